From an optimization exercise on the open Yosys and OpenROAD flow, aimed at small area, a short achievable clock period and few clock cycles per item; shortcuts taken in it are not production practice. RTL that was checked went through simulation tests only; none was proved equivalent to the original. Runs are listed by start time; runs that overlapped did not see each other's results, and the first one shown may already differ from the original design. Some runs may be left out. An edit can pass the tests and still lose a function that they never use. For runs 2 and 4, only the layout was checked, not whether the RTL still works.

==> flow/design.v <==
package fpu_ss_pkg;
  typedef logic [31:0] xlen_t;
  typedef logic [31:0] flen_t;
  typedef logic [4:0]  reg_addr_t;
  typedef logic [3:0]  instr_id_t;
  typedef logic [4:0]  fflags_t;
  typedef logic [2:0]  frm_t;
  typedef logic [11:0] csr_addr_t;
  typedef enum logic [3:0] {
    OpNone,
    OpSgnj,
    OpSgnjn,
    OpSgnjx,
    OpMvWX,
    OpMvXW,
    OpFeq,
    OpFlt,
    OpFle,
    OpCsrRw,
    OpCsrRs,
    OpCsrRc
  } fp_op_e;
  localparam logic [6:0] OPC_OP_FP  = 7'b1010011;
  localparam logic [6:0] OPC_SYSTEM = 7'b1110011;
  localparam logic [6:0] FUNCT7_SGNJ  = 7'b0010000;
  localparam logic [6:0] FUNCT7_CMP   = 7'b1010000;
  localparam logic [6:0] FUNCT7_MV_XW = 7'b1110000;
  localparam logic [6:0] FUNCT7_MV_WX = 7'b1111000;
  localparam csr_addr_t CSR_FFLAGS = 12'h001;
  localparam csr_addr_t CSR_FRM    = 12'h002;
  localparam csr_addr_t CSR_FCSR   = 12'h003;
  localparam int unsigned NUM_FP_REGS = 32;
  localparam fflags_t FLAG_NV = 5'b10000;
  localparam int unsigned QNAN_BIT = 22;
endpackage
`timescale 1ns/1ps
module fpu_ss_predecoder (
  input  fpu_ss_pkg::xlen_t     instr_i,
  output logic                  accept_o,
  output fpu_ss_pkg::fp_op_e    op_o,
  output logic                  rd_is_fp_o,
  output fpu_ss_pkg::csr_addr_t csr_addr_o
);
  logic [6:0] opcode;
  logic [6:0] funct7;
  logic [2:0] funct3;
  fpu_ss_pkg::reg_addr_t  rs2;
  logic       csr_known;
  assign opcode     = instr_i[6:0];
  assign funct3     = instr_i[14:12];
  assign rs2        = instr_i[24:20];
  assign funct7     = instr_i[31:25];
  assign csr_addr_o = instr_i[31:20];
  assign csr_known = (csr_addr_o == fpu_ss_pkg::CSR_FFLAGS) || (csr_addr_o == fpu_ss_pkg::CSR_FRM) ||
                     (csr_addr_o == fpu_ss_pkg::CSR_FCSR);
  always_comb begin
    op_o = fpu_ss_pkg::OpNone;
    if (opcode == fpu_ss_pkg::OPC_OP_FP) begin
      case (funct7)
        fpu_ss_pkg::FUNCT7_SGNJ: begin
          case (funct3)
            3'b000:  op_o = fpu_ss_pkg::OpSgnj;
            3'b001:  op_o = fpu_ss_pkg::OpSgnjn;
            3'b010:  op_o = fpu_ss_pkg::OpSgnjx;
            default: op_o = fpu_ss_pkg::OpNone;
          endcase
        end
        fpu_ss_pkg::FUNCT7_CMP: begin
          case (funct3)
            3'b010:  op_o = fpu_ss_pkg::OpFeq;
            3'b001:  op_o = fpu_ss_pkg::OpFlt;
            3'b000:  op_o = fpu_ss_pkg::OpFle;
            default: op_o = fpu_ss_pkg::OpNone;
          endcase
        end
        fpu_ss_pkg::FUNCT7_MV_XW: if (rs2 == '0 && funct3 == 3'b000) op_o = fpu_ss_pkg::OpMvXW;
        fpu_ss_pkg::FUNCT7_MV_WX: if (rs2 == '0 && funct3 == 3'b000) op_o = fpu_ss_pkg::OpMvWX;
        default:      op_o = fpu_ss_pkg::OpNone;
      endcase
    end else if (opcode == fpu_ss_pkg::OPC_SYSTEM && csr_known) begin
      case (funct3)
        3'b001:  op_o = fpu_ss_pkg::OpCsrRw;
        3'b010:  op_o = fpu_ss_pkg::OpCsrRs;
        3'b011:  op_o = fpu_ss_pkg::OpCsrRc;
        default: op_o = fpu_ss_pkg::OpNone;
      endcase
    end
  end
  assign accept_o   = (op_o != fpu_ss_pkg::OpNone);
  assign rd_is_fp_o = (op_o == fpu_ss_pkg::OpSgnj) || (op_o == fpu_ss_pkg::OpSgnjn) || (op_o == fpu_ss_pkg::OpSgnjx) ||
                      (op_o == fpu_ss_pkg::OpMvWX);
endmodule
`timescale 1ns/1ps
module fpu_ss_regfile (
  input  logic                  clk_i,
  input  fpu_ss_pkg::reg_addr_t raddr_a_i,
  input  fpu_ss_pkg::reg_addr_t raddr_b_i,
  input  fpu_ss_pkg::reg_addr_t waddr_i,
  input  fpu_ss_pkg::flen_t     wdata_i,
  input  logic                  we_i,
  output fpu_ss_pkg::flen_t     rdata_a_o,
  output fpu_ss_pkg::flen_t     rdata_b_o
);
  fpu_ss_pkg::flen_t regs_q [fpu_ss_pkg::NUM_FP_REGS];
  always_ff @(posedge clk_i) begin
    if (we_i) begin
      regs_q[waddr_i] <= wdata_i;
    end
  end
  assign rdata_a_o = regs_q[raddr_a_i];
  assign rdata_b_o = regs_q[raddr_b_i];
endmodule
`timescale 1ns/1ps
module fpu_ss_csr (
  input  logic                  clk_i,
  input  logic                  reset_i,
  input  logic                  csr_we_i,
  input  fpu_ss_pkg::fp_op_e    op_i,
  input  fpu_ss_pkg::csr_addr_t csr_addr_i,
  input  fpu_ss_pkg::xlen_t     wdata_i,
  input  fpu_ss_pkg::fflags_t   flags_set_i,
  input  logic                  flags_we_i,
  output fpu_ss_pkg::xlen_t     rdata_o,
  output fpu_ss_pkg::fflags_t   fflags_o,
  output fpu_ss_pkg::frm_t      frm_o
);
  fpu_ss_pkg::fflags_t fflags_q;
  fpu_ss_pkg::frm_t    frm_q;
  fpu_ss_pkg::xlen_t   csr_new;
  logic    wr_fflags;
  logic    wr_frm;
  always_comb begin
    case (csr_addr_i)
      fpu_ss_pkg::CSR_FFLAGS: rdata_o = {27'b0, fflags_q};
      fpu_ss_pkg::CSR_FRM:    rdata_o = {29'b0, frm_q};
      fpu_ss_pkg::CSR_FCSR:   rdata_o = {24'b0, frm_q, fflags_q};
      default:    rdata_o = '0;
    endcase
  end
  always_comb begin
    case (op_i)
      fpu_ss_pkg::OpCsrRw: csr_new = wdata_i;
      fpu_ss_pkg::OpCsrRs: csr_new = rdata_o | wdata_i;
      fpu_ss_pkg::OpCsrRc: csr_new = rdata_o & ~wdata_i;
      default: csr_new = rdata_o;
    endcase
  end
  assign wr_fflags = csr_we_i && (csr_addr_i == fpu_ss_pkg::CSR_FFLAGS || csr_addr_i == fpu_ss_pkg::CSR_FCSR);
  assign wr_frm    = csr_we_i && (csr_addr_i == fpu_ss_pkg::CSR_FRM || csr_addr_i == fpu_ss_pkg::CSR_FCSR);
  always_ff @(posedge clk_i) begin
    if (reset_i) begin
      fflags_q <= '0;
      frm_q    <= '0;
    end else begin
      if (wr_fflags) begin
        fflags_q <= csr_new[4:0];
      end else if (flags_we_i) begin
        fflags_q <= fflags_q | flags_set_i;
      end
      if (wr_frm) begin
        frm_q <= (csr_addr_i == fpu_ss_pkg::CSR_FCSR) ? csr_new[7:5] : csr_new[2:0];
      end
    end
  end
  assign fflags_o = fflags_q;
  assign frm_o    = frm_q;
endmodule
`timescale 1ns/1ps
module fpu_ss_exec (
  input  fpu_ss_pkg::fp_op_e  op_i,
  input  fpu_ss_pkg::flen_t   rs1_fp_i,
  input  fpu_ss_pkg::flen_t   rs2_fp_i,
  input  fpu_ss_pkg::xlen_t   rs1_int_i,
  input  fpu_ss_pkg::xlen_t   csr_rdata_i,
  output fpu_ss_pkg::xlen_t   result_o,
  output fpu_ss_pkg::fflags_t flags_o
);
  logic a_nan;
  logic b_nan;
  logic any_nan;
  logic any_snan;
  logic both_zero;
  logic eq;
  logic lt;
  assign a_nan = (&rs1_fp_i[30:23]) & (|rs1_fp_i[22:0]);
  assign b_nan = (&rs2_fp_i[30:23]) & (|rs2_fp_i[22:0]);
  assign any_nan = a_nan | b_nan;
  assign any_snan = (a_nan & ~rs1_fp_i[fpu_ss_pkg::QNAN_BIT]) | (b_nan & ~rs2_fp_i[fpu_ss_pkg::QNAN_BIT]);
  assign both_zero = (rs1_fp_i[30:0] == '0) && (rs2_fp_i[30:0] == '0);
  assign eq = (rs1_fp_i == rs2_fp_i) || both_zero;
  always_comb begin
    if (rs1_fp_i[31] != rs2_fp_i[31]) begin
      lt = rs1_fp_i[31] & ~both_zero;
    end else if (rs1_fp_i[31]) begin
      lt = rs1_fp_i[30:0] > rs2_fp_i[30:0];
    end else begin
      lt = rs1_fp_i[30:0] < rs2_fp_i[30:0];
    end
  end
  always_comb begin
    result_o = '0;
    flags_o  = '0;
    case (op_i)
      fpu_ss_pkg::OpSgnj:  result_o = {rs2_fp_i[31], rs1_fp_i[30:0]};
      fpu_ss_pkg::OpSgnjn: result_o = {~rs2_fp_i[31], rs1_fp_i[30:0]};
      fpu_ss_pkg::OpSgnjx: result_o = {rs1_fp_i[31] ^ rs2_fp_i[31], rs1_fp_i[30:0]};
      fpu_ss_pkg::OpMvWX:  result_o = rs1_int_i;
      fpu_ss_pkg::OpMvXW:  result_o = rs1_fp_i;
      fpu_ss_pkg::OpFeq: begin
        result_o = {31'b0, eq & ~any_nan};
        if (any_snan) flags_o = fpu_ss_pkg::FLAG_NV;
      end
      fpu_ss_pkg::OpFlt: begin
        result_o = {31'b0, lt & ~any_nan};
        if (any_nan) flags_o = fpu_ss_pkg::FLAG_NV;
      end
      fpu_ss_pkg::OpFle: begin
        result_o = {31'b0, (lt | eq) & ~any_nan};
        if (any_nan) flags_o = fpu_ss_pkg::FLAG_NV;
      end
      fpu_ss_pkg::OpCsrRw, fpu_ss_pkg::OpCsrRs, fpu_ss_pkg::OpCsrRc: result_o = csr_rdata_i;
      default: result_o = '0;
    endcase
  end
endmodule
`timescale 1ns/1ps
module fpu_ss_controller (
  input  logic                    clk_i,
  input  logic                    reset_i,
  input  logic                    issue_valid_i,
  input  logic                    accept_i,
  input  fpu_ss_pkg::fp_op_e      op_i,
  input  logic                    rd_is_fp_i,
  input  fpu_ss_pkg::reg_addr_t   rd_i,
  input  fpu_ss_pkg::instr_id_t   id_i,
  input  fpu_ss_pkg::xlen_t       exec_result_i,
  input  fpu_ss_pkg::fflags_t     exec_flags_i,
  input  logic                    result_ready_i,
  output logic                    issue_ready_o,
  output logic                    fpr_we_o,
  output logic                    csr_we_o,
  output logic                    flags_we_o,
  output fpu_ss_pkg::fflags_t     flags_o,
  output logic                    result_valid_o,
  output fpu_ss_pkg::instr_id_t   result_id_o,
  output fpu_ss_pkg::reg_addr_t   result_rd_o,
  output fpu_ss_pkg::xlen_t       result_data_o,
  output logic                    result_we_o
);
  logic      fire;
  logic      is_csr;
  logic      is_cmp;
  logic      result_valid_q;
  fpu_ss_pkg::instr_id_t result_id_q;
  fpu_ss_pkg::reg_addr_t result_rd_q;
  fpu_ss_pkg::xlen_t     result_data_q;
  logic      result_we_q;
  assign issue_ready_o = !(result_valid_q && !result_ready_i);
  assign fire = issue_valid_i && issue_ready_o && accept_i;
  assign is_csr = (op_i == fpu_ss_pkg::OpCsrRw) || (op_i == fpu_ss_pkg::OpCsrRs) || (op_i == fpu_ss_pkg::OpCsrRc);
  assign is_cmp = (op_i == fpu_ss_pkg::OpFeq) || (op_i == fpu_ss_pkg::OpFlt) || (op_i == fpu_ss_pkg::OpFle);
  assign fpr_we_o   = fire && rd_is_fp_i;
  assign csr_we_o   = fire && is_csr;
  assign flags_we_o = fire && is_cmp;
  assign flags_o    = flags_we_o ? exec_flags_i : '0;
  always_ff @(posedge clk_i) begin
    if (reset_i) begin
      result_valid_q <= 1'b0;
    end else if (fire) begin
      result_valid_q <= 1'b1;
    end else if (result_ready_i) begin
      result_valid_q <= 1'b0;
    end
  end
  always_ff @(posedge clk_i) begin
    if (fire) begin
      result_id_q   <= id_i;
      result_rd_q   <= rd_i;
      result_data_q <= exec_result_i;
      result_we_q   <= ~rd_is_fp_i;
    end
  end
  assign result_valid_o = result_valid_q;
  assign result_id_o    = result_id_q;
  assign result_rd_o    = result_rd_q;
  assign result_data_o  = result_data_q;
  assign result_we_o    = result_we_q;
endmodule
`timescale 1ns/1ps
module fpu_ss (
  input  logic                  clk_i,
  input  logic                  reset_i,
  input  logic                  issue_valid_i,
  output logic                  issue_ready_o,
  input  fpu_ss_pkg::xlen_t     issue_instr_i,
  input  fpu_ss_pkg::xlen_t     issue_rs1_i,
  input  fpu_ss_pkg::instr_id_t issue_id_i,
  output logic                  issue_accept_o,
  output logic                  issue_writeback_o,
  output logic                  result_valid_o,
  input  logic                  result_ready_i,
  output fpu_ss_pkg::instr_id_t result_id_o,
  output fpu_ss_pkg::reg_addr_t result_rd_o,
  output fpu_ss_pkg::xlen_t     result_data_o,
  output logic                  result_we_o
);
  fpu_ss_pkg::reg_addr_t rs1_addr;
  fpu_ss_pkg::reg_addr_t rs2_addr;
  fpu_ss_pkg::reg_addr_t rd_addr;
  fpu_ss_pkg::fp_op_e    op;
  logic      rd_is_fp;
  fpu_ss_pkg::csr_addr_t csr_addr;
  fpu_ss_pkg::flen_t     fpr_rdata_a;
  fpu_ss_pkg::flen_t     fpr_rdata_b;
  logic      fpr_we;
  fpu_ss_pkg::xlen_t     csr_rdata;
  logic      csr_we;
  logic      flags_we;
  fpu_ss_pkg::fflags_t   flags_set;
  fpu_ss_pkg::xlen_t     exec_result;
  fpu_ss_pkg::fflags_t   exec_flags;
  assign rd_addr  = issue_instr_i[11:7];
  assign rs1_addr = issue_instr_i[19:15];
  assign rs2_addr = issue_instr_i[24:20];
  assign issue_writeback_o = ~rd_is_fp;
  fpu_ss_predecoder fpu_ss_predecoder_i (
    .instr_i    (issue_instr_i),
    .accept_o   (issue_accept_o),
    .op_o       (op),
    .rd_is_fp_o (rd_is_fp),
    .csr_addr_o (csr_addr)
  );
  fpu_ss_regfile fpu_ss_regfile_i (
    .clk_i     (clk_i),
    .raddr_a_i (rs1_addr),
    .raddr_b_i (rs2_addr),
    .waddr_i   (rd_addr),
    .wdata_i   (exec_result),
    .we_i      (fpr_we),
    .rdata_a_o (fpr_rdata_a),
    .rdata_b_o (fpr_rdata_b)
  );
  fpu_ss_csr fpu_ss_csr_i (
    .clk_i       (clk_i),
    .reset_i     (reset_i),
    .csr_we_i    (csr_we),
    .op_i        (op),
    .csr_addr_i  (csr_addr),
    .wdata_i     (issue_rs1_i),
    .flags_set_i (flags_set),
    .flags_we_i  (flags_we),
    .rdata_o     (csr_rdata),
    .fflags_o    (),
    .frm_o       ()
  );
  fpu_ss_exec fpu_ss_exec_i (
    .op_i        (op),
    .rs1_fp_i    (fpr_rdata_a),
    .rs2_fp_i    (fpr_rdata_b),
    .rs1_int_i   (issue_rs1_i),
    .csr_rdata_i (csr_rdata),
    .result_o    (exec_result),
    .flags_o     (exec_flags)
  );
  fpu_ss_controller fpu_ss_controller_i (
    .clk_i          (clk_i),
    .reset_i        (reset_i),
    .issue_valid_i  (issue_valid_i),
    .accept_i       (issue_accept_o),
    .op_i           (op),
    .rd_is_fp_i     (rd_is_fp),
    .rd_i           (rd_addr),
    .id_i           (issue_id_i),
    .exec_result_i  (exec_result),
    .exec_flags_i   (exec_flags),
    .result_ready_i (result_ready_i),
    .issue_ready_o  (issue_ready_o),
    .fpr_we_o       (fpr_we),
    .csr_we_o       (csr_we),
    .flags_we_o     (flags_we),
    .flags_o        (flags_set),
    .result_valid_o (result_valid_o),
    .result_id_o    (result_id_o),
    .result_rd_o    (result_rd_o),
    .result_data_o  (result_data_o),
    .result_we_o    (result_we_o)
  );
endmodule
==> flow/run.sh <==
#!/bin/bash
# synth_recipe.tcl (not shown) runs the flow's synth.tcl, then flattens the netlist and writes it again
# the make line also repeats each setting of config.mk as NAME=value (left out here)
make -C /OpenROAD-flow-scripts/flow DESIGN_CONFIG=/design/flow/config.mk WORK_HOME=/design/flow/orfs CLKGATE_MAP_FILE= SYNTH_SCRIPT=/design/flow/synth_recipe.tcl finish
==> flow/config.mk <==
export PLATFORM = sky130hd
export DESIGN_NAME = fpu_ss
export DESIGN_NICKNAME = fpu_ss
export VERILOG_FILES = /design/flow/design.v
export SDC_FILE = /design/flow/constraint.sdc
export NUM_CORES = 4
export LEC_CHECK = 0
export CAP_MARGIN = 20
export CORE_MARGIN = 2
export CORE_UTILIZATION = 40
export SLEW_MARGIN = 20
==> flow/constraint.sdc <==
create_clock -name core_clock -period 5.0 [get_ports {clk_i}]
set_input_delay 1.0000 -clock core_clock [delete_from_list [all_inputs] [get_ports {clk_i}]]
set_output_delay 1.0000 -clock core_clock [all_outputs]
set_load 0.01 [all_outputs]
==> notes.md, run 1 <==
status timing/DRC/antenna clean; area share of and/or/nand/nor cells after synthesis 0.0438; total global routing overflow 0; GP Congestion 0.945; worst-path fanout max 3; Worst R2R Path Depth 15; Synth area leader edfxtp_1; Storage cell area 32200 µm²; clock latency on the worst-skew pair 760 ps; Crit path required time 4000 ps; sequential-to-total area share from yosys stat 0.630; R2R Path End fpu_ss_regfile_i.regs_q[13][0]$_DFFE_PP_; Die ar. 131000 µm²; # setup viols final 0; Detailed Route WL 189000 µm; XOR/XNOR share of the synthesized area 0.000343; synthesis-stage register bit count 1075; Via density 6.41; Clock Sinks 1075; Worst Hold Depth 2; Critical Path Source Type input pin; total track usage 0.287; die width 362 µm; CTS hold repair buffers 0; pin count of the biggest net entering global routing 34; post-synth cell types 73; number of DRC markers in iteration 0 4714; # fillers 10227; TritonCTS clock tree done; ranking of synthesized cells by area edfxtp_1, mux4_2, mux2i_1, a22oi_1, nand2_1; Starting Density 0.402; crit path kind in -> out; syn avg cell area 17.4 µm²; Final Slew Violations 0; CP Capture Type primary output; Clock Pin Slew Worst Setup and Hold Paths 60 ps; vias 34273; proportion of layout cells with a drive suffix above 1 0.349; Die Height 362 µm; area grow syn2layout 26.3%; Slew HR 0.346; hold_ws 455 ps; Rows 131; CTS H-tree depth 3; most used flip-flop cell after synthesis edfxtp_1; adder-cell share of the synthesized area 0.00759; Async S/R FF share, synth 0; setup_tns 0 ps; warnings from Yosys 5; vias in the first global route 34899; Hold Path Sink fpu_ss_csr_i.fflags_q[3]$_SDFFE_PP0P_; n_diodes 0; area occupied by multi-input gates 18300 µm²; Max Cap Viol 0; drt pass-1 iters 8; HP Start fpu_ss_csr_i.fflags_q[3]$_SDFFE_PP0P_; Port Buffer Count 117; clk buf depth 3; Critical Path AT 3890 ps; clk root buf clkbuf_16; global-route wire length before repair 265000 µm; Post-Route Skew 39.2 ps; CTS Buf Count 111; DRC viols 0; EDFF count, synth 1066; post-route minimum period 4890 ps; Hold Crit Class reg -> reg; Final ANT Viol Nets 0; final net count 3690; DR WL/cell 35.4 µm; Yosys top cell area share 0.626; cell area after synthesis 51100 µm²; fmax 205 MHz; Reg2Reg Launch Point fpu_ss_regfile_i.regs_q[28][1]$_DFFE_PP_; core area 127000 µm²; Top Ports 118; Compound-Gate Fraction of Synth Area 0.0563; mux share of post-synthesis cell area 0.242; initial antenna violation count 9; placed wire-length estimate 129000 µm; largest family of logic cells by synthesized area multiplexers; Worst Tran Pin Value 980 ps; final period utilization 0.978; Fin. Hold Viols 0; Cells after Synth 2946; reg2reg setup slack 390 ps
## cell families after synthesis
kind of cell	count (synthesis)
compound gates	394
mux	751
simple gates	462
xor+xnor	2
buf+inv	231
fa+ha+maj	31
flops	1075
## state kept, by name, summed over array words and instances (netlist names)
| register | flops |
|---|---|
| fpu_ss_csr_i.fflags_q | 5 |
| fpu_ss_controller_i.result_rd_q | 5 |
| fpu_ss_controller_i.result_valid_q | 1 |
| fpu_ss_controller_i.result_data_q | 32 |
| fpu_ss_controller_i.result_we_q | 1 |
| fpu_ss_csr_i.frm_q | 3 |
| fpu_ss_regfile_i.regs_q | 1024 |
| fpu_ss_controller_i.result_id_q | 4 |
## final cells by class
class	instances	share of cell area
Clock buffer	131	0.0448
Clock inverter	76	0.0144
Inverter	18	0.00107
Multi-Input combinational cell	1640	0.283
Sequential cell	1075	0.498
Tap cell	1662	0.0322
Timing Repair Buffer	741	0.126
## worst max path at each step
| stage | startpoint | end | slack [ps] | cells after the start |
|---|---|---|---|---|
| 6_report | issue_instr_i[0] | issue_writeback_o | 110 | 11 |
| 3_3_place_gp | issue_instr_i[20] | fpu_ss_regfile_i.regs_q[26][0]$_DFFE_PP_ | -610 | 19 |
| 4_1_cts | issue_instr_i[20] | issue_accept_o | 40 | 13 |
| 3_5_place_dp | issue_instr_i[20] | fpu_ss_regfile_i.regs_q[27][0]$_DFFE_PP_ | -590 | 19 |
| 2_1_floorplan | issue_instr_i[22] | fpu_ss_regfile_i.regs_q[28][0]$_DFFE_PP_ | -280 | 15 |
| 5_1_grt | issue_instr_i[1] | issue_accept_o | -20 | 12 |
## cells in the mapped netlist, drive strengths merged (4+ instances only)
cell / n
mux4: 384
a221o: 8
buf: 127
o21a: 4
nand3: 90
nand4: 31
nor4: 12
o221ai: 10
dfxtp: 9
nand2: 128
mux2: 27
a31oi: 9
a22oi: 155
a22o: 26
o21bai: 5
ha: 31
a21o: 7
inv: 16
o22ai: 29
nand3b: 6
or4: 7
nor3: 24
o211ai: 11
and2: 10
nor2: 99
o21ai: 31
mux2i: 340
or2: 5
nand2b: 9
clkbuf: 86
a21oi: 37
o31ai: 7
a211oi: 19
nor2b: 22
a222oi: 6
a2111oi: 5
edfxtp: 1066
## repair_timing
item	4_1_cts	5_1_grt
endpoints found under the setup margin	2	35
setup buffers	0	1
gates resized for setup	1	8
## worst max-delay path, stage by stage
cell and delay [ps]:
clkdlybuf4s50_1 470, nand2_1 80, or4_4 520, buf_4 190, nor4_2 240, buf_4 160, nand2_1 50, nand2_1 90
nor2_1 60, mux2_2 430, clkdlybuf4s50_1 600
## cell usage in the layout (no fill, tap or decap), types with 34 or more instances in the layout
cell type        synthesis  routed
a21oi_1                 37      36
a22oi_1                155     155
buf_12                   0     182
buf_4                   13     444
clkbuf_16                0     112
clkdlybuf4s50_1          0     108
edfxtp_1              1066    1066
mux2i_1                340     339
mux4_2                 384     384
nand2_1                128     128
nand3_1                 90      87
nor2_1                  99      64
nor2_4                   0      34
## through the flow
stage,util,worst slack [ps],instances,instance area (µm²)
detailed placement,0.477,-593,5136,60700
floorplan,-,-285,2946,51600
global route,0.508,-19.3,5343,64600
global placement,0.477,-606,5136,60700
CTS,0.507,35.9,5343,64500
finish,0.508,111,5343,64600
## per-layer routing
layer | part of all wire | vias to the layer above | track usage
li1 | - | 13737 | -
met1 | 0.37 | 17816 | 0.376
met2 | 0.46 | 2215 | 0.452
met3 | 0.10 | 497 | 0.0660
met4 | 0.057 | 8 | 0.145
met5 | 0.00029 | - | 0
Testbench counts, summed over its fixed seeds: cycles 24,008, items 24,000.
Power of run 1 is not shown: the default activity estimate is doubtful for this run.
==> run 2: changes to the inputs <==
==> flow/design.v (replaced) <==
package fpu_ss_pkg;
  typedef logic [31:0] xlen_t;
  typedef logic [31:0] flen_t;
  typedef logic [4:0]  reg_addr_t;
  typedef logic [3:0]  instr_id_t;
  typedef logic [4:0]  fflags_t;
  typedef logic [2:0]  frm_t;
  typedef logic [11:0] csr_addr_t;
  typedef enum logic [3:0] {
    OpNone,
    OpSgnj,
    OpSgnjn,
    OpSgnjx,
    OpMvWX,
    OpMvXW,
    OpFeq,
    OpFlt,
    OpFle,
    OpCsrRw,
    OpCsrRs,
    OpCsrRc
  } fp_op_e;
  localparam logic [6:0] OPC_OP_FP  = 7'b1010011;
  localparam logic [6:0] OPC_SYSTEM = 7'b1110011;
  localparam logic [6:0] FUNCT7_SGNJ  = 7'b0010000;
  localparam logic [6:0] FUNCT7_CMP   = 7'b1010000;
  localparam logic [6:0] FUNCT7_MV_XW = 7'b1110000;
  localparam logic [6:0] FUNCT7_MV_WX = 7'b1111000;
  localparam csr_addr_t CSR_FFLAGS = 12'h001;
  localparam csr_addr_t CSR_FRM    = 12'h002;
  localparam csr_addr_t CSR_FCSR   = 12'h003;
  localparam int unsigned NUM_FP_REGS = 32;
  localparam fflags_t FLAG_NV = 5'b10000;
  localparam int unsigned QNAN_BIT = 22;
endpackage
`timescale 1ns/1ps
module fpu_ss (
  input  logic                  clk_i,
  input  logic                  reset_i,
  input  logic                  issue_valid_i,
  output logic                  issue_ready_o,
  input  fpu_ss_pkg::xlen_t     issue_instr_i,
  input  fpu_ss_pkg::xlen_t     issue_rs1_i,
  input  fpu_ss_pkg::instr_id_t issue_id_i,
  output logic                  issue_accept_o,
  output logic                  issue_writeback_o,
  output logic                  result_valid_o,
  input  logic                  result_ready_i,
  output fpu_ss_pkg::instr_id_t result_id_o,
  output fpu_ss_pkg::reg_addr_t result_rd_o,
  output fpu_ss_pkg::xlen_t     result_data_o,
  output logic                  result_we_o
);
  logic [6:0]  opcode;
  logic [2:0]  funct3;
  logic [4:0]  rs2;
  logic [6:0]  funct7;
  logic        is_op_fp;
  logic        is_system;
  logic        f3_lt3;
  logic        dec_sgnj;
  logic        dec_cmp;
  logic        dec_mv;
  logic        dec_csr;
  assign opcode = issue_instr_i[6:0];
  assign funct3 = issue_instr_i[14:12];
  assign rs2    = issue_instr_i[24:20];
  assign funct7 = issue_instr_i[31:25];
  assign is_op_fp  = (opcode == 7'b1010011);
  assign is_system = (opcode == 7'b1110011);
  assign f3_lt3    = ~funct3[2] & ~(funct3[1] & funct3[0]);
  assign dec_sgnj = is_op_fp && funct7 == 7'b0010000 && f3_lt3;
  assign dec_cmp  = is_op_fp && funct7 == 7'b1010000 && f3_lt3;
  assign dec_mv   = is_op_fp && funct7[6:4] == 3'b111 && funct7[2:0] == 3'b000 &&
                    rs2 == 5'd0 && funct3 == 3'b000;
  assign dec_csr  = is_system && issue_instr_i[31:22] == 10'd0 && issue_instr_i[21:20] != 2'b00 &&
                    ~funct3[2] && funct3[1:0] != 2'b00;
  assign issue_accept_o = dec_sgnj | dec_cmp | dec_mv | dec_csr;
  assign issue_writeback_o = issue_instr_i[5] | (issue_instr_i[31] & ~issue_instr_i[28]);
  logic                  p_valid_q;
  logic [4:0]            p_rs1_q;
  logic [4:0]            p_rs2_q;
  logic [4:0]            p_rd_q;
  logic [3:0]            p_id_q;
  logic [1:0]            p_f3_q;
  logic                  p_csr_q;     
  logic                  p_f7_6_q;    
  logic                  p_f7_5_q;    
  logic                  p_f7_3_q;    
  logic [31:0]           p_int_q;
  logic                  r_valid_q;
  logic                  r_free;
  logic                  p_adv;
  assign r_free        = ~r_valid_q | result_ready_i;
  assign p_adv         = p_valid_q & r_free;
  assign issue_ready_o = ~p_valid_q | r_free;
  always_ff @(posedge clk_i) begin
    if (reset_i) begin
      p_valid_q <= 1'b0;
    end else if (issue_ready_o) begin
      p_valid_q <= issue_valid_i & issue_accept_o;
    end
  end
  always_ff @(posedge clk_i) begin
    if (issue_ready_o) begin
      p_rs1_q  <= issue_instr_i[19:15];
      p_rs2_q  <= issue_instr_i[24:20];
      p_rd_q   <= issue_instr_i[11:7];
      p_id_q   <= issue_id_i;
      p_f3_q   <= issue_instr_i[13:12];
      p_csr_q  <= issue_instr_i[5];
      p_f7_6_q <= issue_instr_i[31];
      p_f7_5_q <= issue_instr_i[30];
      p_f7_3_q <= issue_instr_i[28];
      p_int_q  <= issue_rs1_i;
    end
  end
  logic op_sgnj, op_mvwx, op_mvxw, op_cmp, op_fpw;
  assign op_sgnj = ~p_csr_q & ~p_f7_6_q;
  assign op_mvwx = ~p_csr_q & p_f7_3_q;
  assign op_mvxw = ~p_csr_q & p_f7_5_q & ~p_f7_3_q;
  assign op_cmp  = ~p_csr_q & p_f7_6_q & ~p_f7_5_q;
  assign op_fpw  = op_sgnj | op_mvwx;
  logic [31:0] regs_q [32];
  logic [31:0] sel_a;
  logic [31:0] sel_b;
  logic [31:0] a;
  logic [31:0] b;
  always_comb begin
    sel_a = '0;
    sel_b = '0;
    sel_a[p_rs1_q] = 1'b1;
    sel_b[p_rs2_q] = 1'b1;
  end
  always_comb begin
    a = '0;
    b = '0;
    for (int i = 0; i < 32; i++) begin
      a = a | ({32{sel_a[i]}} & regs_q[i]);
      b = b | ({32{sel_b[i]}} & regs_q[i]);
    end
  end
  logic        sgn;
  logic [31:0] fp_wdata;
  always_comb begin
    case (p_f3_q)
      2'b00:   sgn = b[31];
      2'b01:   sgn = ~b[31];
      default: sgn = a[31] ^ b[31];
    endcase
  end
  assign fp_wdata = op_mvwx ? p_int_q : {sgn, a[30:0]};
  always_ff @(posedge clk_i) begin
    for (int i = 0; i < 32; i++) begin
      if (p_adv && op_fpw && p_rd_q == 5'(i)) begin
        regs_q[i] <= fp_wdata;
      end
    end
  end
  logic a_nan, b_nan, any_nan, any_snan, both_zero, mag_eq, mag_lt, eq, lt, cmp_res, nv;
  assign a_nan     = (&a[30:23]) & (|a[22:0]);
  assign b_nan     = (&b[30:23]) & (|b[22:0]);
  assign any_nan   = a_nan | b_nan;
  assign any_snan  = (a_nan & ~a[22]) | (b_nan & ~b[22]);
  assign both_zero = ~(|a[30:0]) & ~(|b[30:0]);
  assign mag_eq    = (a[30:0] == b[30:0]);
  assign mag_lt    = (a[30:0] < b[30:0]);
  assign eq        = (mag_eq & (a[31] == b[31])) | both_zero;
  always_comb begin
    if (a[31] != b[31]) begin
      lt = a[31] & ~both_zero;
    end else if (a[31]) begin
      lt = ~mag_lt & ~mag_eq;
    end else begin
      lt = mag_lt;
    end
  end
  always_comb begin
    case (p_f3_q)
      2'b10:   cmp_res = eq;
      2'b01:   cmp_res = lt;
      default: cmp_res = lt | eq;
    endcase
    cmp_res = cmp_res & ~any_nan;
    nv      = (p_f3_q == 2'b10) ? any_snan : any_nan;
  end
  logic [4:0] fflags_q;
  logic [2:0] frm_q;
  logic [7:0] csr_old;
  logic [7:0] csr_new;
  always_comb begin
    case (p_rs2_q[1:0])
      2'b01:   csr_old = {3'b0, fflags_q};
      2'b10:   csr_old = {5'b0, frm_q};
      default: csr_old = {frm_q, fflags_q};
    endcase
    case (p_f3_q)
      2'b01:   csr_new = p_int_q[7:0];
      2'b10:   csr_new = csr_old | p_int_q[7:0];
      default: csr_new = csr_old & ~p_int_q[7:0];
    endcase
  end
  always_ff @(posedge clk_i) begin
    if (reset_i) begin
      fflags_q <= '0;
      frm_q    <= '0;
    end else if (p_adv) begin
      if (p_csr_q) begin
        if (p_rs2_q[0]) fflags_q <= csr_new[4:0];
        if (p_rs2_q[1]) frm_q <= p_rs2_q[0] ? csr_new[7:5] : csr_new[2:0];
      end else if (op_cmp && nv) begin
        fflags_q[4] <= 1'b1;
      end
    end
  end
  logic [31:0] res;
  logic [3:0]  r_id_q;
  logic [4:0]  r_rd_q;
  logic [31:0] r_data_q;
  logic        r_we_q;
  always_comb begin
    if (op_cmp)       res = {31'b0, cmp_res};
    else if (p_csr_q) res = {24'b0, csr_old};
    else if (op_mvwx) res = p_int_q;
    else if (op_mvxw) res = a;
    else              res = {sgn, a[30:0]};
  end
  always_ff @(posedge clk_i) begin
    if (reset_i) begin
      r_valid_q <= 1'b0;
    end else if (r_free) begin
      r_valid_q <= p_valid_q;
    end
  end
  always_ff @(posedge clk_i) begin
    if (r_free) begin
      r_id_q   <= p_id_q;
      r_rd_q   <= p_rd_q;
      r_data_q <= res;
      r_we_q   <= ~op_fpw;
    end
  end
  assign result_valid_o = r_valid_q;
  assign result_id_o    = r_id_q;
  assign result_rd_o    = r_rd_q;
  assign result_data_o  = r_data_q;
  assign result_we_o    = r_we_q;
endmodule
==> notes.md, run 2 <==
ranking of synthesized cells by area edfxtp_1, a22oi_1, a221oi_1, nand2_1, a222oi_1; Rows 133; global-route wire length before repair 414000 µm; most common cell in the netlist edfxtp_1; crit path from p_rs1_q[1]$_DFFE_PP_; proportion of layout cells with a drive suffix above 1 0.291; Reg2Reg Launch Point p_rs1_q[1]$_DFFE_PP_; Via density 7.39; Detailed Route WL 316000 µm; Port Buffer Count 117; warnings from Yosys 2; setup_tns -513 ps; Clock Pin Slew Worst Setup and Hold Paths 60 ps; # setup viols final 2; cell area after synthesis 52800 µm²; status failed layout checks; crit path kind reg -> reg; Worst R2R Path Depth 23; initial antenna violation count 14; post-route minimum period 5430 ps; worst-path fanout max 10; CTS H-tree depth 3; die width 367 µm; EDFF count, synth 1123; synth cell count leaders edfxtp_1, nand2_1, a22oi_1, clkbuf_1, a21oi_1; setup slack after layout -434 ps; placed wire-length estimate 213000 µm; Yosys top cell area share 0.639; DR WL/cell 46.3 µm; commonest non-fill, non-tap cell in the layout edfxtp_1; CP Capture Type flop; fmax 184 MHz; Die ar. 135000 µm²; clock latency on the worst-skew pair 830 ps; total track usage 0.454; Starting Density 0.402; area grow syn2layout 32.5%; Fin. Hold Viols 0; # fillers 11122; commonest non-fill, non-tap cells in the layout edfxtp_1, buf_4, nand2_1; Crit path required time 5620 ps; TritonCTS clock tree done; synthesis-stage register bit count 1133; Post-Route Skew 50.2 ps; Regs by FF count regs_q: 1024 flops, p_int_q: 32 flops, r_data_q: 32 flops; Critical Path Source Type flop; number of DRC markers in iteration 0 11470; vias 50383; Top Ports 118; Worst Setup EP r_data_q[0]$_DFFE_PN_; sequential-to-total area share from yosys stat 0.642; reg2reg setup slack -430 ps; Slew HR 0.317; DRC viols 0; Synth area leader edfxtp_1; violated layout checks negative setup slack; Async S/R FF share, synth 0; R2R Path End r_data_q[0]$_DFFE_PN_; Hold Crit Class reg -> reg; most used flip-flop cell after synthesis edfxtp_1; Final Slew Violations 0; clk root buf clkbuf_16; syn avg cell area 13.0 µm²; total global routing overflow 0; Clock Sinks 1133; Worst Tran Pin Value 1020 ps; core area 131000 µm²; RSZ-0062 raised after global routing yes; GP Congestion 1.08; Largest Register regs_q; Cells after Synth 4077; post-synth cell types 88; final net count 5061; Final ANT Viol Nets 0; clk buf depth 3; vias in the first global route 46093; drt pass-1 iters 12; Die Height 367 µm; Max Cap Viol 0; Critical Path AT 6050 ps; pin count of the biggest net entering global routing 35; max reg flops 1024; CTS Buf Count 121; final period utilization 1.09
==> run 2: how the worst min path moves through the flow <==
stage,slack [ps],start,to,depth (start not counted)
after detailed placement,410,p_id_q[1]$_DFFE_PP_,r_id_q[1]$_DFFE_PN_,0
after global routing,420,p_id_q[3]$_DFFE_PP_,r_id_q[3]$_DFFE_PN_,0
after CTS,420,p_id_q[3]$_DFFE_PP_,r_id_q[3]$_DFFE_PN_,0
after global placement,400,p_id_q[0]$_DFFE_PP_,r_id_q[0]$_DFFE_PN_,0
final,420,p_id_q[0]$_DFFE_PP_,r_id_q[0]$_DFFE_PN_,0
after floorplan,400,p_id_q[0]$_DFFE_PP_,r_id_q[0]$_DFFE_PN_,0
==> run 2: logic make-up (layout without fill, tap and decap cells) <==
group	count (synthesis)	in the layout	share of synthesized area
DFF	1133	1133	0.642
AOI/OAI and AO/OA	1399	1399	0.199
other	0	15	0
muxes	139	139	0.0278
adders and majority gates	41	41	0.00957
and+or+nand+nor	963	963	0.0890
xor gates and xnor gates	11	12	0.00225
buffers and inverters	391	1365	0.0296
==> run 2: cell type report <==
class | count | area [µm²] | share of cell area
Timing Repair Buffer | 1096 | 10800 | 0.154
Antenna cell | 15 | 37.5 | 0.000536
Multi-Input combinational cell | 2554 | 18800 | 0.269
Tap cell | 1755 | 2200 | 0.0314
Clock inverter | 85 | 976 | 0.0139
Clock buffer | 139 | 3110 | 0.0444
Inverter | 45 | 181 | 0.00259
Sequential cell | 1133 | 33900 | 0.485
==> run 2: through the flow <==
step | setup slack (ps) | instances | cell area (µm²) | hold WS, ps | util
floorplan | -6.25 | 4077 | 53200 | 400 | -
global placement | -1730 | 6497 | 64200 | 402 | 0.489
detailed placement | -1600 | 6498 | 64200 | 408 | 0.489
CTS | -281 | 6785 | 69400 | 424 | 0.529
global route | -457 | 6809 | 69900 | 423 | 0.533
finish | -434 | 6822 | 70000 | 421 | 0.533
==> run 2: worst max-delay path, stage by stage, from the launching register on <==
cell       delay, ps
edfxtp_1         460
buf_6            170
buf_4            140
or3b_2           520
buf_4            160
o22a_2           270
nand2_2          110
buf_4            110
buf_6            150
buf_6            220
a22oi_1          130
o22a_1           230
o2111a_1         290
inv_1             90
ha_1             240
a21o_1           200
a21o_1           180
maj3_1           370
a21o_1           200
a221oi_2         280
buf_4            190
a2bb2oi_2        140
a22oi_2           70
o31ai_1          280
==> run 2: repair_timing <==
| item | CTS | global route |
|---|---|---|
| endpoints found under the setup margin | 35 | 35 |
| hold buffers | 0 | 0 |
| resized for setup | 103 | 69 |
| pin swaps | 44 | 55 |
| gates cloned | 1 | 2 |
| setup buffers | 65 | 20 |
==> run 2: metal layers <==
layer / track usage / part of all wire / up-vias
met5: 0 / 0.00011 / -
met4: 0.302 / 0.085 / 4
met3: 0.167 / 0.16 / 1357
met2: 0.628 / 0.40 / 5363
met1: 0.593 / 0.35 / 24992
li1: - / - / 18667
Power of run 2 is not shown: the default activity estimate is doubtful for this run.
==> run 3: changes to the inputs <==
==> flow/design.v (replaced) <==
package fpu_ss_pkg;
  typedef logic [31:0] xlen_t;
  typedef logic [31:0] flen_t;
  typedef logic [4:0]  reg_addr_t;
  typedef logic [3:0]  instr_id_t;
  typedef logic [4:0]  fflags_t;
  typedef logic [2:0]  frm_t;
  typedef logic [11:0] csr_addr_t;
  typedef enum logic [3:0] {
    OpNone,
    OpSgnj,
    OpSgnjn,
    OpSgnjx,
    OpMvWX,
    OpMvXW,
    OpFeq,
    OpFlt,
    OpFle,
    OpCsrRw,
    OpCsrRs,
    OpCsrRc
  } fp_op_e;
  localparam logic [6:0] OPC_OP_FP  = 7'b1010011;
  localparam logic [6:0] OPC_SYSTEM = 7'b1110011;
  localparam logic [6:0] FUNCT7_SGNJ  = 7'b0010000;
  localparam logic [6:0] FUNCT7_CMP   = 7'b1010000;
  localparam logic [6:0] FUNCT7_MV_XW = 7'b1110000;
  localparam logic [6:0] FUNCT7_MV_WX = 7'b1111000;
  localparam csr_addr_t CSR_FFLAGS = 12'h001;
  localparam csr_addr_t CSR_FRM    = 12'h002;
  localparam csr_addr_t CSR_FCSR   = 12'h003;
  localparam int unsigned NUM_FP_REGS = 32;
  localparam fflags_t FLAG_NV = 5'b10000;
  localparam int unsigned QNAN_BIT = 22;
endpackage
`timescale 1ns/1ps
module fpu_ss_aoi3 (
  input  logic [2:0]  sel_i,
  input  logic [31:0] d0_i,
  input  logic [31:0] d1_i,
  input  logic [31:0] d2_i,
  output logic [31:0] n_o
);
  assign n_o = ~(({32{sel_i[0]}} & d0_i) | ({32{sel_i[1]}} & d1_i) | ({32{sel_i[2]}} & d2_i));
endmodule
module fpu_ss_aoi2 (
  input  logic [1:0]  sel_i,
  input  logic [31:0] d0_i,
  input  logic [31:0] d1_i,
  output logic [31:0] n_o
);
  assign n_o = ~(({32{sel_i[0]}} & d0_i) | ({32{sel_i[1]}} & d1_i));
endmodule
module fpu_ss_rdport (
  input  logic [31:0]   sel_i,     
  input  logic [1023:0] regs_i,    
  output logic [31:0]   rdata_o
);
  logic [31:0] n [11];
  for (genvar g = 0; g < 10; g++) begin : g_aoi3
    fpu_ss_aoi3 u_aoi3 (
      .sel_i (sel_i[3*g +: 3]),
      .d0_i  (regs_i[32*(3*g)   +: 32]),
      .d1_i  (regs_i[32*(3*g+1) +: 32]),
      .d2_i  (regs_i[32*(3*g+2) +: 32]),
      .n_o   (n[g])
    );
  end
  fpu_ss_aoi2 u_aoi2 (
    .sel_i (sel_i[31:30]),
    .d0_i  (regs_i[32*30 +: 32]),
    .d1_i  (regs_i[32*31 +: 32]),
    .n_o   (n[10])
  );
  always_comb begin
    rdata_o = '1;
    for (int g = 0; g < 11; g++) rdata_o = rdata_o & n[g];
    rdata_o = ~rdata_o;
  end
endmodule
`timescale 1ns/1ps
module fpu_ss (
  input  logic                  clk_i,
  input  logic                  reset_i,
  input  logic                  issue_valid_i,
  output logic                  issue_ready_o,
  input  fpu_ss_pkg::xlen_t     issue_instr_i,
  input  fpu_ss_pkg::xlen_t     issue_rs1_i,
  input  fpu_ss_pkg::instr_id_t issue_id_i,
  output logic                  issue_accept_o,
  output logic                  issue_writeback_o,
  output logic                  result_valid_o,
  input  logic                  result_ready_i,
  output fpu_ss_pkg::instr_id_t result_id_o,
  output fpu_ss_pkg::reg_addr_t result_rd_o,
  output fpu_ss_pkg::xlen_t     result_data_o,
  output logic                  result_we_o
);
  logic [6:0]  opcode;
  logic [2:0]  funct3;
  logic [4:0]  rs2;
  logic [6:0]  funct7;
  logic        is_op_fp;
  logic        is_system;
  logic        f3_lt3;
  logic        dec_sgnj;
  logic        dec_cmp;
  logic        dec_mv;
  logic        dec_csr;
  logic        dec_fpw;
  assign opcode = issue_instr_i[6:0];
  assign funct3 = issue_instr_i[14:12];
  assign rs2    = issue_instr_i[24:20];
  assign funct7 = issue_instr_i[31:25];
  assign is_op_fp  = (opcode == 7'b1010011);
  assign is_system = (opcode == 7'b1110011);
  assign f3_lt3    = ~funct3[2] & ~(funct3[1] & funct3[0]);
  assign dec_sgnj = is_op_fp && funct7 == 7'b0010000 && f3_lt3;
  assign dec_cmp  = is_op_fp && funct7 == 7'b1010000 && f3_lt3;
  assign dec_mv   = is_op_fp && funct7[6:4] == 3'b111 && funct7[2:0] == 3'b000 &&
                    rs2 == 5'd0 && funct3 == 3'b000;
  assign dec_csr  = is_system && issue_instr_i[31:22] == 10'd0 && issue_instr_i[21:20] != 2'b00 &&
                    ~funct3[2] && funct3[1:0] != 2'b00;
  assign dec_fpw  = dec_sgnj | (dec_mv & funct7[3]);
  assign issue_accept_o = dec_sgnj | dec_cmp | dec_mv | dec_csr;
  assign issue_writeback_o = issue_instr_i[5] | (issue_instr_i[31] & ~issue_instr_i[28]);
  logic op_csr, op_sgnj, op_mvwx, op_mvxw, op_cmp;
  assign op_csr  = issue_instr_i[5];
  assign op_sgnj = ~issue_instr_i[5] & ~issue_instr_i[31];
  assign op_mvwx = ~issue_instr_i[5] & issue_instr_i[28];
  assign op_mvxw = ~issue_instr_i[5] & issue_instr_i[30] & ~issue_instr_i[28];
  assign op_cmp  = ~issue_instr_i[5] & issue_instr_i[31] & ~issue_instr_i[30];
  logic q_valid_q;
  logic r_valid_q;
  logic r_free;
  logic issue_go;
  assign r_free        = ~r_valid_q | result_ready_i;
  assign issue_ready_o = ~q_valid_q | r_free;
  assign issue_go      = issue_valid_i & issue_ready_o;
  logic [1023:0] regs_q;
  logic [31:0]   sel_a;
  logic [31:0]   sel_b;
  logic [31:0]   a;
  logic [31:0]   b;
  always_comb begin
    sel_a = '0;
    sel_b = '0;
    sel_a[issue_instr_i[19:15]] = 1'b1;
    sel_b[issue_instr_i[24:20]] = 1'b1;
  end
  fpu_ss_rdport u_rdport_a (
    .sel_i   (sel_a),
    .regs_i  (regs_q),
    .rdata_o (a)
  );
  fpu_ss_rdport u_rdport_b (
    .sel_i   (sel_b),
    .regs_i  (regs_q),
    .rdata_o (b)
  );
  logic        sgn;
  logic [31:0] fp_wdata;
  always_comb begin
    case (funct3[1:0])
      2'b00:   sgn = b[31];
      2'b01:   sgn = ~b[31];
      default: sgn = a[31] ^ b[31];
    endcase
  end
  assign fp_wdata = funct7[3] ? issue_rs1_i : {sgn, a[30:0]};
  always_ff @(posedge clk_i) begin
    for (int i = 0; i < 32; i++) begin
      if (issue_go && dec_fpw && issue_instr_i[11:7] == 5'(i)) begin
        regs_q[32*i +: 32] <= fp_wdata;
      end
    end
  end
  logic       a_nan, b_nan, any_nan, any_snan, both_zero, nv;
  logic [7:0] grp_gt;
  logic [7:0] grp_lt;
  assign a_nan     = (&a[30:23]) & (|a[22:0]);
  assign b_nan     = (&b[30:23]) & (|b[22:0]);
  assign any_nan   = a_nan | b_nan;
  assign any_snan  = (a_nan & ~a[22]) | (b_nan & ~b[22]);
  assign both_zero = ~(|a[30:0]) & ~(|b[30:0]);
  assign nv        = funct3[1] ? any_snan : any_nan;
  always_comb begin
    for (int g = 0; g < 7; g++) begin
      grp_gt[g] = a[4*g +: 4] > b[4*g +: 4];
      grp_lt[g] = a[4*g +: 4] < b[4*g +: 4];
    end
    grp_gt[7] = a[30:28] > b[30:28];
    grp_lt[7] = a[30:28] < b[30:28];
  end
  logic [4:0] fflags_q;
  logic [2:0] frm_q;
  logic [7:0] csr_old;
  logic [7:0] csr_new;
  always_comb begin
    case (issue_instr_i[21:20])
      2'b01:   csr_old = {3'b0, fflags_q};
      2'b10:   csr_old = {5'b0, frm_q};
      default: csr_old = {frm_q, fflags_q};
    endcase
    case (funct3[1:0])
      2'b01:   csr_new = issue_rs1_i[7:0];
      2'b10:   csr_new = csr_old | issue_rs1_i[7:0];
      default: csr_new = csr_old & ~issue_rs1_i[7:0];
    endcase
  end
  always_ff @(posedge clk_i) begin
    if (reset_i) begin
      fflags_q <= '0;
      frm_q    <= '0;
    end else if (issue_go) begin
      if (dec_csr) begin
        if (issue_instr_i[20]) fflags_q <= csr_new[4:0];
        if (issue_instr_i[21]) frm_q <= issue_instr_i[20] ? csr_new[7:5] : csr_new[2:0];
      end else if (dec_cmp && nv) begin
        fflags_q[4] <= 1'b1;
      end
    end
  end
  logic [31:0] x;
  logic [31:0] q_x_q;
  logic        q_cmp_q;
  logic [1:0]  q_f3_q;
  logic [3:0]  q_id_q;
  logic [4:0]  q_rd_q;
  logic        q_we_q;
  always_comb begin
    if (op_cmp)       x = {12'b0, a[31], b[31], both_zero, any_nan, grp_gt, grp_lt};
    else if (op_csr)  x = {24'b0, csr_old};
    else if (op_mvwx) x = issue_rs1_i;
    else if (op_mvxw) x = a;
    else              x = {sgn, a[30:0]};
  end
  always_ff @(posedge clk_i) begin
    if (reset_i) begin
      q_valid_q <= 1'b0;
    end else if (issue_ready_o) begin
      q_valid_q <= issue_valid_i & issue_accept_o;
    end
  end
  always_ff @(posedge clk_i) begin
    if (issue_ready_o) begin
      q_x_q   <= x;
      q_cmp_q <= op_cmp;
      q_f3_q  <= funct3[1:0];
      q_id_q  <= issue_id_i;
      q_rd_q  <= issue_instr_i[11:7];
      q_we_q  <= ~(op_sgnj | op_mvwx);
    end
  end
  logic [7:0] c_gt, c_lt;
  logic       c_a31, c_b31, c_zero, c_nan;
  logic       mag_gt, mag_lt, eq, lt, cmp_res;
  assign {c_a31, c_b31, c_zero, c_nan, c_gt, c_lt} = q_x_q[19:0];
  always_comb begin
    mag_gt = 1'b0;
    mag_lt = 1'b0;
    for (int g = 0; g < 8; g++) begin
      mag_gt = c_gt[g] | (~c_lt[g] & mag_gt);
      mag_lt = c_lt[g] | (~c_gt[g] & mag_lt);
    end
    eq = (~mag_gt & ~mag_lt & (c_a31 == c_b31)) | c_zero;
    if (c_a31 != c_b31) lt = c_a31 & ~c_zero;
    else if (c_a31)     lt = mag_gt;
    else                lt = mag_lt;
    case (q_f3_q)
      2'b10:   cmp_res = eq;
      2'b01:   cmp_res = lt;
      default: cmp_res = lt | eq;
    endcase
    cmp_res = cmp_res & ~c_nan;
  end
  logic [3:0]  r_id_q;
  logic [4:0]  r_rd_q;
  logic [31:0] r_data_q;
  logic        r_we_q;
  always_ff @(posedge clk_i) begin
    if (reset_i) begin
      r_valid_q <= 1'b0;
    end else if (r_free) begin
      r_valid_q <= q_valid_q;
    end
  end
  always_ff @(posedge clk_i) begin
    if (r_free) begin
      r_id_q   <= q_id_q;
      r_rd_q   <= q_rd_q;
      r_data_q <= q_cmp_q ? {31'b0, cmp_res} : q_x_q;
      r_we_q   <= q_we_q;
    end
  end
  assign result_valid_o = r_valid_q;
  assign result_id_o    = r_id_q;
  assign result_rd_o    = r_rd_q;
  assign result_data_o  = r_data_q;
  assign result_we_o    = r_we_q;
endmodule
--- a/flow/config.mk
+++ b/flow/config.mk
@@ -10,2 +10,3 @@
 export CORE_UTILIZATION = 40
 export SLEW_MARGIN = 20
+export SYNTH_HIERARCHICAL = 1
==> notes.md, run 3 <==
TritonCTS clock tree done; Crit-path slowest cell a222oi_1; fmax 200 MHz; Final ANT Viol Nets 0; Crit path required time 5650 ps; placed wire-length estimate 140000 µm; Starting Density 0.403; Post-Route Skew 36.9 ps; Cells after Synth 2879; post-synth cell types 64; Hold Crit Class reg -> reg; most frequent CP cell buf_4; synth cell count leaders edfxtp_1, a222oi_1, nand4_1, buf_6, nor2_1; drt pass-1 iters 17; post-route minimum period 5000 ps; Max Cap Viol 0; area grow syn2layout 27.5%; vias in the first global route 35062; setup_tns -2.95 ps; commonest non-fill, non-tap cell in the layout edfxtp_1; ranking of synthesized cells by area edfxtp_1, a222oi_1, buf_6, nand4_1, ha_1; CP peak stage delay 800 ps; clk buf depth 3; Port Buffer Count 117; Detailed Route WL 200000 µm; Die Height 348 µm; crit path kind in -> reg; GP Congestion 1.07; cell area after synthesis 47400 µm²; Cell Count Post-Placement 4967; most common cell in the netlist edfxtp_1; Critical Path Source Type input pin; Final Slew Violations 0; Yosys top cell area share 0.703; Slew HR 0.314; DR WL/cell 38.5 µm; Top Ports 118; worst path cell trace clkdlybuf4s50_1 -> buf_4 -> nor3b_2 -> ha_1 -> nand2b_1 -> buf_12 -> nor2_4 -> buf_4 -> a222oi_1 -> nand4_1 -> or3_4 -> nor3_2 -> buf_4 -> nand4_1 -> nor2_2 -> buf_6 -> o22ai_2 -> a21o_2 -> a311oi_2; DRC viols 0; Largest Register regs_q; violated layout checks negative setup slack; CP Capture Type flop; Critical Path AT 5650 ps; clk root buf clkbuf_16; placed cell areas 56200 µm²; final net count 3679; initial antenna violation count 15; most used flip-flop cell after synthesis edfxtp_1; worst-path fanout max 8; Synth area leader edfxtp_1; number of DRC markers in iteration 0 10190; Cell Count, Final, Fillers Out 5195; Clock Sinks 1121; pin count of the biggest net entering global routing 49; Rows 126; Die ar. 121000 µm²; die width 348 µm; hold_ws 422 ps; global-route wire length before repair 274000 µm; # setup viols final 1; sequential-to-total area share from yosys stat 0.708; Async S/R FF share, synth 0; synthesis-stage register bit count 1121; Via density 7.11; Fin. Hold Viols 0; commonest non-fill, non-tap cells in the layout edfxtp_1, a222oi_1, buf_4; Clock Pin Slew Worst Setup and Hold Paths 70 ps; core area 118000 µm²; RSZ-0062 raised after global routing yes; setup slack after layout -2.95 ps; total global routing overflow 0; warnings from Yosys 9; vias 36922; EDFF count, synth 1111; final period utilization 1.00; Finished Cell Area 60500 µm²; status failed layout checks; Regs by FF count regs_q: 1024 flops, q_x_q: 32 flops, r_data_q: 32 flops; total track usage 0.321; Worst Tran Pin Value 1030 ps; syn avg cell area 16.5 µm²; max reg flops 1024; proportion of layout cells with a drive suffix above 1 0.279; clock latency on the worst-skew pair 730 ps; CTS H-tree depth 3; CTS Buf Count 117
-- run 3: path summary, 6_finish.rpt --
kind	from	to	slack (ps)	cells past startpoint
setup / recovery	issue_instr_i[22]	fflags_q[4]$_SDFFE_PP0P_	-3	19
hold / removal	q_id_q[2]$_DFFE_PN_	r_id_q[2]$_DFFE_PP_	420	0
setup reg to reg	regs_q[405]$_DFFE_PP_	fflags_q[4]$_SDFFE_PP0P_	1570	11
hold reg to reg	q_id_q[2]$_DFFE_PN_	r_id_q[2]$_DFFE_PP_	420	0
-- run 3: worst max-delay path: cells and delay by family --
family                   cells  cell delay (ps)
buffers and inverters        6             1270
adder cells (fa/ha/maj)      1              370
AND/OR/NAND/NOR              8             1660
AO/OA/AOI/OAI                4             1340
-- run 3: per-module statistics from Yosys (local to each module, per instance) --
module,copies in the design,flip-flops and latches,cell area [µm²],cells inside
fpu_ss_rdport,2,0,761,128
fpu_ss_aoi2,2,0,289,38
fpu_ss_aoi3,20,0,403,41
fpu_ss,1,1121,37300,1727
-- run 3: area by class of cell --
cell class	instances	area, µm²
multi-input combinational	1486	12500
fill	9598	57300
tap	1536	1920
sequential	1121	33600
timing repair buffer	783	8300
antenna	2	5.00
inverter	53	199
clock inverter	71	837
clock buffer	143	3120
-- run 3: per-layer routing --
metal,track usage,vias to the layer above,part of all wire
met5,0,-,0.00052
met3,0.101,466,0.15
li1,-,14488,-
met1,0.427,18663,0.36
met4,0.128,14,0.049
met2,0.491,3291,0.44
-- run 3: metrics by stage --
| step | setup slack [ps] | util |
|---|---|---|
| final | -2.95 | 0.513 |
| after global routing | -7.19 | 0.513 |
| after CTS | 5.79 | 0.512 |
| after detailed placement | -1330 | 0.477 |
| after global placement | -1330 | 0.477 |
| after floorplan | -856 | - |
-- run 3: cell families (layout without fill, tap and decap cells) --
family | Yosys count | after routing | synth area share
buffers and inverters | 272 | 1050 | 0.0434
and+or+nand+nor | 591 | 591 | 0.0683
muxes | 28 | 28 | 0.00652
other | 0 | 2 | 0
adders and majority gates | 45 | 45 | 0.0119
xor gates and xnor gates | 5 | 5 | 0.000923
DFF | 1121 | 1121 | 0.708
AOI/OAI and AO/OA | 817 | 817 | 0.161
-- run 3: timing repair --
| item | CTS | global route |
|---|---|---|
| setup endpoints to repair | 104 | 26 |
| gates resized for setup | 28 | 28 |
| pin swaps | 15 | 32 |
| setup buffers | 1 | 12 |
| hold buffers | 0 | 0 |
Testbench counts for the RTL of run 3, summed over its fixed seeds: cycles 24,016, items 24,000.
Power of run 3 is not shown: the default activity estimate is doubtful for this run.
==> run 4: changes to the inputs <==
--- a/flow/design.v
+++ b/flow/design.v
@@ -144,8 +144,8 @@
   logic [31:0]   b;
   always_comb begin
-    sel_a = '0;
-    sel_b = '0;
-    sel_a[issue_instr_i[19:15]] = 1'b1;
-    sel_b[issue_instr_i[24:20]] = 1'b1;
+    for (int i = 0; i < 32; i++) begin
+      sel_a[i] = (issue_instr_i[19:15] == 5'(i));
+      sel_b[i] = (issue_instr_i[24:20] == 5'(i));
+    end
   end
   fpu_ss_rdport u_rdport_a (
@@ -185,11 +185,17 @@
   assign both_zero = ~(|a[30:0]) & ~(|b[30:0]);
   assign nv        = funct3[1] ? any_snan : any_nan;
+  logic [31:0] bit_gt;
+  logic [31:0] bit_lt;
+  assign bit_gt = {1'b0, a[30:0] & ~b[30:0]};
+  assign bit_lt = {1'b0, ~a[30:0] & b[30:0]};
   always_comb begin
-    for (int g = 0; g < 7; g++) begin
-      grp_gt[g] = a[4*g +: 4] > b[4*g +: 4];
-      grp_lt[g] = a[4*g +: 4] < b[4*g +: 4];
+    for (int g = 0; g < 8; g++) begin
+      grp_gt[g] = 1'b0;
+      grp_lt[g] = 1'b0;
+      for (int k = 0; k < 4; k++) begin
+        grp_gt[g] = bit_gt[4*g+k] | (~bit_lt[4*g+k] & grp_gt[g]);
+        grp_lt[g] = bit_lt[4*g+k] | (~bit_gt[4*g+k] & grp_lt[g]);
+      end
     end
-    grp_gt[7] = a[30:28] > b[30:28];
-    grp_lt[7] = a[30:28] < b[30:28];
   end
   logic [4:0] fflags_q;
--- a/flow/config.mk
+++ b/flow/config.mk
@@ -9,4 +9,5 @@
 export CORE_MARGIN = 2
 export CORE_UTILIZATION = 40
+export SETUP_SLACK_MARGIN = 1.5
 export SLEW_MARGIN = 20
 export SYNTH_HIERARCHICAL = 1
==> notes.md, run 4 <==
status timing/DRC/antenna clean; drt pass-1 iters 13; placed wire-length estimate 117000 µm; GP Congestion 0.979; Top Ports 118; global-route wire length before repair 249000 µm; syn avg cell area 16.4 µm²; Die ar. 121000 µm²; area grow syn2layout 27.3%; Cell Count Post-Placement 4774; clk root buf clkbuf_16; most common cell in the netlist edfxtp_1; crit path kind in -> reg; post-synth cell types 62; Regs by FF count regs_q: 1024 flops, q_x_q: 32 flops, r_data_q: 32 flops; setup slack after layout 956 ps; Starting Density 0.401; RSZ-0062 raised after global routing yes; die width 348 µm; CTS Buf Count 114; Critical Path Source Type input pin; EDFF count, synth 1111; # setup viols final 0; proportion of layout cells with a drive suffix above 1 0.302; Detailed Route WL 180000 µm; commonest non-fill, non-tap cell in the layout edfxtp_1; worst-path fanout max 8; Fin. Hold Viols 0; Critical Path AT 4660 ps; vias 35907; Rows 126; Final Slew Violations 0; Port Buffer Count 117; max reg flops 1024; clock latency on the worst-skew pair 740 ps; cell area after synthesis 47200 µm²; warnings from Yosys 9; CP Capture Type flop; total global routing overflow 0; Slew HR 0.210; pin count of the biggest net entering global routing 46; Clock Pin Slew Worst Setup and Hold Paths 60 ps; sequential-to-total area share from yosys stat 0.711; fmax 247 MHz; commonest non-fill, non-tap cells in the layout edfxtp_1, a222oi_1, buf_4; Via density 7.02; final net count 3563; initial antenna violation count 5; Die Height 348 µm; Crit path required time 5620 ps; Synth area leader edfxtp_1; synthesis-stage register bit count 1121; ranking of synthesized cells by area edfxtp_1, a222oi_1, buf_6, nand4_1, a22oi_1; setup_tns 0 ps; DRC viols 0; core area 118000 µm²; TritonCTS clock tree done; number of DRC markers in iteration 0 9162; synth cell count leaders edfxtp_1, a222oi_1, nand4_1, nor2_1, buf_6; Final ANT Viol Nets 0; Cell Count, Final, Fillers Out 5115; Post-Route Skew 35.0 ps; post-route minimum period 4040 ps; dpl ws -585 ps; most used flip-flop cell after synthesis edfxtp_1; total track usage 0.286; Worst Tran Pin Value 1180 ps; CTS H-tree depth 3; clk buf depth 3; Largest Register regs_q; Clock Sinks 1121; vias in the first global route 34605; final period utilization 0.809; DR WL/cell 35.1 µm; Max Cap Viol 0; Yosys top cell area share 0.707; CTS hold repair buffers 0; Hold Crit Class reg -> reg; Cells after Synth 2884; Async S/R FF share, synth 0
run 4: cell count changes after synthesis, sizes merged, moves of 13 or more:
cell / change
maj3: +40
o21ai: +21
mux2: -15
nand2: +13
nand3: +20
ha: -35
run 4: routing by layer:
metal,wire [µm],GRT usage,up-vias
li1,-,-,14314
met1,65100,0.389,18000
met2,80200,0.438,3081
met3,23200,0.0527,512
met4,11100,0.147,0
met5,0,0,-
run 4: path summary, 6_finish.rpt:
kind                                           from                  endpoint  slack (ps)  cells after the start
worst max register to register  regs_q[9]$_DFFE_PP_  fflags_q[4]$_SDFFE_PP0P_        1440                     13
worst min-delay path            q_id_q[0]$_DFFE_PN_       r_id_q[0]$_DFFE_PP_         420                      0
worst max-delay path              issue_instr_i[17]  fflags_q[4]$_SDFFE_PP0P_         960                     17
worst min register to register  q_id_q[0]$_DFFE_PN_       r_id_q[0]$_DFFE_PP_         420                      0
run 4: modules after synthesis (local to each module, per instance):
module | copies in the design | cells inside | area [µm²]
fpu_ss | 1 | 1732 | 37000
fpu_ss_rdport | 2 | 128 | 761
fpu_ss_aoi3 | 20 | 41 | 403
fpu_ss_aoi2 | 2 | 38 | 289
run 4: final cells by class:
| type | count | area (µm²) |
|---|---|---|
| repair buffers | 702 | 7510 |
| inverters | 43 | 169 |
| flip-flops and latches | 1121 | 33600 |
| well taps | 1536 | 1920 |
| clock buffers | 139 | 2970 |
| clock inverters | 74 | 801 |
| fillers | 9585 | 57500 |
| diodes | 1 | 2.50 |
| multi-input cells | 1499 | 13200 |
run 4: what timing repair did:
action,in CTS,in global routing
pin swaps,129,85
setup endpoints to repair,2071,217
resized for setup,239,70
setup buffers,93,20
gates cloned,5,8
run 4: cells by family (layout without fill, tap and decap cells):
logic type	count (synthesis)	after routing	share of synthesized area
multiplexers	13	13	0.00297
AO/OA/AOI/OAI	811	811	0.160
buffers and inverters	266	958	0.0431
adder cells (fa/ha/maj)	50	50	0.0111
AND/OR/NAND/NOR	622	624	0.0717
XOR/XNOR	1	1	0.000186
other	0	1	0
flip-flops	1121	1121	0.711
run 4: critical path: stages:
cell      delay, ps
buf_8           110
or3b_2          270
buf_4           180
nor2_4          100
buf_4           190
a222oi_1        320
nand4_1         220
or3_4           440
buf_4           150
nor4_4          420
buf_4           180
nand4_1         210
nor2_4          230
o32ai_2         100
buf_4           140
o31a_1          230
a21o_1          150
run 4: through the flow:
step,cell area [µm²],util,hold slack [ps]
final,60100,0.511,418
after global routing,60100,0.511,424
after CTS,59400,0.505,421
after detailed placement,54000,0.459,407
after global placement,54000,0.459,409
after floorplan,47900,-,400
Power of run 4 is not shown: the default activity estimate is doubtful for this run.
==> run 5: changes to the inputs <==
--- a/flow/design.v
+++ b/flow/design.v
@@ -35,4 +35,71 @@
 endpackage
 `timescale 1ns/1ps
+module fpu_ss_pd_nand2 (input logic a_i, input logic b_i, output logic y_o);
+  assign y_o = ~(a_i & b_i);
+endmodule
+module fpu_ss_pd_nor2 (input logic a_i, input logic b_i, output logic y_o);
+  assign y_o = ~(a_i | b_i);
+endmodule
+module fpu_ss_pd_nor3 (input logic a_i, input logic b_i, input logic c_i, output logic y_o);
+  assign y_o = ~(a_i | b_i | c_i);
+endmodule
+module fpu_ss_pd_nand3 (input logic a_i, input logic b_i, input logic c_i, output logic y_o);
+  assign y_o = ~(a_i & b_i & c_i);
+endmodule
+module fpu_ss_pd_a21oi (input logic a_i, input logic b_i, input logic c_i, output logic y_o);
+  assign y_o = ~((a_i & b_i) | c_i);
+endmodule
+module fpu_ss_pd_o21ai (input logic a_i, input logic b_i, input logic c_i, output logic y_o);
+  assign y_o = ~((a_i | b_i) & c_i);
+endmodule
+module fpu_ss_predecoder (
+  input  fpu_ss_pkg::xlen_t instr_i,
+  output logic              accept_o,
+  output logic              fpw_o,     
+  output logic              cmp_o,     
+  output logic              csr_o      
+);
+  logic [31:0] i;
+  assign i = instr_i;
+  logic ones_a_n, ones_b_n, zeros_lo;       
+  logic f7lo_z, f7sc_z, f3_not3_n;          
+  logic rs2_hi_z, rs2_lo_z, f3_z;           
+  logic f7mv_hi_n;                          
+  logic csr_a_z, csr_b_z, csr_c_z;          
+  logic f3_lo_z;                            
+  fpu_ss_pd_nand2 u_ones_a (.a_i(i[6]),  .b_i(i[4]),  .y_o(ones_a_n));
+  fpu_ss_pd_nand2 u_ones_b (.a_i(i[1]),  .b_i(i[0]),  .y_o(ones_b_n));
+  fpu_ss_pd_nor2  u_zeros  (.a_i(i[3]),  .b_i(i[2]),  .y_o(zeros_lo));
+  fpu_ss_pd_nor3  u_f7lo   (.a_i(i[27]), .b_i(i[26]), .c_i(i[25]), .y_o(f7lo_z));
+  fpu_ss_pd_nor2  u_f7sc   (.a_i(i[30]), .b_i(i[28]), .y_o(f7sc_z));
+  fpu_ss_pd_nand2 u_f3n3   (.a_i(i[13]), .b_i(i[12]), .y_o(f3_not3_n));
+  fpu_ss_pd_nor3  u_rs2hi  (.a_i(i[24]), .b_i(i[23]), .c_i(i[22]), .y_o(rs2_hi_z));
+  fpu_ss_pd_nor2  u_rs2lo  (.a_i(i[21]), .b_i(i[20]), .y_o(rs2_lo_z));
+  fpu_ss_pd_nor3  u_f3z    (.a_i(i[14]), .b_i(i[13]), .c_i(i[12]), .y_o(f3_z));
+  fpu_ss_pd_nand3 u_f7mv   (.a_i(i[31]), .b_i(i[30]), .c_i(i[29]), .y_o(f7mv_hi_n));
+  fpu_ss_pd_nor3  u_csra   (.a_i(i[31]), .b_i(i[30]), .c_i(i[29]), .y_o(csr_a_z));
+  fpu_ss_pd_nor3  u_csrb   (.a_i(i[28]), .b_i(i[27]), .c_i(i[26]), .y_o(csr_b_z));
+  fpu_ss_pd_nor2  u_csrc   (.a_i(i[25]), .b_i(i[24]), .y_o(csr_c_z));
+  fpu_ss_pd_nor2  u_f3lo   (.a_i(i[13]), .b_i(i[12]), .y_o(f3_lo_z));
+  logic low_ok;        
+  logic sc_n;          
+  logic mv_n;          
+  logic sys_a_n;       
+  logic sys_b_n;       
+  assign low_ok  = zeros_lo & ~ones_a_n & ~ones_b_n;
+  assign sc_n    = ~(i[29] & f7lo_z & f7sc_z & f3_not3_n);
+  assign mv_n    = ~(~f7mv_hi_n & f7lo_z & rs2_hi_z & rs2_lo_z);
+  assign sys_a_n = ~(csr_a_z & csr_b_z & csr_c_z);
+  fpu_ss_pd_o21ai u_sysb (.a_i(i[21]), .b_i(i[20]), .c_i(~(i[23] | i[22])), .y_o(sys_b_n));
+  logic fp_ok;         
+  logic sys_ok;        
+  assign fp_ok  = ~((sc_n | i[14]) & (mv_n | ~f3_z));
+  assign sys_ok = ~(sys_a_n | sys_b_n | i[14] | f3_lo_z);
+  assign accept_o = low_ok & (i[5] ? sys_ok : fp_ok);
+  assign fpw_o = low_ok & ~i[5] & ((~sc_n & ~i[14] & ~i[31]) | (~mv_n & f3_z & i[28]));
+  assign cmp_o = low_ok & ~i[5] & ~sc_n & ~i[14] & i[31];
+  assign csr_o = low_ok & i[5] & sys_ok;
+endmodule
+`timescale 1ns/1ps
 module fpu_ss_aoi3 (
   input  logic [2:0]  sel_i,
@@ -55,5 +122,5 @@
   input  logic [31:0]   sel_i,     
   input  logic [1023:0] regs_i,    
-  output logic [31:0]   rdata_o
+  output logic [31:0]   rdata_n_o   
 );
   logic [31:0] n [11];
@@ -74,8 +141,60 @@
   );
   always_comb begin
-    rdata_o = '1;
-    for (int g = 0; g < 11; g++) rdata_o = rdata_o & n[g];
-    rdata_o = ~rdata_o;
+    rdata_n_o = '1;
+    for (int g = 0; g < 11; g++) rdata_n_o = rdata_n_o & n[g];
+  end
+endmodule
+`timescale 1ns/1ps
+module fpu_ss_cmp_merge (
+  input  logic gt_h_i,
+  input  logic lt_h_i,
+  input  logic gt_l_i,
+  input  logic lt_l_i,
+  output logic gt_o,
+  output logic lt_o
+);
+  assign gt_o = gt_h_i | (~lt_h_i & gt_l_i);
+  assign lt_o = lt_h_i | (~gt_h_i & lt_l_i);
+endmodule
+module fpu_ss_cmp4 (
+  input  logic [3:0] a_i,
+  input  logic [3:0] b_i,
+  output logic       gt_o,
+  output logic       lt_o
+);
+  logic [3:0] g, l;
+  logic [1:0] g2, l2;
+  assign g = a_i & ~b_i;
+  assign l = ~a_i & b_i;
+  fpu_ss_cmp_merge u_lo (.gt_h_i(g[1]), .lt_h_i(l[1]), .gt_l_i(g[0]), .lt_l_i(l[0]), .gt_o(g2[0]), .lt_o(l2[0]));
+  fpu_ss_cmp_merge u_hi (.gt_h_i(g[3]), .lt_h_i(l[3]), .gt_l_i(g[2]), .lt_l_i(l[2]), .gt_o(g2[1]), .lt_o(l2[1]));
+  fpu_ss_cmp_merge u_top (.gt_h_i(g2[1]), .lt_h_i(l2[1]), .gt_l_i(g2[0]), .lt_l_i(l2[0]), .gt_o(gt_o), .lt_o(lt_o));
+endmodule
+module fpu_ss_cmp_merge8 (
+  input  logic [7:0] gt_i,
+  input  logic [7:0] lt_i,
+  output logic       gt_o,
+  output logic       lt_o
+);
+  logic [3:0] g1, l1;
+  logic [1:0] g2, l2;
+  for (genvar k = 0; k < 4; k++) begin : g_l1
+    fpu_ss_cmp_merge u (.gt_h_i(gt_i[2*k+1]), .lt_h_i(lt_i[2*k+1]), .gt_l_i(gt_i[2*k]), .lt_l_i(lt_i[2*k]),
+                        .gt_o(g1[k]), .lt_o(l1[k]));
+  end
+  for (genvar k = 0; k < 2; k++) begin : g_l2
+    fpu_ss_cmp_merge u (.gt_h_i(g1[2*k+1]), .lt_h_i(l1[2*k+1]), .gt_l_i(g1[2*k]), .lt_l_i(l1[2*k]),
+                        .gt_o(g2[k]), .lt_o(l2[k]));
   end
+  fpu_ss_cmp_merge u_top (.gt_h_i(g2[1]), .lt_h_i(l2[1]), .gt_l_i(g2[0]), .lt_l_i(l2[0]), .gt_o(gt_o), .lt_o(lt_o));
+endmodule
+`timescale 1ns/1ps
+module fpu_ss_controller (
+  input  logic q_valid_i,
+  input  logic r_valid_i,
+  input  logic result_ready_i,
+  output logic ready_o
+);
+  assign ready_o = ~q_valid_i | ~r_valid_i | result_ready_i;
 endmodule
 `timescale 1ns/1ps
@@ -97,31 +216,18 @@
   output logic                  result_we_o
 );
-  logic [6:0]  opcode;
   logic [2:0]  funct3;
-  logic [4:0]  rs2;
   logic [6:0]  funct7;
-  logic        is_op_fp;
-  logic        is_system;
-  logic        f3_lt3;
-  logic        dec_sgnj;
   logic        dec_cmp;
-  logic        dec_mv;
   logic        dec_csr;
   logic        dec_fpw;
-  assign opcode = issue_instr_i[6:0];
   assign funct3 = issue_instr_i[14:12];
-  assign rs2    = issue_instr_i[24:20];
   assign funct7 = issue_instr_i[31:25];
-  assign is_op_fp  = (opcode == 7'b1010011);
-  assign is_system = (opcode == 7'b1110011);
-  assign f3_lt3    = ~funct3[2] & ~(funct3[1] & funct3[0]);
-  assign dec_sgnj = is_op_fp && funct7 == 7'b0010000 && f3_lt3;
-  assign dec_cmp  = is_op_fp && funct7 == 7'b1010000 && f3_lt3;
-  assign dec_mv   = is_op_fp && funct7[6:4] == 3'b111 && funct7[2:0] == 3'b000 &&
-                    rs2 == 5'd0 && funct3 == 3'b000;
-  assign dec_csr  = is_system && issue_instr_i[31:22] == 10'd0 && issue_instr_i[21:20] != 2'b00 &&
-                    ~funct3[2] && funct3[1:0] != 2'b00;
-  assign dec_fpw  = dec_sgnj | (dec_mv & funct7[3]);
-  assign issue_accept_o = dec_sgnj | dec_cmp | dec_mv | dec_csr;
+  fpu_ss_predecoder u_predecoder (
+    .instr_i  (issue_instr_i),
+    .accept_o (issue_accept_o),
+    .fpw_o    (dec_fpw),
+    .cmp_o    (dec_cmp),
+    .csr_o    (dec_csr)
+  );
   assign issue_writeback_o = issue_instr_i[5] | (issue_instr_i[31] & ~issue_instr_i[28]);
   logic op_csr, op_sgnj, op_mvwx, op_mvxw, op_cmp;
@@ -136,6 +242,13 @@
   logic issue_go;
   assign r_free        = ~r_valid_q | result_ready_i;
-  assign issue_ready_o = ~q_valid_q | r_free;
-  assign issue_go      = issue_valid_i & issue_ready_o;
+  logic q_free;
+  assign q_free        = ~q_valid_q | r_free;
+  assign issue_go      = issue_valid_i & q_free;
+  fpu_ss_controller u_controller (
+    .q_valid_i      (q_valid_q),
+    .r_valid_i      (r_valid_q),
+    .result_ready_i (result_ready_i),
+    .ready_o        (issue_ready_o)
+  );
   logic [1023:0] regs_q;
   logic [31:0]   sel_a;
@@ -143,4 +256,6 @@
   logic [31:0]   a;
   logic [31:0]   b;
+  logic [31:0]   a_n;
+  logic [31:0]   b_n;
   always_comb begin
     for (int i = 0; i < 32; i++) begin
@@ -152,11 +267,13 @@
     .sel_i   (sel_a),
     .regs_i  (regs_q),
-    .rdata_o (a)
+    .rdata_n_o (a_n)
   );
   fpu_ss_rdport u_rdport_b (
     .sel_i   (sel_b),
     .regs_i  (regs_q),
-    .rdata_o (b)
+    .rdata_n_o (b_n)
   );
+  assign a = ~a_n;
+  assign b = ~b_n;
   logic        sgn;
   logic [31:0] fp_wdata;
@@ -185,27 +302,24 @@
   assign both_zero = ~(|a[30:0]) & ~(|b[30:0]);
   assign nv        = funct3[1] ? any_snan : any_nan;
-  logic [31:0] bit_gt;
-  logic [31:0] bit_lt;
-  assign bit_gt = {1'b0, a[30:0] & ~b[30:0]};
-  assign bit_lt = {1'b0, ~a[30:0] & b[30:0]};
-  always_comb begin
-    for (int g = 0; g < 8; g++) begin
-      grp_gt[g] = 1'b0;
-      grp_lt[g] = 1'b0;
-      for (int k = 0; k < 4; k++) begin
-        grp_gt[g] = bit_gt[4*g+k] | (~bit_lt[4*g+k] & grp_gt[g]);
-        grp_lt[g] = bit_lt[4*g+k] | (~bit_gt[4*g+k] & grp_lt[g]);
-      end
-    end
+  for (genvar g = 0; g < 8; g++) begin : g_grp
+    fpu_ss_cmp4 u_cmp4 (
+      .a_i  ((g == 7) ? {1'b0, a[30:28]} : a[4*g +: 4]),
+      .b_i  ((g == 7) ? {1'b0, b[30:28]} : b[4*g +: 4]),
+      .gt_o (grp_gt[g]),
+      .lt_o (grp_lt[g])
+    );
   end
   logic [4:0] fflags_q;
   logic [2:0] frm_q;
+  logic [4:0] fflags;
   logic [7:0] csr_old;
   logic [7:0] csr_new;
+  logic       nv_pend;
+  assign fflags = {fflags_q[4] | nv_pend, fflags_q[3:0]};
   always_comb begin
     case (issue_instr_i[21:20])
-      2'b01:   csr_old = {3'b0, fflags_q};
+      2'b01:   csr_old = {3'b0, fflags};
       2'b10:   csr_old = {5'b0, frm_q};
-      default: csr_old = {frm_q, fflags_q};
+      default: csr_old = {frm_q, fflags};
     endcase
     case (funct3[1:0])
@@ -219,11 +333,13 @@
       fflags_q <= '0;
       frm_q    <= '0;
-    end else if (issue_go) begin
-      if (dec_csr) begin
-        if (issue_instr_i[20]) fflags_q <= csr_new[4:0];
-        if (issue_instr_i[21]) frm_q <= issue_instr_i[20] ? csr_new[7:5] : csr_new[2:0];
-      end else if (dec_cmp && nv) begin
+    end else begin
+      if (issue_go && dec_csr && issue_instr_i[20]) begin
+        fflags_q <= csr_new[4:0];
+      end else if (nv_pend) begin
         fflags_q[4] <= 1'b1;
       end
+      if (issue_go && dec_csr && issue_instr_i[21]) begin
+        frm_q <= issue_instr_i[20] ? csr_new[7:5] : csr_new[2:0];
+      end
     end
   end
@@ -236,5 +352,5 @@
   logic        q_we_q;
   always_comb begin
-    if (op_cmp)       x = {12'b0, a[31], b[31], both_zero, any_nan, grp_gt, grp_lt};
+    if (op_cmp)       x = {11'b0, nv, a[31], b[31], both_zero, any_nan, grp_gt, grp_lt};
     else if (op_csr)  x = {24'b0, csr_old};
     else if (op_mvwx) x = issue_rs1_i;
@@ -245,10 +361,10 @@
     if (reset_i) begin
       q_valid_q <= 1'b0;
-    end else if (issue_ready_o) begin
+    end else if (q_free) begin
       q_valid_q <= issue_valid_i & issue_accept_o;
     end
   end
   always_ff @(posedge clk_i) begin
-    if (issue_ready_o) begin
+    if (q_free) begin
       q_x_q   <= x;
       q_cmp_q <= op_cmp;
@@ -260,14 +376,15 @@
   end
   logic [7:0] c_gt, c_lt;
-  logic       c_a31, c_b31, c_zero, c_nan;
+  logic       c_nv, c_a31, c_b31, c_zero, c_nan;
   logic       mag_gt, mag_lt, eq, lt, cmp_res;
-  assign {c_a31, c_b31, c_zero, c_nan, c_gt, c_lt} = q_x_q[19:0];
+  assign {c_nv, c_a31, c_b31, c_zero, c_nan, c_gt, c_lt} = q_x_q[20:0];
+  assign nv_pend = q_valid_q & q_cmp_q & c_nv;
+  fpu_ss_cmp_merge8 u_merge8 (
+    .gt_i (c_gt),
+    .lt_i (c_lt),
+    .gt_o (mag_gt),
+    .lt_o (mag_lt)
+  );
   always_comb begin
-    mag_gt = 1'b0;
-    mag_lt = 1'b0;
-    for (int g = 0; g < 8; g++) begin
-      mag_gt = c_gt[g] | (~c_lt[g] & mag_gt);
-      mag_lt = c_lt[g] | (~c_gt[g] & mag_lt);
-    end
     eq = (~mag_gt & ~mag_lt & (c_a31 == c_b31)) | c_zero;
     if (c_a31 != c_b31) lt = c_a31 & ~c_zero;
==> notes.md, run 5 <==
status timing/DRC/antenna clean; commonest non-fill, non-tap cell in the layout edfxtp_1; global-route wire length before repair 250000 µm; Regs by FF count regs_q: 1024 flops, q_x_q: 32 flops, r_data_q: 32 flops; CP peak stage delay 530 ps; drt pass-1 iters 13; DR WL/cell 35.1 µm; Fin. Hold Viols 0; # setup viols final 0; Critical Path AT 4330 ps; Via density 6.95; reg2reg setup slack 1850 ps; Die Height 351 µm; Rows 127; max reg flops 1024; crit path kind in -> reg; GP Congestion 0.983; core area 119000 µm²; placed wire-length estimate 111000 µm; setup slack after layout 1130 ps; most frequent CP cell buf_8; clk root buf clkbuf_16; clk buf depth 3; initial antenna violation count 2; placed cell areas 53200 µm²; M1 WL 64100 µm; worst-path fanout max 6; Cell Count Post-Placement 4808; Starting Density 0.402; die width 351 µm; number of DRC markers in iteration 0 9324; commonest non-fill, non-tap cells in the layout edfxtp_1, a222oi_1, buf_4; Die ar. 123000 µm²; Met3 Routed Length 27500 µm; Top Layer Used met5; family with the most delay on the worst path simple AND/OR/NAND/NOR gates; syn avg cell area 15.9 µm²; vias in the first global route 33619; buffers plus inverters on the worst setup path 6; proportion of layout cells with a drive suffix above 1 0.269; Finished Cell Area 59100 µm²; Crit-path slowest cell nand4_1; Clock Pin Slew Worst Setup and Hold Paths 60 ps; Worst Hold Depth 0; Slew HR 0.152; Hold Crit Class reg -> reg; CTS Buf Count 111; Cells after Synth 3028; worst path cell trace buf_8 -> buf_6 -> ha_4 -> nand2b_4 -> buf_12 -> nor2_4 -> buf_8 -> a222oi_1 -> nand4_1 -> nor3_4 -> inv_1 -> and2b_2 -> inv_2 -> a21o_1 -> a21o_4 -> mux2i_4 -> o22ai_1; Worst Tran Pin Value 1270 ps; Crit path required time 5460 ps; setup_tns 0 ps; TritonCTS clock tree done; final net count 3552; Top Ports 118; total global routing overflow 0; pin count of the biggest net entering global routing 49; cell area after synthesis 48000 µm²; Port Buffer Count 117; Critical Path Source Type input pin; Cell Count, Final, Fillers Out 5180; Clock Sinks 1121; DRC viols 0; post-route minimum period 3870 ps; Hold Path Sink r_rd_q[2]$_DFFE_PP_; Reg2Reg Launch Point regs_q[401]$_DFFE_PP_; final period utilization 0.775; warnings from Yosys 9; wire length on met2 80700 µm; CP Capture Type flop; R2R Path End q_x_q[4]$_DFFE_PN_; Worst R2R Path Depth 10; total track usage 0.285; vias 36007; Final Slew Violations 0; clock latency on the worst-skew pair 730 ps; CTS H-tree depth 3; RSZ-0062 raised after global routing yes; fmax 258 MHz; Final ANT Viol Nets 0; Largest Register regs_q; HP Start q_rd_q[2]$_DFFE_PN_; Post-Route Skew 31.9 ps; area grow syn2layout 23.0%; dpl ws -289 ps; Max Cap Viol 0; Detailed Route WL 182000 µm
run 5: cell count changes in the layout (fill, tap and decap cells not counted), moves of 35 or more:
cell	delta
inv_1	+95
nor3_2	+38
maj3_2	-40
and2b_2	+63
buf_4	-122
or3_4	-35
nor2_4	+42
run 5: routing by layer:
layer,vias up,track usage
met5,-,0
met4,2,0.129
met3,508,0.0858
met2,3306,0.437
met1,17850,0.372
li1,14341,-
run 5: timing repair:
item	CTS	global route
hold buffers	0	0
setup buffers	89	40
endpoints found under the setup margin	1757	916
cloned	29	4
gates resized for setup	163	107
pin swaps	136	115
run 5: cell type report:
cell class                      count  area [µm²]
Antenna cell                        2        5.00
Sequential cell                  1121       33600
Multi-Input combinational cell   1581       13900
Inverter                          138         520
Clock buffer                      139        2930
Fill cell                       10033       60400
Tap cell                         1612        2020
Timing Repair Buffer              518        5480
Clock inverter                     69         683
run 5: metrics by stage:
stage	hold WS, ps	util
finish	414	0.494
global route	426	0.494
global placement	401	0.445
floorplan	400	-
CTS	420	0.488
detailed placement	406	0.445
run 5: how the worst max path moves through the flow:
stage | from | endpoint | slack (ps) | cells past startpoint
finish | issue_instr_i[20] | q_x_q[4]$_DFFE_PN_ | 1130 | 17
global route | issue_instr_i[20] | q_x_q[20]$_DFFE_PN_ | 1210 | 15
CTS | issue_instr_i[20] | q_x_q[20]$_DFFE_PN_ | 1380 | 16
detailed placement | issue_instr_i[21] | q_x_q[4]$_DFFE_PN_ | -290 | 18
global placement | issue_instr_i[21] | q_x_q[4]$_DFFE_PN_ | -230 | 17
floorplan | result_ready_i | regs_q[100]$_DFFE_PP_ | 1040 | 5
Testbench counts for the RTL of run 5, summed over its fixed seeds: cycles 24,016, items 24,000.
Power of run 5 is not shown: the default activity estimate is doubtful for this run.
==> run 6: changes to the inputs <==
--- a/flow/design.v
+++ b/flow/design.v
@@ -145,47 +145,109 @@
   end
 endmodule
+module fpu_ss_predec2 (
+  input  logic [1:0] a_i,
+  output logic [3:0] m_n_o
+);
+  for (genvar k = 0; k < 4; k++) begin : g_m
+    assign m_n_o[k] = ~(a_i == 2'(k));
+  end
+endmodule
+module fpu_ss_predec3 (
+  input  logic [2:0] a_i,
+  output logic [7:0] m_n_o
+);
+  for (genvar k = 0; k < 8; k++) begin : g_m
+    assign m_n_o[k] = ~(a_i == 3'(k));
+  end
+endmodule
+module fpu_ss_nor2x32 (
+  input  logic [31:0] a_i,
+  input  logic [31:0] b_i,
+  output logic [31:0] y_o
+);
+  assign y_o = ~(a_i | b_i);
+endmodule
+module fpu_ss_addr_dec (
+  input  logic [4:0]  addr_i,
+  output logic [31:0] sel_o
+);
+  logic [3:0]  lo_n;
+  logic [7:0]  hi_n;
+  logic [31:0] lo_x, hi_x;
+  fpu_ss_predec2 u_lo (.a_i(addr_i[1:0]), .m_n_o(lo_n));
+  fpu_ss_predec3 u_hi (.a_i(addr_i[4:2]), .m_n_o(hi_n));
+  for (genvar i = 0; i < 32; i++) begin : g_x
+    assign lo_x[i] = lo_n[i % 4];
+    assign hi_x[i] = hi_n[i / 4];
+  end
+  fpu_ss_nor2x32 u_nor (.a_i(lo_x), .b_i(hi_x), .y_o(sel_o));
+endmodule
 `timescale 1ns/1ps
-module fpu_ss_cmp_merge (
+module fpu_ss_cmpm_n (
   input  logic gt_h_i,
-  input  logic lt_h_i,
+  input  logic eq_h_i,
   input  logic gt_l_i,
-  input  logic lt_l_i,
+  input  logic eq_l_i,
+  output logic gt_n_o,
+  output logic eq_n_o
+);
+  assign gt_n_o = ~(gt_h_i | (eq_h_i & gt_l_i));
+  assign eq_n_o = ~(eq_h_i & eq_l_i);
+endmodule
+module fpu_ss_cmpm_p (
+  input  logic gt_n_h_i,
+  input  logic eq_n_h_i,
+  input  logic gt_n_l_i,
+  input  logic eq_n_l_i,
   output logic gt_o,
-  output logic lt_o
+  output logic eq_o
+);
+  assign gt_o = ~(gt_n_h_i & (eq_n_h_i | gt_n_l_i));
+  assign eq_o = ~(eq_n_h_i | eq_n_l_i);
+endmodule
+module fpu_ss_cmpb (
+  input  logic [3:0] a_n_i,
+  input  logic [3:0] b_n_i,
+  output logic [3:0] gt_o,
+  output logic [3:0] eq_o
 );
-  assign gt_o = gt_h_i | (~lt_h_i & gt_l_i);
-  assign lt_o = lt_h_i | (~gt_h_i & lt_l_i);
+  assign gt_o = ~a_n_i & b_n_i;
+  assign eq_o = ~(a_n_i ^ b_n_i);
 endmodule
 module fpu_ss_cmp4 (
-  input  logic [3:0] a_i,
-  input  logic [3:0] b_i,
+  input  logic [3:0] a_n_i,
+  input  logic [3:0] b_n_i,
   output logic       gt_o,
-  output logic       lt_o
+  output logic       eq_o
 );
-  logic [3:0] g, l;
-  logic [1:0] g2, l2;
-  assign g = a_i & ~b_i;
-  assign l = ~a_i & b_i;
-  fpu_ss_cmp_merge u_lo (.gt_h_i(g[1]), .lt_h_i(l[1]), .gt_l_i(g[0]), .lt_l_i(l[0]), .gt_o(g2[0]), .lt_o(l2[0]));
-  fpu_ss_cmp_merge u_hi (.gt_h_i(g[3]), .lt_h_i(l[3]), .gt_l_i(g[2]), .lt_l_i(l[2]), .gt_o(g2[1]), .lt_o(l2[1]));
-  fpu_ss_cmp_merge u_top (.gt_h_i(g2[1]), .lt_h_i(l2[1]), .gt_l_i(g2[0]), .lt_l_i(l2[0]), .gt_o(gt_o), .lt_o(lt_o));
+  logic [3:0] g, e;
+  logic [1:0] g_n, e_n;
+  fpu_ss_cmpb u_b (.a_n_i(a_n_i), .b_n_i(b_n_i), .gt_o(g), .eq_o(e));
+  fpu_ss_cmpm_n u_lo (.gt_h_i(g[1]), .eq_h_i(e[1]), .gt_l_i(g[0]), .eq_l_i(e[0]), .gt_n_o(g_n[0]), .eq_n_o(e_n[0]));
+  fpu_ss_cmpm_n u_hi (.gt_h_i(g[3]), .eq_h_i(e[3]), .gt_l_i(g[2]), .eq_l_i(e[2]), .gt_n_o(g_n[1]), .eq_n_o(e_n[1]));
+  fpu_ss_cmpm_p u_top (.gt_n_h_i(g_n[1]), .eq_n_h_i(e_n[1]), .gt_n_l_i(g_n[0]), .eq_n_l_i(e_n[0]),
+                       .gt_o(gt_o), .eq_o(eq_o));
 endmodule
 module fpu_ss_cmp_merge8 (
   input  logic [7:0] gt_i,
-  input  logic [7:0] lt_i,
+  input  logic [7:0] eq_i,
   output logic       gt_o,
-  output logic       lt_o
+  output logic       eq_o
 );
-  logic [3:0] g1, l1;
-  logic [1:0] g2, l2;
+  logic [3:0] g1_n, e1_n;
+  logic [1:0] g2, e2;
+  logic       g3_n, e3_n;
   for (genvar k = 0; k < 4; k++) begin : g_l1
-    fpu_ss_cmp_merge u (.gt_h_i(gt_i[2*k+1]), .lt_h_i(lt_i[2*k+1]), .gt_l_i(gt_i[2*k]), .lt_l_i(lt_i[2*k]),
-                        .gt_o(g1[k]), .lt_o(l1[k]));
+    fpu_ss_cmpm_n u (.gt_h_i(gt_i[2*k+1]), .eq_h_i(eq_i[2*k+1]), .gt_l_i(gt_i[2*k]), .eq_l_i(eq_i[2*k]),
+                     .gt_n_o(g1_n[k]), .eq_n_o(e1_n[k]));
   end
   for (genvar k = 0; k < 2; k++) begin : g_l2
-    fpu_ss_cmp_merge u (.gt_h_i(g1[2*k+1]), .lt_h_i(l1[2*k+1]), .gt_l_i(g1[2*k]), .lt_l_i(l1[2*k]),
-                        .gt_o(g2[k]), .lt_o(l2[k]));
+    fpu_ss_cmpm_p u (.gt_n_h_i(g1_n[2*k+1]), .eq_n_h_i(e1_n[2*k+1]), .gt_n_l_i(g1_n[2*k]), .eq_n_l_i(e1_n[2*k]),
+                     .gt_o(g2[k]), .eq_o(e2[k]));
   end
-  fpu_ss_cmp_merge u_top (.gt_h_i(g2[1]), .lt_h_i(l2[1]), .gt_l_i(g2[0]), .lt_l_i(l2[0]), .gt_o(gt_o), .lt_o(lt_o));
+  fpu_ss_cmpm_n u_top (.gt_h_i(g2[1]), .eq_h_i(e2[1]), .gt_l_i(g2[0]), .eq_l_i(e2[0]),
+                       .gt_n_o(g3_n), .eq_n_o(e3_n));
+  assign gt_o = ~g3_n;
+  assign eq_o = ~e3_n;
 endmodule
 `timescale 1ns/1ps
@@ -258,10 +320,6 @@
   logic [31:0]   a_n;
   logic [31:0]   b_n;
-  always_comb begin
-    for (int i = 0; i < 32; i++) begin
-      sel_a[i] = (issue_instr_i[19:15] == 5'(i));
-      sel_b[i] = (issue_instr_i[24:20] == 5'(i));
-    end
-  end
+  fpu_ss_addr_dec u_dec_a (.addr_i(issue_instr_i[19:15]), .sel_o(sel_a));
+  fpu_ss_addr_dec u_dec_b (.addr_i(issue_instr_i[24:20]), .sel_o(sel_b));
   fpu_ss_rdport u_rdport_a (
     .sel_i   (sel_a),
@@ -293,19 +351,23 @@
     end
   end
-  logic       a_nan, b_nan, any_nan, any_snan, both_zero, nv;
+  logic       a_exp1, b_exp1;    
+  logic       a_mnz, b_mnz;      
+  logic [3:0] nz_g;              
   logic [7:0] grp_gt;
-  logic [7:0] grp_lt;
-  assign a_nan     = (&a[30:23]) & (|a[22:0]);
-  assign b_nan     = (&b[30:23]) & (|b[22:0]);
-  assign any_nan   = a_nan | b_nan;
-  assign any_snan  = (a_nan & ~a[22]) | (b_nan & ~b[22]);
-  assign both_zero = ~(|a[30:0]) & ~(|b[30:0]);
-  assign nv        = funct3[1] ? any_snan : any_nan;
+  logic [7:0] grp_eq;
+  assign a_exp1  = &a[30:23];
+  assign b_exp1  = &b[30:23];
+  assign a_mnz   = |a[21:0];
+  assign b_mnz   = |b[21:0];
+  assign nz_g[0] = |(a[7:0]   | b[7:0]);
+  assign nz_g[1] = |(a[15:8]  | b[15:8]);
+  assign nz_g[2] = |(a[23:16] | b[23:16]);
+  assign nz_g[3] = |(a[30:24] | b[30:24]);
   for (genvar g = 0; g < 8; g++) begin : g_grp
     fpu_ss_cmp4 u_cmp4 (
-      .a_i  ((g == 7) ? {1'b0, a[30:28]} : a[4*g +: 4]),
-      .b_i  ((g == 7) ? {1'b0, b[30:28]} : b[4*g +: 4]),
-      .gt_o (grp_gt[g]),
-      .lt_o (grp_lt[g])
+      .a_n_i ((g == 7) ? {1'b1, a_n[30:28]} : a_n[4*g +: 4]),
+      .b_n_i ((g == 7) ? {1'b1, b_n[30:28]} : b_n[4*g +: 4]),
+      .gt_o  (grp_gt[g]),
+      .eq_o  (grp_eq[g])
     );
   end
@@ -352,5 +414,5 @@
   logic        q_we_q;
   always_comb begin
-    if (op_cmp)       x = {11'b0, nv, a[31], b[31], both_zero, any_nan, grp_gt, grp_lt};
+    if (op_cmp)       x = {4'b0, b[31], a[31], b_mnz, b[22], b_exp1, a_mnz, a[22], a_exp1, nz_g, grp_gt, grp_eq};
     else if (op_csr)  x = {24'b0, csr_old};
     else if (op_mvwx) x = issue_rs1_i;
@@ -375,17 +437,26 @@
     end
   end
-  logic [7:0] c_gt, c_lt;
-  logic       c_nv, c_a31, c_b31, c_zero, c_nan;
-  logic       mag_gt, mag_lt, eq, lt, cmp_res;
-  assign {c_nv, c_a31, c_b31, c_zero, c_nan, c_gt, c_lt} = q_x_q[20:0];
+  logic [7:0] c_gt, c_eq;
+  logic [3:0] c_nz;
+  logic       c_a31, c_b31, c_a_exp1, c_a_m22, c_a_mnz, c_b_exp1, c_b_m22, c_b_mnz;
+  logic       c_zero, c_a_nan, c_b_nan, c_nan, c_snan, c_nv;
+  logic       mag_gt, mag_eq, mag_lt, eq, lt, cmp_res;
+  assign {c_b31, c_a31, c_b_mnz, c_b_m22, c_b_exp1, c_a_mnz, c_a_m22, c_a_exp1, c_nz, c_gt, c_eq} = q_x_q[27:0];
+  assign c_zero  = ~(|c_nz);
+  assign c_a_nan = c_a_exp1 & (c_a_m22 | c_a_mnz);
+  assign c_b_nan = c_b_exp1 & (c_b_m22 | c_b_mnz);
+  assign c_nan   = c_a_nan | c_b_nan;
+  assign c_snan  = (c_a_exp1 & ~c_a_m22 & c_a_mnz) | (c_b_exp1 & ~c_b_m22 & c_b_mnz);
+  assign c_nv    = q_f3_q[1] ? c_snan : c_nan;
   assign nv_pend = q_valid_q & q_cmp_q & c_nv;
   fpu_ss_cmp_merge8 u_merge8 (
     .gt_i (c_gt),
-    .lt_i (c_lt),
+    .eq_i (c_eq),
     .gt_o (mag_gt),
-    .lt_o (mag_lt)
+    .eq_o (mag_eq)
   );
+  assign mag_lt = ~mag_gt & ~mag_eq;
   always_comb begin
-    eq = (~mag_gt & ~mag_lt & (c_a31 == c_b31)) | c_zero;
+    eq = (mag_eq & (c_a31 == c_b31)) | c_zero;
     if (c_a31 != c_b31) lt = c_a31 & ~c_zero;
     else if (c_a31)     lt = mag_gt;
--- a/flow/config.mk
+++ b/flow/config.mk
@@ -9,5 +9,7 @@
 export CORE_MARGIN = 2
 export CORE_UTILIZATION = 40
-export SETUP_SLACK_MARGIN = 1.5
+export CTS_CLUSTER_DIAMETER = 80
+export CTS_CLUSTER_SIZE = 24
+export SETUP_SLACK_MARGIN = 2.0
 export SLEW_MARGIN = 20
 export SYNTH_HIERARCHICAL = 1
==> notes.md, run 6 <==
R2R Path End q_x_q[19]$_DFFE_PN_; status timing/DRC/antenna clean; post-route minimum period 3760 ps; Fin. Hold Viols 0; Regs by FF count regs_q: 1024 flops, q_x_q: 32 flops, r_data_q: 32 flops; Via density 7.36; Port Buffer Count 117; initial antenna violation count 2; Top Layer Used met4; Worst Hold Depth 0; Clock Sinks 1121; global-route wire length before repair 276000 µm; CTS hold repair buffers 0; Detailed Route WL 216000 µm; CP Capture Type flop; placed wire-length estimate 124000 µm; placed cell areas 54500 µm²; Cells after Synth 2912; syn avg cell area 16.4 µm²; Hold Crit Class reg -> reg; CTS H-tree depth 2; die width 349 µm; Core Util, Final 0.535; cell area after synthesis 47700 µm²; GP Congestion 0.952; worst-path fanout max 7; proportion of layout cells with a drive suffix above 1 0.345; Top Ports 118; vias in the first global route 35533; clk buf depth 3; final net count 3825; Finished Cell Area 63200 µm²; Met3 Routed Length 35600 µm; total global routing overflow 0; Die ar. 122000 µm²; Worst Tran Pin Value 1160 ps; drt pass-1 iters 15; RSZ-0062 raised after global routing yes; DR WL/cell 41.0 µm; Die Height 349 µm; number of DRC markers in iteration 0 11414; Max Cap Viol 0; hold_ws 424 ps; core area 118000 µm²; TritonCTS clock tree done; final period utilization 0.752; Hold Path Sink r_id_q[3]$_DFFE_PP_; Clock Pin Slew Worst Setup and Hold Paths 90 ps; Rows 126; Crit path required time 5470 ps; wire length on met2 92600 µm; warnings from Yosys 9; Final Slew Violations 0; # fillers 9237; # setup viols final 0; Worst R2R Path Depth 8; Critical Path Source Type input pin; clk root buf clkbuf_16; crit path kind in -> reg; M1 WL 71500 µm; reg2reg setup slack 1980 ps; commonest non-fill, non-tap cell in the layout edfxtp_1; HP Start q_id_q[3]$_DFFE_PN_; pin count of the biggest net entering global routing 50; total track usage 0.321; Starting Density 0.404; setup_tns 0 ps; Slew HR 0.225; Post-Route Skew 36.3 ps; Largest Register regs_q; vias 38814; Critical Path AT 4230 ps; area grow syn2layout 32.6%; Reg2Reg Launch Point regs_q[891]$_DFFE_PP_; CTS Buf Count 57; commonest non-fill, non-tap cells in the layout edfxtp_1, a222oi_1, buf_4; clock latency on the worst-skew pair 730 ps; max reg flops 1024; Final ANT Viol Nets 0; fmax 266 MHz; DRC viols 0
-- run 6: cell count changes in the layout (fill, tap and decap cells not counted), sizes merged, moves of 9 or more --
cell	before	now
ha	9	39
a221oi	0	9
and2	11	2
nand2	74	94
and2b	64	0
buf	409	784
inv	142	55
clkinv	48	11
a21oi	28	47
clkbuf	141	105
o21ai	70	45
a21o	33	3
bufinv	11	1
-- run 6: what timing repair did --
action	CTS	global route
cloned	38	64
gates resized for setup	316	240
endpoints found under the setup margin	2084	1477
pin swaps	198	186
setup buffers	194	131
-- run 6: worst max path at each step --
stage	startpoint	end	slack [ps]
detailed placement	issue_instr_i[19]	q_x_q[20]$_DFFE_PN_	-400
CTS	issue_instr_i[24]	q_x_q[18]$_DFFE_PN_	1480
floorplan	result_ready_i	regs_q[100]$_DFFE_PP_	1220
global route	issue_instr_i[21]	q_x_q[19]$_DFFE_PN_	1270
global placement	issue_instr_i[23]	q_x_q[6]$_DFFE_PN_	-350
finish	issue_instr_i[24]	q_x_q[18]$_DFFE_PN_	1240
-- run 6: final cells by class --
class / count / area, µm² / share of cell area
multi-input cells: 1552 / 14300 / 0.226
flip-flops and latches: 1121 / 33600 / 0.531
inverters: 48 / 201 / 0.00319
diodes: 2 / 5.00 / 0.0000792
clock buffers: 60 / 1480 / 0.0234
repair buffers: 934 / 11600 / 0.183
clock inverters: 19 / 201 / 0.00319
well taps: 1536 / 1920 / 0.0304
-- run 6: through the flow --
stage | cells | worst slack [ps]
after floorplan | 2913 | 1220
after global placement | 4764 | -354
after detailed placement | 4764 | -401
after CTS | 5075 | 1480
after global routing | 5271 | 1270
final | 5272 | 1240
-- run 6: routing by layer --
metal	vias up	GRT usage
li1	14824	-
met1	19226	0.417
met2	3985	0.484
met3	779	0.0928
met4	0	0.177
met5	-	0
-- run 6: worst max-delay path: stages --
cell,delay [ps]
buf_6,100
buf_12,130
buf_8,120
or3b_4,250
buf_6,130
nor2_4,70
buf_12,160
buf_8,130
a222oi_1,400
nand4_1,460
nor3_4,380
nand4_1,180
nor2_2,190
buf_6,130
nand4_1,130
o211a_4,240
Testbench counts for the RTL of run 6, summed over its fixed seeds: cycles 24,016, items 24,000.
Power of run 6 is not shown: the default activity estimate is doubtful for this run.
==> run 7: changes to the inputs <==
==> flow/flow/run.sh (new file) <==
#!/bin/bash
set -euo pipefail
cd "$(dirname "$0")/.."
bash standard.sh "BUFFER_PORTS_ARGS=-buffer_cell sky130_fd_sc_hd__buf_4" MATCH_CELL_FOOTPRINT=0 finish > flow_make.log 2>&1
==> flow/standard.sh (new file) <==
#!/bin/bash
# synth_recipe.tcl (not shown) runs the flow's synth.tcl, then flattens the netlist and writes it again
# the make line also repeats each setting of config.mk as NAME=value (left out here)
make -C /OpenROAD-flow-scripts/flow DESIGN_CONFIG=/design/flow/config.mk WORK_HOME=/design/flow/orfs CLKGATE_MAP_FILE= SYNTH_SCRIPT=/design/flow/synth_recipe.tcl "${@:-finish}"
--- a/flow/config.mk
+++ b/flow/config.mk
@@ -9,6 +9,6 @@
 export CORE_MARGIN = 2
 export CORE_UTILIZATION = 40
-export CTS_CLUSTER_DIAMETER = 80
-export CTS_CLUSTER_SIZE = 24
+export CTS_CLUSTER_DIAMETER = 60
+export CTS_CLUSTER_SIZE = 20
 export SETUP_SLACK_MARGIN = 2.0
 export SLEW_MARGIN = 20
removed: flow/run.sh
==> notes.md, run 7 <==
Critical Path AT 4300 ps; DR WL/cell 41.8 µm; placed wire-length estimate 123000 µm; status timing/DRC/antenna clean; CP peak stage delay 590 ps; Fin. Hold Viols 0; vias 39224; met3 Track Usage GR 0.147; total track usage 0.331; clk buf depth 3; RSZ-0062 raised after global routing yes; Cells after Synth 2912; global-route wire length before repair 281000 µm; drt pass-1 iters 15; final period utilization 0.775; CTS Buf Count 83; fmax 258 MHz; pin count of the biggest net entering global routing 50; Port Buffer Count 117; most frequent CP cell nand4_1; worst-path fanout max 8; Clock Sinks 1121; Storage cell area 33600 µm²; Core Util, Final 0.531; Slew HR 0.193; Crit path required time 5430 ps; total global routing overflow 0; post-route minimum period 3880 ps; GRT met1 Usage 0.406; TritonCTS clock tree done; CTS H-tree depth 3; # setup viols final 0; worst path cell trace buf_12 -> or3b_4 -> nor2_4 -> buf_6 -> buf_12 -> a222oi_1 -> nand4_1 -> nor3_4 -> nand4_1 -> nor2_4 -> nand4_1 -> o211a_4; CTS hold repair buffers 0; Largest Register regs_q; Final ANT Viol Nets 0; Max Cap Viol 0; # fillers 9221; crit path kind in -> reg; final net count 3742; Rows 126; number of DRC markers in iteration 0 11935; area grow syn2layout 31.6%; initial antenna violation count 11; die width 349 µm; Via density 7.50; Post-Route Skew 32.8 ps; syn avg cell area 16.4 µm²; buffers plus inverters on the worst setup path 3; Clock Pin Slew Worst Setup and Hold Paths 80 ps; cell area after synthesis 47700 µm²; commonest non-fill, non-tap cell in the layout edfxtp_1; GP Congestion 1.03; Top Ports 118; max reg flops 1024; Detailed Route WL 219000 µm; Regs by FF count regs_q: 1024 flops, q_x_q: 32 flops, r_data_q: 32 flops; Crit-path slowest cell nand4_1; Final Slew Violations 0; warnings from Yosys 9; DRC viols 0; Worst Tran Pin Value 1210 ps; area occupied by multi-input gates 14500 µm²; Die Height 349 µm; clock latency on the worst-skew pair 710 ps; CP Capture Type flop; vias in the first global route 35196; Die ar. 122000 µm²; family with the most delay on the worst path simple AND/OR/NAND/NOR gates; met2 Track Usage GR 0.481; busiest layer in global routing met2; Hold Crit Class reg -> reg; Critical Path Source Type input pin; setup_tns 0 ps; core area 118000 µm²; Starting Density 0.404; commonest non-fill, non-tap cells in the layout edfxtp_1, a222oi_1, buf_4; clk root buf clkbuf_16; proportion of layout cells with a drive suffix above 1 0.369
[run 7: cell type report]
class                           count  share of cell area
Clock buffer                       90              0.0340
Sequential cell                  1121               0.535
Inverter                           48             0.00319
Clock inverter                     53             0.00948
Tap cell                         1536              0.0306
Antenna cell                        4            0.000160
Multi-Input combinational cell   1552               0.232
Timing Repair Buffer              825               0.156
[run 7: repair_timing]
item                                    4_1_cts  5_1_grt
resized for setup                           343      266
endpoints found under the setup margin     1958     1832
pin swaps                                   283      186
cloned                                       41       55
setup buffers                               287      142
[run 7: path summary, 6_finish.rpt]
check / start / endpoint / slack (ps) / depth (start not counted)
hold reg to reg: q_rd_q[2]$_DFFE_PN_ / r_rd_q[2]$_DFFE_PP_ / 430 / 0
hold / removal: q_rd_q[2]$_DFFE_PN_ / r_rd_q[2]$_DFFE_PP_ / 430 / 0
setup reg to reg: regs_q[596]$_DFFE_PP_ / q_x_q[18]$_DFFE_PN_ / 1770 / 7
setup / recovery: issue_instr_i[19] / q_x_q[18]$_DFFE_PN_ / 1120 / 12
[run 7: per-stage QoR]
| step | std cells | setup slack (ps) | cell area (µm²) | hold slack (ps) |
|---|---|---|---|---|
| 3_3_place_gp | 4556 | 76.3 | 51600 | 403 |
| 6_report | 5229 | 1120 | 62700 | 426 |
| 4_1_cts | 5028 | 1610 | 59300 | 428 |
| 3_5_place_dp | 4557 | 76.5 | 51700 | 406 |
| 5_1_grt | 5226 | 1340 | 62700 | 434 |
| 2_1_floorplan | 2913 | 1220 | 48600 | 400 |
[run 7: routing by layer]
metal / wire [µm] / part of all wire
met5: 398 / 0.0018
met3: 40100 / 0.18
met2: 89200 / 0.41
met4: 18900 / 0.086
met1: 69900 / 0.32
Power of run 7 is not shown: the default activity estimate is doubtful for this run.
==> run 8: changes to the inputs <==
==> flow/run.sh (new file) <==
#!/bin/bash
# synth_recipe.tcl (not shown) runs the flow's synth.tcl, then flattens the netlist and writes it again
# the make line also repeats each setting of config.mk as NAME=value (left out here)
make -C /OpenROAD-flow-scripts/flow DESIGN_CONFIG=/design/flow/config.mk WORK_HOME=/design/flow/orfs CLKGATE_MAP_FILE= SYNTH_SCRIPT=/design/flow/synth_recipe.tcl finish
--- a/flow/config.mk
+++ b/flow/config.mk
@@ -9,7 +9,7 @@
 export CORE_MARGIN = 2
 export CORE_UTILIZATION = 40
-export CTS_CLUSTER_DIAMETER = 60
-export CTS_CLUSTER_SIZE = 20
-export SETUP_SLACK_MARGIN = 2.0
+export CTS_CLUSTER_DIAMETER = 80
+export CTS_CLUSTER_SIZE = 24
+export SETUP_SLACK_MARGIN = 1.5
 export SLEW_MARGIN = 20
 export SYNTH_HIERARCHICAL = 1
removed: flow/flow/run.sh
removed: flow/standard.sh
==> notes.md, run 8 <==
final net count 3372; clk buf depth 3; total track usage 0.273; cell area after synthesis 47700 µm²; CTS Buf Count 55; post-route minimum period 3540 ps; max reg flops 1024; CTS hold repair buffers 0; Clock Sinks 1121; Critical Path AT 3990 ps; Via density 7.25; Die Height 349 µm; Fin. Hold Viols 0; Clock Pin Slew Worst Setup and Hold Paths 90 ps; vias 34958; proportion of layout cells with a drive suffix above 1 0.233; Post-Route Skew 26.1 ps; core area 118000 µm²; CTS H-tree depth 2; Hold Crit Class reg -> reg; Top Ports 118; commonest non-fill, non-tap cell in the layout edfxtp_1; Critical Path Source Type input pin; Detailed Route WL 174000 µm; die width 349 µm; Slew HR 0.279; DR WL/cell 36.1 µm; syn avg cell area 16.4 µm²; pin count of the biggest net entering global routing 58; clk root buf clkbuf_16; Regs by FF count regs_q: 1024 flops, q_x_q: 32 flops, r_data_q: 32 flops; setup_tns 0 ps; vias in the first global route 33015; crit path kind in -> reg; clock latency on the worst-skew pair 710 ps; CP Capture Type flop; TritonCTS clock tree done; Cells after Synth 2912; hold_ws 424 ps; initial antenna violation count 6; Final ANT Viol Nets 0; # fillers 9810; Rows 126; GP Congestion 0.931; DRC viols 0; global-route wire length before repair 241000 µm; commonest non-fill, non-tap cells in the layout edfxtp_1, a222oi_1, buf_4; RSZ-0062 raised after global routing yes; total global routing overflow 0; Largest Register regs_q; Final Slew Violations 0; Die ar. 122000 µm²; number of DRC markers in iteration 0 9213; status timing/DRC/antenna clean; area grow syn2layout 17.4%; dpl ws -144 ps; # setup viols final 0; final period utilization 0.708; setup slack after layout 1460 ps; Core Util, Final 0.474; Max Cap Viol 0; area occupied by multi-input gates 13100 µm²; Starting Density 0.404; Worst Tran Pin Value 1080 ps; placed wire-length estimate 110000 µm; Crit path required time 5460 ps; warnings from Yosys 9; worst-path fanout max 12; drt pass-1 iters 14; fmax 283 MHz; Storage cell area 33600 µm²; Port Buffer Count 117
run 8: path summary, 6_finish.rpt:
| path | slack [ps] | depth (start not counted) | to | startpoint |
|---|---|---|---|---|
| worst max-delay path | 1460 | 13 | q_x_q[7]$_DFFE_PN_ | issue_instr_i[17] |
| worst max register to register | 2170 | 8 | regs_q[703]$_DFFE_PP_ | regs_q[31]$_DFFE_PP_ |
| worst min register to register | 420 | 0 | r_we_q$_DFFE_PP_ | q_we_q$_DFFE_PN_ |
| worst min-delay path | 420 | 0 | r_we_q$_DFFE_PP_ | q_we_q$_DFFE_PN_ |
run 8: timing repair:
item / CTS / global route
gates resized for setup: 117 / 73
setup buffers: 28 / 33
cloned: 1 / 5
endpoints found under the setup margin: 2064 / 530
pin swaps: 64 / 60
run 8: worst max-delay path: stages:
cell	delay (ps)
clkbuf_4	160
or3b_4	280
nor2_4	120
buf_4	230
a222oi_1	850
nand4_1	230
nor3_2	250
inv_1	70
ha_1	290
nand2_1	110
nor2_2	80
mux2i_1	210
o21ai_1	80
run 8: cell type report:
class,instances,share of cell area
Inverter,48,0.00322
Antenna cell,1,0.0000447
Timing Repair Buffer,509,0.0999
Sequential cell,1121,0.600
Clock inverter,15,0.00391
Clock buffer,66,0.0255
Tap cell,1536,0.0343
Multi-Input combinational cell,1526,0.233
run 8: metal layers:
| metal | vias up | wire, µm | GRT usage |
|---|---|---|---|
| met5 | - | 46 | 0 |
| met4 | 8 | 5350 | 0.0760 |
| met3 | 404 | 26400 | 0.0747 |
| met2 | 3214 | 78500 | 0.428 |
| met1 | 17492 | 63500 | 0.374 |
| li1 | 13840 | - | - |
run 8: per-stage QoR:
step / area [µm²] / instances
2_1_floorplan: 48000 / 2913
3_3_place_gp: 53200 / 4673
3_5_place_dp: 53200 / 4673
4_1_cts: 55400 / 4783
5_1_grt: 56000 / 4821
6_report: 56000 / 4822
Power of run 8 is not shown: the default activity estimate is doubtful for this run.

## what the ideal ports hide
No port has a modelled driver above. Below, the same layouts with a new extraction and two added sets of constraints. Step 1: set_driving_cell puts a clkbuf_16 on clk_i and a buf_2 on each other input, an assumption about the parent block. Step 2 also shifts input and output timing later by t, the mid clock arrival at the registers, as if the neighbouring blocks saw the same clock. Slacks: no drivers / after step 1 / after step 2; pairs: no drivers / after step 1.
run	t (ns)	setup WS [ns]	worst hold slack (ns)
run 1	0.813	0.111 / 0.075 / -0.621	0.455 / 0.455 / 0.455
run 2	0.895	-0.434 / -0.434 / -0.434	0.421 / 0.421 / 0.421
run 3	0.795	-0.003 / 0.054 / -0.741	0.422 / 0.422 / 0.422
run 4	0.792	0.956 / 0.984 / 0.193	0.418 / 0.418 / 0.418
run 5	0.788	1.127 / 1.157 / 0.370	0.414 / 0.414 / 0.414
run 6	0.794	1.238 / 1.277 / 0.482	0.424 / 0.424 / 0.424
run 7	0.768	1.124 / 1.063 / 0.295	0.426 / 0.426 / 0.426
run 8	0.774	1.462 / 1.455 / 0.682	0.424 / 0.424 / 0.424
Met with ideal ports but missed after step 2: setup timing in run 1. The setup slack of run 7, which loses most, moves by -0.061 ns with the drivers and by -0.829 ns with both steps.
